This design comes from an exercise in tuning for small area on the open sky130 flow, not from production work. Function was checked by simulation only, so behaviour that the tests miss may differ from the original. The runs stand in the order in which they began. Some may have run side by side, so a run need not build on the results above it, and the first need not be the original design. Some runs may be left out. An edit can pass the tests and still lose a function that they never use. No driver is modelled on the clock port, so clocking that relies on it looks cheaper here than on a real chip. No activity file was given, so power comes from the tool's default toggle rates.

==> design/flow/design.v <==
package decode_pkg;
  localparam logic [3:0] ALU_ADD  = 4'd0;
  localparam logic [3:0] ALU_SUB  = 4'd1;
  localparam logic [3:0] ALU_SLL  = 4'd2;
  localparam logic [3:0] ALU_SLT  = 4'd3;
  localparam logic [3:0] ALU_SLTU = 4'd4;
  localparam logic [3:0] ALU_XOR  = 4'd5;
  localparam logic [3:0] ALU_SRL  = 4'd6;
  localparam logic [3:0] ALU_SRA  = 4'd7;
  localparam logic [3:0] ALU_OR   = 4'd8;
  localparam logic [3:0] ALU_AND  = 4'd9;
  localparam logic [3:0] ALU_NOP  = 4'd15;
  localparam logic [6:0] OPC_RTYPE = 7'b0110011;
  localparam logic [6:0] F7_BASE   = 7'h00;
  localparam logic [6:0] F7_ALT    = 7'h20;
  typedef struct packed {
    logic [3:0] alu_op;
    logic [4:0] rd;
    logic [4:0] rs1;
    logic [4:0] rs2;
    logic       illegal;
  } dec_t;
  function automatic dec_t decode(
    input logic [31:0] ins
  );
    dec_t       d;
    logic [6:0] f7;
    logic [2:0] f3;
    logic       base;
    logic       alt;
    logic       ok;
    f7   = ins[31:25];
    f3   = ins[14:12];
    base = (f7 == F7_BASE);
    alt  = (f7 == F7_ALT);
    ok   = 1'b0;
    d.alu_op = ALU_NOP;
    d.rs1    = ins[19:15];
    d.rs2    = ins[24:20];
    if (ins[6:0] == OPC_RTYPE) begin
      unique case (f3)
        3'd0: begin
          if (base) begin
            d.alu_op = ALU_ADD; ok = 1'b1;
          end else if (alt) begin
            d.alu_op = ALU_SUB; ok = 1'b1;
          end
        end
        3'd1: if (base) begin
          d.alu_op = ALU_SLL; ok = 1'b1;
        end
        3'd2: if (base) begin
          d.alu_op = ALU_SLT; ok = 1'b1;
        end
        3'd3: if (base) begin
          d.alu_op = ALU_SLTU; ok = 1'b1;
        end
        3'd4: if (base) begin
          d.alu_op = ALU_XOR; ok = 1'b1;
        end
        3'd5: begin
          if (base) begin
            d.alu_op = ALU_SRL; ok = 1'b1;
          end else if (alt) begin
            d.alu_op = ALU_SRA; ok = 1'b1;
          end
        end
        3'd6: if (base) begin
          d.alu_op = ALU_OR; ok = 1'b1;
        end
        3'd7: if (base) begin
          d.alu_op = ALU_AND; ok = 1'b1;
        end
      endcase
    end
    if (!ok) d.alu_op = ALU_NOP;
    d.illegal = !ok;
    d.rd      = ok ? ins[11:7] : 5'd0;
    decode = d;
  endfunction
endpackage
module regfile_2r1w #(
  parameter int XLEN  = 32,
  parameter int NREGS = 32
) (
  input  logic            clk,
  input  logic            reset,
  input  logic            we_i,
  input  logic [4:0]      waddr_i,
  input  logic [XLEN-1:0] wdata_i,
  input  logic [4:0]      raddr1_i,
  input  logic [4:0]      raddr2_i,
  output logic [XLEN-1:0] rdata1_o,
  output logic [XLEN-1:0] rdata2_o
);
  logic [XLEN-1:0] mem_q [NREGS];
  always_ff @(posedge clk) begin
    if (reset) begin
      for (int i = 0; i < NREGS; i++) begin
        mem_q[i] <= '0;
      end
    end else if (we_i && waddr_i != 5'd0) begin
      mem_q[waddr_i] <= wdata_i;
    end
  end
  assign rdata1_o = (raddr1_i == 5'd0) ? '0
                                       : mem_q[raddr1_i];
  assign rdata2_o = (raddr2_i == 5'd0) ? '0
                                       : mem_q[raddr2_i];
endmodule
module decode_stage #(
  parameter int XLEN  = 32,
  parameter int NREGS = 32,
  parameter int CNT_W = 8
) (
  input  logic             clk,
  input  logic             reset,
  input  logic             in_valid,
  input  logic [XLEN-1:0]  instruction_code,
  output logic             in_ready,
  input  logic             wb_en,
  input  logic [4:0]       wb_rd,
  input  logic [XLEN-1:0]  wb_data,
  output logic             ex_valid,
  input  logic             ex_ready,
  output logic [3:0]       ex_alu_op,
  output logic [4:0]       ex_rd,
  output logic [XLEN-1:0]  ex_rs1_data,
  output logic [XLEN-1:0]  ex_rs2_data,
  output logic             ex_illegal,
  output logic [CNT_W-1:0] illegal_count
);
  localparam decode_pkg::dec_t DEC_RST = {
    decode_pkg::ALU_NOP, 5'd0, 5'd0, 5'd0, 1'b0
  };
  decode_pkg::dec_t            dec;
  decode_pkg::dec_t            bun_q, bun_d;
  logic            valid_q, valid_d;
  logic [XLEN-1:0] a_q, a_d, b_q, b_d;
  logic [XLEN-1:0] rf_a, rf_b, fwd_a, fwd_b;
  logic [CNT_W-1:0] cnt_q, cnt_d;
  logic            wb_hit, accept;
  assign dec    = decode_pkg::decode(instruction_code[31:0]);
  assign wb_hit = wb_en && (wb_rd != 5'd0);
  regfile_2r1w #(
    .XLEN (XLEN),
    .NREGS(NREGS)
  ) u_rf (
    .clk     (clk),
    .reset   (reset),
    .we_i    (wb_en),
    .waddr_i (wb_rd),
    .wdata_i (wb_data),
    .raddr1_i(dec.rs1),
    .raddr2_i(dec.rs2),
    .rdata1_o(rf_a),
    .rdata2_o(rf_b)
  );
  assign fwd_a = (wb_hit && wb_rd == dec.rs1) ? wb_data
                                              : rf_a;
  assign fwd_b = (wb_hit && wb_rd == dec.rs2) ? wb_data
                                              : rf_b;
  assign in_ready = !valid_q || ex_ready;
  assign accept   = in_valid && in_ready;
  always_comb begin
    valid_d = valid_q;
    bun_d   = bun_q;
    a_d     = a_q;
    b_d     = b_q;
    cnt_d   = cnt_q;
    if (accept) begin
      valid_d = 1'b1;
      bun_d   = dec;
      a_d     = fwd_a;
      b_d     = fwd_b;
      if (dec.illegal && cnt_q != '1) begin
        cnt_d = cnt_q + CNT_W'(1);
      end
    end else if (valid_q && ex_ready) begin
      valid_d = 1'b0;
    end else if (valid_q) begin
      if (wb_hit && wb_rd == bun_q.rs1) a_d = wb_data;
      if (wb_hit && wb_rd == bun_q.rs2) b_d = wb_data;
    end
  end
  always_ff @(posedge clk) begin
    if (reset) begin
      valid_q <= 1'b0;
      bun_q   <= DEC_RST;
      a_q     <= '0;
      b_q     <= '0;
      cnt_q   <= '0;
    end else begin
      valid_q <= valid_d;
      bun_q   <= bun_d;
      a_q     <= a_d;
      b_q     <= b_d;
      cnt_q   <= cnt_d;
    end
  end
  assign ex_valid      = valid_q;
  assign ex_alu_op     = bun_q.alu_op;
  assign ex_rd         = bun_q.rd;
  assign ex_rs1_data   = a_q;
  assign ex_rs2_data   = b_q;
  assign ex_illegal    = bun_q.illegal;
  assign illegal_count = cnt_q;
endmodule
==> design/flow/run.sh <==
#!/bin/bash
# synth_recipe.tcl (not shown) runs the flow's synth.tcl, then flattens the netlist and writes it again
# the make line also repeats each setting of config.mk as NAME=value (left out here)
make -C /OpenROAD-flow-scripts/flow DESIGN_CONFIG=/design/flow/config.mk WORK_HOME=/design/flow/orfs CLKGATE_MAP_FILE= SYNTH_SCRIPT=/design/flow/synth_recipe.tcl finish
==> design/flow/config.mk <==
export PLATFORM = sky130hd
export DESIGN_NAME = decode_stage
export DESIGN_NICKNAME = decode_stage
export VERILOG_FILES = /design/flow/design.v
export SDC_FILE = /design/flow/constraint.sdc
export NUM_CORES = 4
export LEC_CHECK = 0
export CAP_MARGIN = 20
export CORE_MARGIN = 2
export CORE_UTILIZATION = 40
export SLEW_MARGIN = 20
==> design/flow/constraint.sdc <==
create_clock -name core_clock -period 4.0 [get_ports {clk}]
set_input_delay 0.8000 -clock core_clock [delete_from_list [all_inputs] [get_ports {clk}]]
set_output_delay 0.8000 -clock core_clock [all_outputs]
set_load 0.01 [all_outputs]
==> impl_metrics.py, run 1 <==
metrics = {
    "status": {
        "status": "complete, no violations",
    },
    "synth": {
        "avgSynthCellArea_sq_um": 13.7,
        "synth_flop_cell": "edfxtp_1",
        "synth_edf_count": 1024,
        "netlist_instances": 4270,
        "ys_types": 62,
        "ys_seq_area_share_pct": 55.6,
        "netlist_area_sq_um": 58600,
        "ys_warn_count": 2,
        "ys_ff_latch": 1117,
        "postSynth.asyncResetShare_pct": 0,
    },
    "die": {
        "die_h_um": 387,
        "start_util_pct": 40.3,
        "fp.dieArea_sq_um": 150000,
        "rows": 140,
        "die_w_um": 387,
        "ios": 158,
        "fp.coreArea_sq_um": 146000,
    },
    "sta": {
        "rsz0062_at_grt": "false",
        "skew_ps": 37.1,
        "slew_headroom_pct": 22.5,
        "postLayoutSetupSlackWorst_ps": 761,
        "final_hold_viol_count": 0,
        "finalSetupViolCount": 0,
        "worstMarginPinSlew_ps": 1160,
        "min_period_ps": 3240,
        "min_period_over_period_pct": 81.0,
        "fmax_mhz": 309,
        "drv_slew": 0,
    },
    "worst_setup_path": {
        "crit_path_end_kind": "flop",
        "crit_type": "input port to flop",
        "path_max_fanout": 9,
        "arrival_ps": 3890,
        "cp-start-kind": "input port",
        "cp.required_ps": 4650,
    },
    "global_route": {
        "grt_max_degree": 57,
        "grt_overflow": 0,
        "antenna_found_initial": 16,
        "grt_usage_pct": 28.9,
        "grt_pass1_vias": 39900,
        "grt_pass1_wl_um": 307000,
    },
    "pwr": {
        "cellPowerDensity_nw_per_um2": 422,
        "max-vdd-ir-drop_uv": 352,
        "leakagePower_nw": 24.4,
        "finalPower_mw": 28.9,
    },
    "clock_tree": {
        "insertion_delay_ps": 770,
        "cts_buffer_depth": 3,
        "cts_root_buffer": "clkbuf_16",
        "cts_max_level": 3,
        "cts_tree": "built",
        "cts_setup_buffers": 0,
        "cts.sinks": 1117,
        "ctsHoldBuffers": 0,
        "cts_resized": 0,
        "cts_made_buffers": 119,
        "clk_pin_slew_worst_paths_ps": 60,
    },
    "routing": {
        "first_pass_iters": 7,
        "drtIter0Drc": 6036,
        "vias_per_cell": 6.25,
        "drt-wirelength-per-cell_um": 33.9,
        "drtAntennaViolNets": 0,
        "vias": 40500,
        "finalWirelength_um": 220000,
        "drc": 0,
    },
    "placed_design": {
        "port_buffers": 157,
        "place_ws_ps": 223,
        "dpl.hpwl_um": 136000,
        "finalWeightedCongestion": 0.935,
        "placed_area_sq_um": 64500,
        "dp_cells": 6246,
    },
    "cells_and_area": {
        "postLayoutCellArea_sq_um": 68400,
        "final_core_util_pct": 47.0,
        "fin_cells": 6477,
        "areaGrowthSynthToFinish_pct": 16.7,
        "drive_gt1_share_pct": 21.2,
        "nets": 4525,
    },
    "run": {
        "cap_violations": 0,
    },
    "min_path": {
        "holdCritPathClass": "flop to flop",
    },
}
[per-layer routing]
layer / routed length (um) / up-vias / GRT usage, %
met2: 96800 / 2612 / 43.1
met1: 85600 / 20800 / 39.4
met5: 44 / - / 0
li1: - / 16500 / -
met3: 24500 / 484 / 6.53
met4: 12500 / 6 / 14.9
[critical path: stages]
cell and delay, ps:
clkdlybuf4s50_1 420, buf_4 220, and2_1 290, nand2b_1 580, buf_4 300, o22ai_1 170
buf_4 190, nor3_1 440, o211ai_1 180, a211oi_1 290
[state kept, by name, indices dropped and copies added, names as in the netlist]
| register | count |
|---|---|
| a_q | 32 |
| b_q | 32 |
| bun_q | 20 |
| cnt_q | 8 |
| u_rf.mem_q | 1024 |
| valid_q | 1 |
[logic make-up (layout without fill, tap and decap cells)]
logic type / after synthesis / count (layout) / share of synthesized area, %
and+or+nand+nor: 1401 / 1401 / 13.9
DFF: 1117 / 1117 / 55.6
muxes: 759 / 759 / 20.0
AOI/OAI and AO/OA: 521 / 521 / 6.44
buffers and inverters: 442 / 694 / 3.63
xor gates and xnor gates: 28 / 28 / 0.418
adders and majority gates: 1 / 1 / 0.0213
other: 1 / 39 / 0.00640
[cell usage after synthesis, drive strengths merged, types with 57 or more instances]
master / count / area share, %
a21oi: 62 / 0.53
a22oi: 98 / 1.3
and2: 1000 / 11
buf: 163 / 1.8
clkbuf: 275 / 1.8
dfxtp: 93 / 3.2
edfxtp: 1024 / 52
mux2i: 391 / 6.7
mux4: 326 / 13
nand2: 118 / 0.76
nor2: 137 / 0.89
o211ai: 57 / 0.73
o22ai: 66 / 0.70
[placed cells by master, fill, tap and decap left out, drive strengths merged, types with 8 or more instances in the layout]
| cell type | n |
|---|---|
| a221o | 34 |
| bufinv | 10 |
| o221ai | 23 |
| conb | 32 |
| dfxtp | 93 |
| mux2i | 391 |
| a211o | 14 |
| buf | 325 |
| and2 | 1000 |
| o22ai | 66 |
| o211ai | 57 |
| a22oi | 98 |
| xnor2 | 9 |
| edfxtp | 1024 |
| clkdlybuf4s50 | 141 |
| clkbuf | 163 |
| mux4 | 326 |
| inv | 8 |
| a221oi | 43 |
| nand3 | 10 |
| o21ai | 53 |
| nor2 | 137 |
| mux2 | 42 |
| nor4 | 8 |
| nor2b | 32 |
| nand2 | 118 |
| clkinv | 42 |
| a211oi | 45 |
| a21oi | 62 |
| xor2 | 19 |
| nor3 | 48 |
[worst paths after layout]
| kind | endpoint | cells after the start | slack (ps) | start |
|---|---|---|---|---|
| min | bun_q[15]$_SDFFE_PP0P_ | 2 | 460 | bun_q[15]$_SDFFE_PP0P_ |
| min reg2reg | bun_q[15]$_SDFFE_PP0P_ | 2 | 460 | bun_q[15]$_SDFFE_PP0P_ |
| max | a_q[6]$_SDFFE_PP0P_ | 10 | 760 | instruction_code[18] |
| max reg2reg | b_q[28]$_SDFFE_PP0P_ | 7 | 1400 | valid_q$_SDFFE_PP0P_ |
[final cells by class]
| cell class | count | area (sq um) |
|---|---|---|
| inverters | 4 | 15.0 |
| diodes | 7 | 17.5 |
| repair buffers | 466 | 4740 |
| multi-input cells | 2742 | 24700 |
| fillers | 12600 | 77100 |
| clock buffers | 163 | 3320 |
| clock inverters | 61 | 624 |
| well taps | 1917 | 2400 |
| flip-flops and latches | 1117 | 32600 |
[through the flow]
| stage | hold slack (ps) | TNS (ps) |
|---|---|---|
| 2_1_floorplan | 437 | -203440 |
| 3_3_place_gp | 442 | 0 |
| 3_5_place_dp | 455 | 0 |
| 4_1_cts | 464 | 0 |
| 5_1_grt | 494 | 0 |
| 6_report | 459 | 0 |
[power by group]
part	internal (mW)	switching (mW)	leakage, nW
registers	13.4	0.451	10.5
clock network	6.45	4.85	1.93
logic	1.53	2.16	12.0
==> inputs of run 2 (changes only) <==
--- a/design/flow/design.v
+++ b/design/flow/design.v
@@ -94,18 +94,165 @@
   output logic [XLEN-1:0] rdata2_o
 );
-  logic [XLEN-1:0] mem_q [NREGS];
+  logic [XLEN-1:0] mem_q [1:NREGS-1];
+  logic [XLEN-1:0] mem_d [1:NREGS-1];
+  logic [XLEN-1:0] wdata;
+  logic [NREGS-1:1] row_we, sel1, sel2;
+  logic            wb_hit, byp1, byp2;
+  assign wdata  = wdata_i & {XLEN{~reset}};
+  assign wb_hit = we_i && (waddr_i != 5'd0);
+  assign byp1   = wb_hit && (waddr_i == raddr1_i);
+  assign byp2   = wb_hit && (waddr_i == raddr2_i);
+  always_comb begin
+    for (int i = 1; i < NREGS; i++) begin
+      row_we[i] = (we_i && waddr_i == 5'(i)) || reset;
+      sel1[i]   = (raddr1_i == 5'(i)) && !byp1;
+      sel2[i]   = (raddr2_i == 5'(i)) && !byp2;
+    end
+  end
+  for (genvar i = 1; i < NREGS; i++) begin : g_row
+    for (genvar b = 0; b < XLEN; b++) begin : g_bit
+      hold_sel u_h (
+        .ld  (row_we[i]),
+        .ld_n(~row_we[i]),
+        .d   (wdata[b]),
+        .q   (mem_q[i][b]),
+        .y   (mem_d[i][b])
+      );
+    end
+  end
   always_ff @(posedge clk) begin
-    if (reset) begin
-      for (int i = 0; i < NREGS; i++) begin
-        mem_q[i] <= '0;
-      end
-    end else if (we_i && waddr_i != 5'd0) begin
-      mem_q[waddr_i] <= wdata_i;
-    end
-  end
-  assign rdata1_o = (raddr1_i == 5'd0) ? '0
-                                       : mem_q[raddr1_i];
-  assign rdata2_o = (raddr2_i == 5'd0) ? '0
-                                       : mem_q[raddr2_i];
+    for (int i = 1; i < NREGS; i++) begin
+      mem_q[i] <= mem_d[i];
+    end
+  end
+  rf_read #(.XLEN(XLEN)) u_rd1 (
+    .mem_i0 (mem_q[1]),
+    .mem_i1 (mem_q[2]),
+    .mem_i2 (mem_q[3]),
+    .mem_i3 (mem_q[4]),
+    .mem_i4 (mem_q[5]),
+    .mem_i5 (mem_q[6]),
+    .mem_i6 (mem_q[7]),
+    .mem_i7 (mem_q[8]),
+    .mem_i8 (mem_q[9]),
+    .mem_i9 (mem_q[10]),
+    .mem_i10(mem_q[11]),
+    .mem_i11(mem_q[12]),
+    .mem_i12(mem_q[13]),
+    .mem_i13(mem_q[14]),
+    .mem_i14(mem_q[15]),
+    .mem_i15(mem_q[16]),
+    .mem_i16(mem_q[17]),
+    .mem_i17(mem_q[18]),
+    .mem_i18(mem_q[19]),
+    .mem_i19(mem_q[20]),
+    .mem_i20(mem_q[21]),
+    .mem_i21(mem_q[22]),
+    .mem_i22(mem_q[23]),
+    .mem_i23(mem_q[24]),
+    .mem_i24(mem_q[25]),
+    .mem_i25(mem_q[26]),
+    .mem_i26(mem_q[27]),
+    .mem_i27(mem_q[28]),
+    .mem_i28(mem_q[29]),
+    .mem_i29(mem_q[30]),
+    .mem_i30(mem_q[31]),
+    .sel_i  (sel1),
+    .wsel_i (byp1),
+    .wdata_i(wdata_i),
+    .data_o (rdata1_o)
+  );
+  rf_read #(.XLEN(XLEN)) u_rd2 (
+    .mem_i0 (mem_q[1]),
+    .mem_i1 (mem_q[2]),
+    .mem_i2 (mem_q[3]),
+    .mem_i3 (mem_q[4]),
+    .mem_i4 (mem_q[5]),
+    .mem_i5 (mem_q[6]),
+    .mem_i6 (mem_q[7]),
+    .mem_i7 (mem_q[8]),
+    .mem_i8 (mem_q[9]),
+    .mem_i9 (mem_q[10]),
+    .mem_i10(mem_q[11]),
+    .mem_i11(mem_q[12]),
+    .mem_i12(mem_q[13]),
+    .mem_i13(mem_q[14]),
+    .mem_i14(mem_q[15]),
+    .mem_i15(mem_q[16]),
+    .mem_i16(mem_q[17]),
+    .mem_i17(mem_q[18]),
+    .mem_i18(mem_q[19]),
+    .mem_i19(mem_q[20]),
+    .mem_i20(mem_q[21]),
+    .mem_i21(mem_q[22]),
+    .mem_i22(mem_q[23]),
+    .mem_i23(mem_q[24]),
+    .mem_i24(mem_q[25]),
+    .mem_i25(mem_q[26]),
+    .mem_i26(mem_q[27]),
+    .mem_i27(mem_q[28]),
+    .mem_i28(mem_q[29]),
+    .mem_i29(mem_q[30]),
+    .mem_i30(mem_q[31]),
+    .sel_i  (sel2),
+    .wsel_i (byp2),
+    .wdata_i(wdata_i),
+    .data_o (rdata2_o)
+  );
+endmodule
+module rf_read #(
+  parameter int XLEN = 32
+) (
+  input  logic [XLEN-1:0] mem_i0, mem_i1, mem_i2, mem_i3, mem_i4,
+  input  logic [XLEN-1:0] mem_i5, mem_i6, mem_i7, mem_i8, mem_i9,
+  input  logic [XLEN-1:0] mem_i10, mem_i11, mem_i12, mem_i13, mem_i14,
+  input  logic [XLEN-1:0] mem_i15, mem_i16, mem_i17, mem_i18, mem_i19,
+  input  logic [XLEN-1:0] mem_i20, mem_i21, mem_i22, mem_i23, mem_i24,
+  input  logic [XLEN-1:0] mem_i25, mem_i26, mem_i27, mem_i28, mem_i29,
+  input  logic [XLEN-1:0] mem_i30,
+  input  logic [31:1]     sel_i,
+  input  logic            wsel_i,
+  input  logic [XLEN-1:0] wdata_i,
+  output logic [XLEN-1:0] data_o
+);
+  logic [XLEN-1:0] g_n [11];
+  for (genvar b = 0; b < XLEN; b++) begin : g_bit
+    aoi222 u_g0 (.a(mem_i0[b]), .sa(sel_i[1]), .b(mem_i1[b]), .sb(sel_i[2]), .c(mem_i2[b]), .sc(sel_i[3]), .y_n(g_n[0][b]));
+    aoi222 u_g1 (.a(mem_i3[b]), .sa(sel_i[4]), .b(mem_i4[b]), .sb(sel_i[5]), .c(mem_i5[b]), .sc(sel_i[6]), .y_n(g_n[1][b]));
+    aoi222 u_g2 (.a(mem_i6[b]), .sa(sel_i[7]), .b(mem_i7[b]), .sb(sel_i[8]), .c(mem_i8[b]), .sc(sel_i[9]), .y_n(g_n[2][b]));
+    aoi222 u_g3 (.a(mem_i9[b]), .sa(sel_i[10]), .b(mem_i10[b]), .sb(sel_i[11]), .c(mem_i11[b]), .sc(sel_i[12]), .y_n(g_n[3][b]));
+    aoi222 u_g4 (.a(mem_i12[b]), .sa(sel_i[13]), .b(mem_i13[b]), .sb(sel_i[14]), .c(mem_i14[b]), .sc(sel_i[15]), .y_n(g_n[4][b]));
+    aoi222 u_g5 (.a(mem_i15[b]), .sa(sel_i[16]), .b(mem_i16[b]), .sb(sel_i[17]), .c(mem_i17[b]), .sc(sel_i[18]), .y_n(g_n[5][b]));
+    aoi222 u_g6 (.a(mem_i18[b]), .sa(sel_i[19]), .b(mem_i19[b]), .sb(sel_i[20]), .c(mem_i20[b]), .sc(sel_i[21]), .y_n(g_n[6][b]));
+    aoi222 u_g7 (.a(mem_i21[b]), .sa(sel_i[22]), .b(mem_i22[b]), .sb(sel_i[23]), .c(mem_i23[b]), .sc(sel_i[24]), .y_n(g_n[7][b]));
+    aoi222 u_g8 (.a(mem_i24[b]), .sa(sel_i[25]), .b(mem_i25[b]), .sb(sel_i[26]), .c(mem_i26[b]), .sc(sel_i[27]), .y_n(g_n[8][b]));
+    aoi222 u_g9 (.a(mem_i27[b]), .sa(sel_i[28]), .b(mem_i28[b]), .sb(sel_i[29]), .c(mem_i29[b]), .sc(sel_i[30]), .y_n(g_n[9][b]));
+    aoi22 u_g10 (.a(mem_i30[b]), .sa(sel_i[31]), .b(wdata_i[b]), .sb(wsel_i), .y_n(g_n[10][b]));
+    assign data_o[b] = ~(g_n[0][b] & g_n[1][b] & g_n[2][b] & g_n[3][b] &
+                         g_n[4][b] & g_n[5][b] & g_n[6][b] & g_n[7][b] &
+                         g_n[8][b] & g_n[9][b] & g_n[10][b]);
+  end
+endmodule
+module aoi222 (
+  input  logic a, sa,
+  input  logic b, sb,
+  input  logic c, sc,
+  output logic y_n
+);
+  assign y_n = ~((a & sa) | (b & sb) | (c & sc));
+endmodule
+module aoi22 (
+  input  logic a, sa,
+  input  logic b, sb,
+  output logic y_n
+);
+  assign y_n = ~((a & sa) | (b & sb));
+endmodule
+module hold_sel (
+  input  logic ld, ld_n,
+  input  logic d, q,
+  output logic y
+);
+  assign y = (ld & d) | (ld_n & q);
 endmodule
 module decode_stage #(
@@ -131,16 +278,17 @@
   output logic [CNT_W-1:0] illegal_count
 );
-  localparam decode_pkg::dec_t DEC_RST = {
-    decode_pkg::ALU_NOP, 5'd0, 5'd0, 5'd0, 1'b0
-  };
-  decode_pkg::dec_t            dec;
-  decode_pkg::dec_t            bun_q, bun_d;
-  logic            valid_q, valid_d;
-  logic [XLEN-1:0] a_q, a_d, b_q, b_d;
-  logic [XLEN-1:0] rf_a, rf_b, fwd_a, fwd_b;
-  logic [CNT_W-1:0] cnt_q, cnt_d;
-  logic            wb_hit, accept;
-  assign dec    = decode_pkg::decode(instruction_code[31:0]);
-  assign wb_hit = wb_en && (wb_rd != 5'd0);
+  decode_pkg::dec_t dec;
+  logic             valid_q;
+  logic [3:0]       op_q;
+  logic [4:0]       rd_q, rs1_q, rs2_q, ra1, ra2;
+  logic             ill_q;
+  logic [CNT_W-1:0] cnt_q;
+  logic [XLEN-1:0]  a_q, b_q, rf_a, rf_b;
+  logic             accept;
+  assign dec = decode_pkg::decode(instruction_code[31:0]);
+  assign in_ready = !valid_q || ex_ready;
+  assign accept   = in_valid && in_ready;
+  assign ra1 = accept ? dec.rs1 : rs1_q;
+  assign ra2 = accept ? dec.rs2 : rs2_q;
   regfile_2r1w #(
     .XLEN (XLEN),
@@ -152,57 +300,40 @@
     .waddr_i (wb_rd),
     .wdata_i (wb_data),
-    .raddr1_i(dec.rs1),
-    .raddr2_i(dec.rs2),
+    .raddr1_i(ra1),
+    .raddr2_i(ra2),
     .rdata1_o(rf_a),
     .rdata2_o(rf_b)
   );
-  assign fwd_a = (wb_hit && wb_rd == dec.rs1) ? wb_data
-                                              : rf_a;
-  assign fwd_b = (wb_hit && wb_rd == dec.rs2) ? wb_data
-                                              : rf_b;
-  assign in_ready = !valid_q || ex_ready;
-  assign accept   = in_valid && in_ready;
-  always_comb begin
-    valid_d = valid_q;
-    bun_d   = bun_q;
-    a_d     = a_q;
-    b_d     = b_q;
-    cnt_d   = cnt_q;
-    if (accept) begin
-      valid_d = 1'b1;
-      bun_d   = dec;
-      a_d     = fwd_a;
-      b_d     = fwd_b;
-      if (dec.illegal && cnt_q != '1) begin
-        cnt_d = cnt_q + CNT_W'(1);
-      end
-    end else if (valid_q && ex_ready) begin
-      valid_d = 1'b0;
-    end else if (valid_q) begin
-      if (wb_hit && wb_rd == bun_q.rs1) a_d = wb_data;
-      if (wb_hit && wb_rd == bun_q.rs2) b_d = wb_data;
-    end
-  end
   always_ff @(posedge clk) begin
     if (reset) begin
       valid_q <= 1'b0;
-      bun_q   <= DEC_RST;
-      a_q     <= '0;
-      b_q     <= '0;
+      op_q    <= decode_pkg::ALU_NOP;
+      rd_q    <= 5'd0;
+      ill_q   <= 1'b0;
       cnt_q   <= '0;
     end else begin
-      valid_q <= valid_d;
-      bun_q   <= bun_d;
-      a_q     <= a_d;
-      b_q     <= b_d;
-      cnt_q   <= cnt_d;
-    end
+      if (accept) begin
+        valid_q <= 1'b1;
+        op_q    <= dec.alu_op;
+        rd_q    <= dec.rd;
+        ill_q   <= dec.illegal;
+        if (dec.illegal && cnt_q != '1) cnt_q <= cnt_q + CNT_W'(1);
+      end else if (ex_ready) begin
+        valid_q <= 1'b0;
+      end
+    end
+  end
+  always_ff @(posedge clk) begin
+    rs1_q <= ra1;
+    rs2_q <= ra2;
+    a_q   <= rf_a;
+    b_q   <= rf_b;
   end
   assign ex_valid      = valid_q;
-  assign ex_alu_op     = bun_q.alu_op;
-  assign ex_rd         = bun_q.rd;
+  assign ex_alu_op     = op_q;
+  assign ex_rd         = rd_q;
   assign ex_rs1_data   = a_q;
   assign ex_rs2_data   = b_q;
-  assign ex_illegal    = bun_q.illegal;
+  assign ex_illegal    = ill_q;
   assign illegal_count = cnt_q;
 endmodule
--- a/design/flow/config.mk
+++ b/design/flow/config.mk
@@ -10,2 +10,4 @@
 export CORE_UTILIZATION = 40
 export SLEW_MARGIN = 20
+export SYNTH_HIERARCHICAL = 1
+export SYNTH_MINIMUM_KEEP_SIZE = 0
==> impl_metrics.py, run 2 <==
metrics = {
    "placed_design": {
        "place_ws_ps": -1050,
        "port_buffers": 157,
        "dpl.hpwl_um": 132000,
        "finalWeightedCongestion": 1.01,
    },
    "synth": {
        "ys_types": 67,
        "ys_top_cells_by_area": "dfxtp_1 (52%), a22o_1 (21%), a222oi_1 (15%)",
        "netlist_area_sq_um": 41700,
        "netlist_top_cells_count": "dfxtp_1 (1085), a22o_1 (992), a222oi_1 (640), nand4_1 (130), nand3_1 (75)",
        "netlist_instances": 3444,
        "ys_ff_latch": 1085,
        "synth_mux_area_share_pct": 0.0781,
        "synth_flop_cell": "dfxtp_1",
        "postSynth.asyncResetShare_pct": 0,
        "synth-simple-area-share_pct": 6.05,
        "ys_seq_area_share_pct": 52.1,
        "synthXorXnorAreaFrac_pct": 0.231,
        "netlist.area_leader.share_pct": 52.1,
        "ys_warn_count": 13,
        "synthAdderAreaFrac_pct": 0.0300,
        "yosys.area.top_type": "dfxtp_1",
        "synth_edf_count": 0,
        "yosysMostFrequentCell": "dfxtp_1",
        "synth_compound_area_share_pct": 40.8,
        "avgSynthCellArea_sq_um": 12.1,
        "synth_comb_area_leader": "compound AO/OA/AOI/OAI gates",
    },
    "min_path": {
        "hold_path.startpoint": "rd_q[3]$_SDFFE_PP0P_",
        "holdPathEnd": "rd_q[3]$_SDFFE_PP0P_",
        "whs_path_depth": 2,
        "holdCritPathClass": "flop to flop",
    },
    "cells_and_area": {
        "nets": 4421,
        "areaGrowthSynthToFinish_pct": 36.2,
        "top_regs": "u_rf.mem_q (992), a_q (32), b_q (32)",
        "final_cell_mix": "dfxtp_1 (1085), a22o_1 (992), a222oi_1 (640), buf_4 (555), clkdlybuf4s50_1 (156)",
        "nFillCells": 8774,
        "largest_reg_flops": 992,
        "top_register": "u_rf.mem_q",
        "drive_gt1_share_pct": 24.9,
        "layout_commonest_cell": "dfxtp_1",
    },
    "routing": {
        "vias": 42900,
        "drtIter0Drc": 10200,
        "drt-wirelength-per-cell_um": 34.1,
        "vias_per_cell": 7.36,
        "first_pass_iters": 15,
        "drc": 0,
        "finalWirelength_um": 199000,
        "drtAntennaViolNets": 0,
    },
    "worst_setup_path": {
        "worst_r2r_endpoint": "a_q[3]$_DFF_P_",
        "r2r_slack_ps": 150,
        "crit_type": "input port to flop",
        "crit_chain": "clkdlybuf4s50_1 > or2b_2 > and2_4 > buf_4 > nand2_1 > nand2_1 > xor2_1 > nor3_4 > buf_12 > buf_12 > a211oi_4 > buf_4 > a222oi_1 > nand4_1 > or3_1",
        "cp.required_ps": 4570,
        "crit_family": "simple AND/OR/NAND/NOR gates",
        "crit_path_end_kind": "flop",
        "r2r_start": "valid_q$_SDFFE_PP0P_",
        "crit_buf_inv": 5,
        "cp-start-kind": "input port",
        "path_max_fanout": 10,
        "crit_start": "ex_ready",
        "reg2regPathDepth": 14,
        "arrival_ps": 4580,
        "slowest_stage": "or3_1",
        "slowest_delay_ps": 470,
    },
    "pwr": {
        "max-vdd-ir-drop_uv": 401,
        "cellPowerDensity_nw_per_um2": 499,
        "finalPower_mw": 28.3,
        "leakagePower_nw": 22.2,
    },
    "sta": {
        "postLayoutSetupSlackWorst_ps": -2.61,
        "finalSetupTns_ps": -2.61,
        "worstMarginPinSlew_ps": 1230,
        "min_period_over_period_pct": 100,
        "drv_slew": 0,
        "final_hold_viol_count": 0,
        "slew_headroom_pct": 18.0,
        "worst_hold_slack_ps": 455,
        "min_period_ps": 4000,
        "rsz0062_at_grt": "true",
        "fmax_mhz": 250,
        "skew_ps": 40.2,
        "finalSetupViolCount": 1,
    },
    "clock_tree": {
        "cts.sinks": 1085,
        "insertion_delay_ps": 730,
        "cts_max_level": 3,
        "cts_made_buffers": 111,
        "cts_buffer_depth": 3,
        "cts_root_buffer": "clkbuf_16",
        "cts_tree": "built",
        "clk_pin_slew_worst_paths_ps": 60,
    },
    "die": {
        "die_w_um": 327,
        "rows": 118,
        "ios": 158,
        "die_h_um": 327,
        "fp.coreArea_sq_um": 103000,
        "fp.dieArea_sq_um": 107000,
        "start_util_pct": 40.3,
    },
    "status": {
        "status": "finished with violations",
        "violations": "negative setup slack",
    },
    "global_route": {
        "grt_usage_pct": 35.2,
        "grt_max_degree": 52,
        "antenna_found_initial": 8,
        "grt_pass1_wl_um": 282000,
        "grt_overflow": 0,
        "grt_pass1_vias": 40000,
    },
    "run": {
        "cap_violations": 0,
    },
}
run 2: cell count changes in the layout (fill, tap and decap cells not counted), sizes merged, moves of 65 or more:
cell | previous run | this run
edfxtp | 1024 | 0
and2 | 1000 | 7
dfxtp | 93 | 1085
a22o | 5 | 992
a222oi | 0 | 640
mux2i | 391 | 1
buf | 325 | 685
mux4 | 326 | 0
nand4 | 7 | 130
nor2 | 137 | 16
o22ai | 66 | 0
nand2 | 118 | 53
nand3 | 10 | 75
run 2: how the worst max path moves through the flow:
| stage | endpoint | cells after the start |
|---|---|---|
| 6_report | a_q[3]$_DFF_P_ | 15 |
| 3_5_place_dp | a_q[16]$_DFF_P_ | 15 |
| 5_1_grt | a_q[3]$_DFF_P_ | 16 |
| 4_1_cts | a_q[16]$_DFF_P_ | 16 |
| 3_3_place_gp | a_q[16]$_DFF_P_ | 15 |
| 2_1_floorplan | b_q[0]$_DFF_P_ | 13 |
run 2: per-stage QoR:
step | area, sq um | instances | utilization, %
final | 56800 | 5824 | 54.8
after global placement | 52300 | 5580 | 50.6
after global routing | 56800 | 5820 | 54.8
after detailed placement | 52500 | 5586 | 50.7
after CTS | 56400 | 5798 | 54.5
after floorplan | 42400 | 3444 | -
run 2: worst reg2reg max path, delay by kind of cell, from the launching register on:
kind	cells	cell delay (ps)
simple gates	7	1970
buf+inv	4	680
xor+xnor	1	170
compound gates	2	530
flops	1	340
run 2: modules after synthesis (local to each module, per instance), a selection:
| module | cells | times used | flip-flops and latches | area (sq um) |
|---|---|---|---|---|
| decode_stage | 226 | 1 | 93 | 2680 |
| aoi22 | 1 | 64 | 0 | 12.5 |
| aoi222 | 1 | 640 | 0 | 10.0 |
| hold_sel | 1 | 992 | 0 | 8.76 |
run 2: layout make-up:
class | count | area, sq um | share of cell area, %
multi-input combinational | 2299 | 21000 | 37.0
clock inverter | 50 | 696 | 1.23
clock buffer | 157 | 3220 | 5.68
inverter | 8 | 30.0 | 0.0529
tap | 1380 | 1730 | 3.04
timing repair buffer | 841 | 8350 | 14.7
antenna | 4 | 10.0 | 0.0176
sequential | 1085 | 21700 | 38.3
run 2: power by group:
group	total, mW	internal, mW	leakage [nW]	switching, mW
registers	12.7	11.9	9.01	0.852
logic	4.46	1.95	11.3	2.51
clock network	11.2	6.59	1.93	4.59
run 2: timing repair:
item                                    CTS  global route
gates resized for setup                   3             5
setup buffers                             5            18
hold buffers                              0             0
endpoints found under the setup margin   23            15
cloned                                    0             1
pin swaps                                 5            21
run 2: cell families (layout without fill, tap and decap cells):
group | after synthesis | count (layout)
other | 0 | 4
buffers and inverters | 61 | 1056
xor gates and xnor gates | 11 | 11
DFF | 1085 | 1085
and+or+nand+nor | 436 | 436
AOI/OAI and AO/OA | 1847 | 1848
muxes | 3 | 3
adders and majority gates | 1 | 1
run 2: layer usage:
layer / share of wire [%] / track usage, % / vias up
met2: 42 / 51.8 / 3493
met4: 6.3 / 20.4 / 4
met5: 0.013 / 0 / -
met1: 39 / 47.1 / 21200
li1: - / - / 17700
met3: 13 / 8.51 / 539
==> inputs of run 3 (changes only) <==
--- a/design/flow/design.v
+++ b/design/flow/design.v
@@ -98,14 +98,10 @@
   logic [XLEN-1:0] wdata;
   logic [NREGS-1:1] row_we, sel1, sel2;
-  logic            wb_hit, byp1, byp2;
   assign wdata  = wdata_i & {XLEN{~reset}};
-  assign wb_hit = we_i && (waddr_i != 5'd0);
-  assign byp1   = wb_hit && (waddr_i == raddr1_i);
-  assign byp2   = wb_hit && (waddr_i == raddr2_i);
   always_comb begin
     for (int i = 1; i < NREGS; i++) begin
       row_we[i] = (we_i && waddr_i == 5'(i)) || reset;
-      sel1[i]   = (raddr1_i == 5'(i)) && !byp1;
-      sel2[i]   = (raddr2_i == 5'(i)) && !byp2;
+      sel1[i]   = (raddr1_i == 5'(i));
+      sel2[i]   = (raddr2_i == 5'(i));
     end
   end
@@ -127,75 +123,71 @@
   end
   rf_read #(.XLEN(XLEN)) u_rd1 (
-    .mem_i0 (mem_q[1]),
-    .mem_i1 (mem_q[2]),
-    .mem_i2 (mem_q[3]),
-    .mem_i3 (mem_q[4]),
-    .mem_i4 (mem_q[5]),
-    .mem_i5 (mem_q[6]),
-    .mem_i6 (mem_q[7]),
-    .mem_i7 (mem_q[8]),
-    .mem_i8 (mem_q[9]),
-    .mem_i9 (mem_q[10]),
-    .mem_i10(mem_q[11]),
-    .mem_i11(mem_q[12]),
-    .mem_i12(mem_q[13]),
-    .mem_i13(mem_q[14]),
-    .mem_i14(mem_q[15]),
-    .mem_i15(mem_q[16]),
-    .mem_i16(mem_q[17]),
-    .mem_i17(mem_q[18]),
-    .mem_i18(mem_q[19]),
-    .mem_i19(mem_q[20]),
-    .mem_i20(mem_q[21]),
-    .mem_i21(mem_q[22]),
-    .mem_i22(mem_q[23]),
-    .mem_i23(mem_q[24]),
-    .mem_i24(mem_q[25]),
-    .mem_i25(mem_q[26]),
-    .mem_i26(mem_q[27]),
-    .mem_i27(mem_q[28]),
-    .mem_i28(mem_q[29]),
-    .mem_i29(mem_q[30]),
-    .mem_i30(mem_q[31]),
+    .mem_i0 (mem_d[1]),
+    .mem_i1 (mem_d[2]),
+    .mem_i2 (mem_d[3]),
+    .mem_i3 (mem_d[4]),
+    .mem_i4 (mem_d[5]),
+    .mem_i5 (mem_d[6]),
+    .mem_i6 (mem_d[7]),
+    .mem_i7 (mem_d[8]),
+    .mem_i8 (mem_d[9]),
+    .mem_i9 (mem_d[10]),
+    .mem_i10(mem_d[11]),
+    .mem_i11(mem_d[12]),
+    .mem_i12(mem_d[13]),
+    .mem_i13(mem_d[14]),
+    .mem_i14(mem_d[15]),
+    .mem_i15(mem_d[16]),
+    .mem_i16(mem_d[17]),
+    .mem_i17(mem_d[18]),
+    .mem_i18(mem_d[19]),
+    .mem_i19(mem_d[20]),
+    .mem_i20(mem_d[21]),
+    .mem_i21(mem_d[22]),
+    .mem_i22(mem_d[23]),
+    .mem_i23(mem_d[24]),
+    .mem_i24(mem_d[25]),
+    .mem_i25(mem_d[26]),
+    .mem_i26(mem_d[27]),
+    .mem_i27(mem_d[28]),
+    .mem_i28(mem_d[29]),
+    .mem_i29(mem_d[30]),
+    .mem_i30(mem_d[31]),
     .sel_i  (sel1),
-    .wsel_i (byp1),
-    .wdata_i(wdata_i),
     .data_o (rdata1_o)
   );
   rf_read #(.XLEN(XLEN)) u_rd2 (
-    .mem_i0 (mem_q[1]),
-    .mem_i1 (mem_q[2]),
-    .mem_i2 (mem_q[3]),
-    .mem_i3 (mem_q[4]),
-    .mem_i4 (mem_q[5]),
-    .mem_i5 (mem_q[6]),
-    .mem_i6 (mem_q[7]),
-    .mem_i7 (mem_q[8]),
-    .mem_i8 (mem_q[9]),
-    .mem_i9 (mem_q[10]),
-    .mem_i10(mem_q[11]),
-    .mem_i11(mem_q[12]),
-    .mem_i12(mem_q[13]),
-    .mem_i13(mem_q[14]),
-    .mem_i14(mem_q[15]),
-    .mem_i15(mem_q[16]),
-    .mem_i16(mem_q[17]),
-    .mem_i17(mem_q[18]),
-    .mem_i18(mem_q[19]),
-    .mem_i19(mem_q[20]),
-    .mem_i20(mem_q[21]),
-    .mem_i21(mem_q[22]),
-    .mem_i22(mem_q[23]),
-    .mem_i23(mem_q[24]),
-    .mem_i24(mem_q[25]),
-    .mem_i25(mem_q[26]),
-    .mem_i26(mem_q[27]),
-    .mem_i27(mem_q[28]),
-    .mem_i28(mem_q[29]),
-    .mem_i29(mem_q[30]),
-    .mem_i30(mem_q[31]),
+    .mem_i0 (mem_d[1]),
+    .mem_i1 (mem_d[2]),
+    .mem_i2 (mem_d[3]),
+    .mem_i3 (mem_d[4]),
+    .mem_i4 (mem_d[5]),
+    .mem_i5 (mem_d[6]),
+    .mem_i6 (mem_d[7]),
+    .mem_i7 (mem_d[8]),
+    .mem_i8 (mem_d[9]),
+    .mem_i9 (mem_d[10]),
+    .mem_i10(mem_d[11]),
+    .mem_i11(mem_d[12]),
+    .mem_i12(mem_d[13]),
+    .mem_i13(mem_d[14]),
+    .mem_i14(mem_d[15]),
+    .mem_i15(mem_d[16]),
+    .mem_i16(mem_d[17]),
+    .mem_i17(mem_d[18]),
+    .mem_i18(mem_d[19]),
+    .mem_i19(mem_d[20]),
+    .mem_i20(mem_d[21]),
+    .mem_i21(mem_d[22]),
+    .mem_i22(mem_d[23]),
+    .mem_i23(mem_d[24]),
+    .mem_i24(mem_d[25]),
+    .mem_i25(mem_d[26]),
+    .mem_i26(mem_d[27]),
+    .mem_i27(mem_d[28]),
+    .mem_i28(mem_d[29]),
+    .mem_i29(mem_d[30]),
+    .mem_i30(mem_d[31]),
     .sel_i  (sel2),
-    .wsel_i (byp2),
-    .wdata_i(wdata_i),
     .data_o (rdata2_o)
   );
@@ -212,9 +204,7 @@
   input  logic [XLEN-1:0] mem_i30,
   input  logic [31:1]     sel_i,
-  input  logic            wsel_i,
-  input  logic [XLEN-1:0] wdata_i,
   output logic [XLEN-1:0] data_o
 );
-  logic [XLEN-1:0] g_n [11];
+  logic [XLEN-1:0] g_n [10];
   for (genvar b = 0; b < XLEN; b++) begin : g_bit
     aoi222 u_g0 (.a(mem_i0[b]), .sa(sel_i[1]), .b(mem_i1[b]), .sb(sel_i[2]), .c(mem_i2[b]), .sc(sel_i[3]), .y_n(g_n[0][b]));
@@ -228,8 +218,7 @@
     aoi222 u_g8 (.a(mem_i24[b]), .sa(sel_i[25]), .b(mem_i25[b]), .sb(sel_i[26]), .c(mem_i26[b]), .sc(sel_i[27]), .y_n(g_n[8][b]));
     aoi222 u_g9 (.a(mem_i27[b]), .sa(sel_i[28]), .b(mem_i28[b]), .sb(sel_i[29]), .c(mem_i29[b]), .sc(sel_i[30]), .y_n(g_n[9][b]));
-    aoi22 u_g10 (.a(mem_i30[b]), .sa(sel_i[31]), .b(wdata_i[b]), .sb(wsel_i), .y_n(g_n[10][b]));
     assign data_o[b] = ~(g_n[0][b] & g_n[1][b] & g_n[2][b] & g_n[3][b] &
                          g_n[4][b] & g_n[5][b] & g_n[6][b] & g_n[7][b] &
-                         g_n[8][b] & g_n[9][b] & g_n[10][b]);
+                         g_n[8][b] & g_n[9][b]) | (mem_i30[b] & sel_i[31]);
   end
 endmodule
@@ -242,11 +231,4 @@
   assign y_n = ~((a & sa) | (b & sb) | (c & sc));
 endmodule
-module aoi22 (
-  input  logic a, sa,
-  input  logic b, sb,
-  output logic y_n
-);
-  assign y_n = ~((a & sa) | (b & sb));
-endmodule
 module hold_sel (
   input  logic ld, ld_n,
@@ -285,10 +267,11 @@
   logic [CNT_W-1:0] cnt_q;
   logic [XLEN-1:0]  a_q, b_q, rf_a, rf_b;
-  logic             accept;
+  logic             accept, stall;
   assign dec = decode_pkg::decode(instruction_code[31:0]);
   assign in_ready = !valid_q || ex_ready;
   assign accept   = in_valid && in_ready;
-  assign ra1 = accept ? dec.rs1 : rs1_q;
-  assign ra2 = accept ? dec.rs2 : rs2_q;
+  assign stall = valid_q && !ex_ready;
+  assign ra1   = stall ? rs1_q : dec.rs1;
+  assign ra2   = stall ? rs2_q : dec.rs2;
   regfile_2r1w #(
     .XLEN (XLEN),
--- a/design/flow/config.mk
+++ b/design/flow/config.mk
@@ -9,4 +9,5 @@
 export CORE_MARGIN = 2
 export CORE_UTILIZATION = 40
+export GPL_TIMING_DRIVEN = 0
 export SLEW_MARGIN = 20
 export SYNTH_HIERARCHICAL = 1
==> impl_metrics.py, run 3 <==
metrics = {
    "status": {
        "status": "finished with violations",
        "violations": "negative setup slack",
    },
    "cells_and_area": {
        "top_regs": "u_rf.mem_q (992), a_q (32), b_q (32)",
        "layout_commonest_cell": "dfxtp_1",
        "areaGrowthSynthToFinish_pct": 32.4,
        "seq_area_sq_um": 21700,
        "final_cell_mix": "dfxtp_1 (1085), a22o_1 (997), a222oi_1 (640), clkdlybuf4s50_1 (148), nand4_1 (130)",
        "fin_cells": 5313,
        "multiInputGateArea_sq_um": 20000,
        "final_core_util_pct": 53.2,
        "nets": 3924,
        "largest_reg_flops": 992,
        "top_register": "u_rf.mem_q",
        "postLayoutCellArea_sq_um": 54000,
        "drive_gt1_share_pct": 16.7,
        "nFillCells": 8421,
    },
    "global_route": {
        "grt_overflow": 0,
        "grt_max_degree": 33,
        "grt_pass1_wl_um": 287000,
        "met2_usage_pct": 54.1,
        "grt_usage_pct": 37.5,
        "grtUsageMet3_pct": 14.1,
        "grt_pass1_vias": 39200,
        "grt_util_met1_pct": 44.8,
        "busiest_layer": "met2",
        "antenna_found_initial": 6,
    },
    "routing": {
        "drtAntennaViolNets": 0,
        "vias": 41600,
        "drtIter0Drc": 10600,
        "first_pass_iters": 16,
        "vias_per_cell": 7.82,
        "drt-wirelength-per-cell_um": 38.8,
        "finalWirelength_um": 206000,
        "drc": 0,
    },
    "synth": {
        "netlist_instances": 3338,
        "yosys.area.top_type": "dfxtp_1",
        "postSynth.asyncResetShare_pct": 0,
        "netlist_area_sq_um": 40800,
        "yosysMostFrequentCell": "dfxtp_1",
        "avgSynthCellArea_sq_um": 12.2,
        "ys_seq_area_share_pct": 53.3,
        "synth_edf_count": 0,
        "synth_flop_cell": "dfxtp_1",
        "netlist_top_cells_count": "dfxtp_1 (1085), a22o_1 (997), a222oi_1 (640), nand4_1 (130), nand2_1 (103)",
        "ys_types": 54,
        "ys_ff_latch": 1085,
        "ys_top_cells_by_area": "dfxtp_1 (53%), a22o_1 (21%), a222oi_1 (16%)",
        "netlist.area_leader.share_pct": 53.3,
        "ys_warn_count": 13,
    },
    "clock_tree": {
        "cts.sinks": 1085,
        "insertion_delay_ps": 720,
        "cts_made_buffers": 113,
        "cts_max_level": 3,
        "cts_tree": "built",
        "clk_pin_slew_worst_paths_ps": 60,
        "cts_buffer_depth": 3,
        "cts_root_buffer": "clkbuf_16",
        "ctsHoldBuffers": 0,
    },
    "worst_setup_path": {
        "arrival_ps": 4650,
        "slowest_delay_ps": 710,
        "slowest_stage": "nand4_1",
        "crit_path_end_kind": "flop",
        "cp-start-kind": "input port",
        "crit_start": "wb_en",
        "crit_type": "input port to flop",
        "crit_chain": "clkdlybuf4s50_1 > and4bb_1 > clkbuf_4 > a21o_2 > buf_16 > a22o_1 > a222oi_1 > nand4_1 > a2111o_1",
        "cp.required_ps": 4550,
        "r2r_start": "valid_q$_SDFFE_PP0P_",
        "path_max_fanout": 19,
    },
    "die": {
        "die_h_um": 323,
        "rows": 117,
        "fp.dieArea_sq_um": 105000,
        "start_util_pct": 40.2,
        "die_w_um": 323,
        "fp.coreArea_sq_um": 101000,
        "ios": 158,
    },
    "sta": {
        "rsz0062_at_grt": "false",
        "worstMarginPinSlew_ps": 1330,
        "slew_headroom_pct": 10.9,
        "min_period_over_period_pct": 103,
        "finalSetupViolCount": 2,
        "final_hold_viol_count": 0,
        "finalSetupTns_ps": -129,
        "skew_ps": 26.3,
        "postLayoutSetupSlackWorst_ps": -100,
        "min_period_ps": 4100,
        "drv_slew": 0,
        "fmax_mhz": 244,
    },
    "placed_design": {
        "dpl.hpwl_um": 133000,
        "finalWeightedCongestion": 0.864,
        "placed_area_sq_um": 49700,
        "port_buffers": 153,
        "dp_cells": 5090,
    },
    "pwr": {
        "finalPower_mw": 27.6,
        "leakagePower_nw": 21.1,
        "max-vdd-ir-drop_uv": 374,
        "cellPowerDensity_nw_per_um2": 512,
    },
    "min_path": {
        "hold_path.startpoint": "op_q[3]$_SDFFE_PP1P_",
        "holdCritPathClass": "flop to flop",
    },
    "run": {
        "cap_violations": 0,
    },
}
## run 3: changes by cell type after synthesis, sizes merged, moves of 13 or more
cell / change
a2111o: +64
a211oi: -50
a21o: +13
a22oi: -64
clkbuf: -20
nand2: +50
nand3: -71
nor2: +45
nor3: +20
or3: -63
## run 3: worst paths after layout
check	to	cells past startpoint	slack (ps)
worst min register to register	op_q[3]$_SDFFE_PP1P_	1	460
worst max-delay path	b_q[6]$_DFF_P_	9	-100
worst min-delay path	op_q[3]$_SDFFE_PP1P_	1	460
worst max register to register	b_q[6]$_DFF_P_	13	120
## run 3: power breakdown
group | internal, mW | leakage (nW) | switching [mW]
clock | 6.63 | 1.94 | 4.60
sequential | 11.8 | 9.01 | 0.273
combinational | 1.64 | 10.1 | 2.69
## run 3: cell families (layout without fill, tap and decap cells)
family,Yosys count,count (layout),share of synthesized area [%]
AOI/OAI and AO/OA,1789,1789,40.3
DFF,1085,1085,53.3
and+or+nand+nor,403,404,5.40
buffers and inverters,50,654,0.684
muxes,8,8,0.221
xor gates and xnor gates,2,2,0.0430
adders and majority gates,1,1,0.0307
other,0,2,0
## run 3: timing repair
item	4_1_cts	5_1_grt
setup buffers	4	8
resized for setup	13	49
gates cloned	0	1
pin swaps	7	12
setup endpoints to repair	64	41
## run 3: Yosys stat by module (local to each module, per instance), a selection
module | times used | cells inside | flip-flops and latches | cell area (sq um)
decode_stage | 1 | 228 | 93 | 2720
hold_sel | 992 | 1 | 0 | 8.76
aoi222 | 640 | 1 | 0 | 10.0
## run 3: per-layer routing
| layer | wire length [um] | up-vias |
|---|---|---|
| met3 | 31800 | 1078 |
| met1 | 70700 | 20000 |
| met2 | 85000 | 4002 |
| li1 | - | 16500 |
| met4 | 18500 | 6 |
| met5 | 37 | - |
## run 3: critical path, delay by kind of cell
kind / cells / cell delay, ps
buf+inv: 3 / 1060
simple gates: 2 / 1030
compound gates: 4 / 1740
## run 3: layout make-up
type,count,area share [%]
Antenna cell,2,0.00927
Buffer,43,0.589
Clock buffer,163,6.19
Clock inverter,46,1.16
Inverter,5,0.0348
Multi-Input combinational cell,2204,37.0
Sequential cell,1085,40.2
Tap cell,1368,3.17
Timing Repair Buffer,397,11.6
## run 3: per-stage QoR
stage / hold slack [ps] / setup WS (ps)
final: 463 / -100
after global routing: 494 / 0.961
after CTS: 465 / 9.33
after detailed placement: 451 / -1290
after global placement: 446 / -4810
after floorplan: 460 / 1.57
==> inputs of run 4 (changes only) <==
--- a/design/flow/design.v
+++ b/design/flow/design.v
@@ -91,4 +91,12 @@
   input  logic [4:0]      raddr1_i,
   input  logic [4:0]      raddr2_i,
+  input  logic            ren1_i,
+  input  logic            ren2_i,
+  input  logic [1:0]      xsel1_i,
+  input  logic [1:0]      xsel2_i,
+  input  logic [XLEN-1:0] xdata10_i,
+  input  logic [XLEN-1:0] xdata11_i,
+  input  logic [XLEN-1:0] xdata20_i,
+  input  logic [XLEN-1:0] xdata21_i,
   output logic [XLEN-1:0] rdata1_o,
   output logic [XLEN-1:0] rdata2_o
@@ -98,10 +106,10 @@
   logic [XLEN-1:0] wdata;
   logic [NREGS-1:1] row_we, sel1, sel2;
-  assign wdata  = wdata_i & {XLEN{~reset}};
+  assign wdata = wdata_i & {XLEN{~reset}};
   always_comb begin
     for (int i = 1; i < NREGS; i++) begin
       row_we[i] = (we_i && waddr_i == 5'(i)) || reset;
-      sel1[i]   = (raddr1_i == 5'(i));
-      sel2[i]   = (raddr2_i == 5'(i));
+      sel1[i]   = (raddr1_i == 5'(i)) && ren1_i;
+      sel2[i]   = (raddr2_i == 5'(i)) && ren2_i;
     end
   end
@@ -154,5 +162,8 @@
     .mem_i29(mem_d[30]),
     .mem_i30(mem_d[31]),
+    .x0_i   (xdata10_i),
+    .x1_i   (xdata11_i),
     .sel_i  (sel1),
+    .xsel_i (xsel1_i),
     .data_o (rdata1_o)
   );
@@ -189,5 +200,8 @@
     .mem_i29(mem_d[30]),
     .mem_i30(mem_d[31]),
+    .x0_i   (xdata20_i),
+    .x1_i   (xdata21_i),
     .sel_i  (sel2),
+    .xsel_i (xsel2_i),
     .data_o (rdata2_o)
   );
@@ -203,8 +217,10 @@
   input  logic [XLEN-1:0] mem_i25, mem_i26, mem_i27, mem_i28, mem_i29,
   input  logic [XLEN-1:0] mem_i30,
+  input  logic [XLEN-1:0] x0_i, x1_i,
   input  logic [31:1]     sel_i,
+  input  logic [1:0]      xsel_i,
   output logic [XLEN-1:0] data_o
 );
-  logic [XLEN-1:0] g_n [10];
+  logic [XLEN-1:0] g_n [11];
   for (genvar b = 0; b < XLEN; b++) begin : g_bit
     aoi222 u_g0 (.a(mem_i0[b]), .sa(sel_i[1]), .b(mem_i1[b]), .sb(sel_i[2]), .c(mem_i2[b]), .sc(sel_i[3]), .y_n(g_n[0][b]));
@@ -218,7 +234,8 @@
     aoi222 u_g8 (.a(mem_i24[b]), .sa(sel_i[25]), .b(mem_i25[b]), .sb(sel_i[26]), .c(mem_i26[b]), .sc(sel_i[27]), .y_n(g_n[8][b]));
     aoi222 u_g9 (.a(mem_i27[b]), .sa(sel_i[28]), .b(mem_i28[b]), .sb(sel_i[29]), .c(mem_i29[b]), .sc(sel_i[30]), .y_n(g_n[9][b]));
+    aoi222 u_g10 (.a(mem_i30[b]), .sa(sel_i[31]), .b(x0_i[b]), .sb(xsel_i[0]), .c(x1_i[b]), .sc(xsel_i[1]), .y_n(g_n[10][b]));
     assign data_o[b] = ~(g_n[0][b] & g_n[1][b] & g_n[2][b] & g_n[3][b] &
                          g_n[4][b] & g_n[5][b] & g_n[6][b] & g_n[7][b] &
-                         g_n[8][b] & g_n[9][b]) | (mem_i30[b] & sel_i[31]);
+                         g_n[8][b] & g_n[9][b] & g_n[10][b]);
   end
 endmodule
@@ -263,15 +280,19 @@
   logic             valid_q;
   logic [3:0]       op_q;
-  logic [4:0]       rd_q, rs1_q, rs2_q, ra1, ra2;
+  logic [4:0]       rd_q, rs1_q, rs2_q;
   logic             ill_q;
   logic [CNT_W-1:0] cnt_q;
   logic [XLEN-1:0]  a_q, b_q, rf_a, rf_b;
-  logic             accept, stall;
+  logic [1:0]       xsel_a, xsel_b;
+  logic             accept, stall, wb_hit, upd_a, upd_b;
   assign dec = decode_pkg::decode(instruction_code[31:0]);
   assign in_ready = !valid_q || ex_ready;
   assign accept   = in_valid && in_ready;
-  assign stall = valid_q && !ex_ready;
-  assign ra1   = stall ? rs1_q : dec.rs1;
-  assign ra2   = stall ? rs2_q : dec.rs2;
+  assign stall    = valid_q && !ex_ready;
+  assign wb_hit = wb_en && (wb_rd != 5'd0);
+  assign upd_a  = wb_hit && (wb_rd == rs1_q);
+  assign upd_b  = wb_hit && (wb_rd == rs2_q);
+  assign xsel_a = {stall && upd_a, stall && !upd_a};
+  assign xsel_b = {stall && upd_b, stall && !upd_b};
   regfile_2r1w #(
     .XLEN (XLEN),
@@ -283,6 +304,14 @@
     .waddr_i (wb_rd),
     .wdata_i (wb_data),
-    .raddr1_i(ra1),
-    .raddr2_i(ra2),
+    .raddr1_i(dec.rs1),
+    .raddr2_i(dec.rs2),
+    .ren1_i  (!stall),
+    .ren2_i  (!stall),
+    .xsel1_i (xsel_a),
+    .xsel2_i (xsel_b),
+    .xdata10_i(a_q),
+    .xdata11_i(wb_data),
+    .xdata20_i(b_q),
+    .xdata21_i(wb_data),
     .rdata1_o(rf_a),
     .rdata2_o(rf_b)
@@ -308,8 +337,10 @@
   end
   always_ff @(posedge clk) begin
-    rs1_q <= ra1;
-    rs2_q <= ra2;
-    a_q   <= rf_a;
-    b_q   <= rf_b;
+    if (!stall) begin
+      rs1_q <= dec.rs1;
+      rs2_q <= dec.rs2;
+    end
+    a_q <= rf_a;
+    b_q <= rf_b;
   end
   assign ex_valid      = valid_q;
==> design/flow/flow/run.sh (new file) <==
#!/bin/bash
# Layout flow: the standard ORFS flow (standard.sh). The standard
# synthesis runs first, unchanged; the later steps run with these changes:
#  - the port buffers are the smallest buffer, buf_1, instead of the
#    delay cell the resizer picks by default (every port still gets one);
#  - clock tree synthesis uses clkbuf_8 and inserts no dummy loads;
#  - the resizer may not use the largest buffers (buf_8, buf_12, buf_16)
#    nor the delay cells, so the many high-fanout select nets get small
#    plain buffers.
# Each make call writes its output to a log of its own here; ORFS also
# keeps each step's log under orfs/logs/.
set -euo pipefail
cd "$(dirname "$0")/.."
bash standard.sh synth > synth.log 2>&1
export BUFFER_PORTS_ARGS="-inputs -outputs -buffer_cell sky130_fd_sc_hd__buf_1"
export CTS_ARGS="-sink_clustering_enable -repair_clock_nets -dont_use_dummy_load -buf_list sky130_fd_sc_hd__clkbuf_8"
DU="sky130_fd_sc_hd__buf_8 sky130_fd_sc_hd__buf_12 sky130_fd_sc_hd__buf_16"
for c in clkdlybuf4s15_1 clkdlybuf4s15_2 clkdlybuf4s18_1 clkdlybuf4s18_2 \
         clkdlybuf4s25_1 clkdlybuf4s25_2 clkdlybuf4s50_1 clkdlybuf4s50_2 \
         dlygate4sd1_1 dlygate4sd2_1 dlygate4sd3_1; do
  DU="$DU sky130_fd_sc_hd__$c"
done
export DONT_USE_CELLS="$DU"
bash standard.sh > layout.log 2>&1
==> design/flow/standard.sh (new file) <==
#!/bin/bash
# synth_recipe.tcl (not shown) runs the flow's synth.tcl, then flattens the netlist and writes it again
# the make line also repeats each setting of config.mk as NAME=value (left out here)
make -C /OpenROAD-flow-scripts/flow DESIGN_CONFIG=/design/flow/config.mk WORK_HOME=/design/flow/orfs CLKGATE_MAP_FILE= SYNTH_SCRIPT=/design/flow/synth_recipe.tcl "${@:-finish}"
--- a/design/flow/config.mk
+++ b/design/flow/config.mk
@@ -6,9 +6,10 @@
 export NUM_CORES = 4
 export LEC_CHECK = 0
-export CAP_MARGIN = 20
+export CAP_MARGIN = 5
 export CORE_MARGIN = 2
-export CORE_UTILIZATION = 40
+export CORE_UTILIZATION = 45
 export GPL_TIMING_DRIVEN = 0
-export SLEW_MARGIN = 20
+export SETUP_SLACK_MARGIN = 0.25
+export SLEW_MARGIN = 5
 export SYNTH_HIERARCHICAL = 1
 export SYNTH_MINIMUM_KEEP_SIZE = 0
removed: design/flow/run.sh
==> impl_metrics.py, run 4 <==
metrics = {
    "synth": {
        "synth_flop_cell": "dfxtp_1",
        "yosys.area.top_type": "dfxtp_1",
        "ys_ff_latch": 1085,
        "synth_edf_count": 10,
        "avgSynthCellArea_sq_um": 12.2,
        "netlist_top_cells_count": "dfxtp_1 (1075), a22o_1 (997), a222oi_1 (704), nand4_1 (132), nor2_1 (76)",
        "ys_seq_area_share_pct": 53.1,
        "yosysMostFrequentCell": "dfxtp_1",
        "netlist.area_leader.share_pct": 52.4,
        "ys_top_cells_by_area": "dfxtp_1 (52%), a22o_1 (21%), a222oi_1 (17%)",
        "netlist_area_sq_um": 41100,
        "netlist_instances": 3374,
        "ys_types": 48,
        "ys_warn_count": 13,
        "postSynth.asyncResetShare_pct": 0,
    },
    "clock_tree": {
        "cts_root_buffer": "clkbuf_8",
        "insertion_delay_ps": 910,
        "clk_pin_slew_worst_paths_ps": 60,
        "cts.sinks": 1085,
        "cts_buffer_depth": 3,
        "cts_max_level": 4,
        "cts_tree": "built",
        "cts_made_buffers": 180,
    },
    "worst_setup_path": {
        "r2r_start": "valid_q$_SDFFE_PP0P_",
        "r2r_slack_ps": 270,
        "worst_r2r_endpoint": "b_q[10]$_DFF_P_",
        "endpoint": "b_q[10]$_DFF_P_",
        "crit_path_end_kind": "flop",
        "cp-start-kind": "input port",
        "cp.required_ps": 4760,
        "crit_type": "input port to flop",
        "path_max_fanout": 17,
        "arrival_ps": 4640,
        "reg2regPathDepth": 9,
        "crit_start": "wb_en",
    },
    "sta": {
        "finalSetupViolCount": 0,
        "min_period_over_period_pct": 97.1,
        "drv_slew": 0,
        "slew_headroom_pct": 14.0,
        "fmax_mhz": 257,
        "min_period_ps": 3880,
        "rsz0062_at_grt": "false",
        "skew_ps": 81.3,
        "postLayoutSetupSlackWorst_ps": 116,
        "final_hold_viol_count": 0,
        "worstMarginPinSlew_ps": 1280,
    },
    "global_route": {
        "grt_pass1_vias": 42900,
        "antenna_found_initial": 22,
        "grt_max_degree": 32,
        "grt_overflow": 0,
        "grt_usage_pct": 44.5,
        "grt_pass1_wl_um": 305000,
    },
    "routing": {
        "vias": 43700,
        "drtIter0Drc": 11300,
        "first_pass_iters": 13,
        "drc": 0,
        "finalWirelength_um": 218000,
        "drtAntennaViolNets": 0,
        "vias_per_cell": 8.61,
        "drt-wirelength-per-cell_um": 43.0,
    },
    "cells_and_area": {
        "top_regs": "u_rf.mem_q (992), a_q (32), b_q (32)",
        "nets": 3959,
        "final_cell_mix": "dfxtp_1 (1075), a22o_1 (997), a222oi_1 (704), clkbuf_8 (180), buf_1 (154)",
        "postLayoutCellArea_sq_um": 50500,
        "top_register": "u_rf.mem_q",
        "largest_reg_flops": 992,
        "drive_gt1_share_pct": 14.3,
        "final_core_util_pct": 55.9,
        "areaGrowthSynthToFinish_pct": 22.8,
        "layout_commonest_cell": "dfxtp_1",
    },
    "pwr": {
        "leakagePower_nw": 19.0,
        "cellPowerDensity_nw_per_um2": 473,
        "finalPower_mw": 23.9,
        "max-vdd-ir-drop_uv": 311,
    },
    "die": {
        "fp.coreArea_sq_um": 90300,
        "rows": 110,
        "die_h_um": 306,
        "fp.dieArea_sq_um": 93800,
        "start_util_pct": 45.5,
        "die_w_um": 306,
        "ios": 158,
    },
    "run": {
        "cap_violations": 0,
    },
    "placed_design": {
        "dpl.hpwl_um": 135000,
        "port_buffers": 157,
        "placed_area_sq_um": 47900,
        "finalWeightedCongestion": 0.968,
        "place_ws_ps": -1350,
    },
    "status": {
        "status": "complete, no violations",
    },
    "min_path": {
        "holdCritPathClass": "input port to flop",
    },
}
[run 4: cell types whose count changed after synthesis, moves of 15 or more]
cell,before,now
a2111o_1,64,0
a222oi_1,640,704
nand2_1,103,10
nand3_1,4,69
nor2_1,61,76
nor3_1,22,5
or3_1,4,66
[run 4: layout make-up]
cell class	count	area, sq um
Fill cell	7315	39800
Sequential cell	1085	21800
Multi-Input combinational cell	2252	20200
Timing Repair Buffer	328	4290
Clock buffer	180	2480
Tap cell	1176	1470
Buffer	35	188
Antenna cell	20	50.0
Inverter	2	7.51
[run 4: what timing repair did]
action,CTS,global route
gates resized for setup,8,30
pin swaps,0,3
endpoints found under the setup margin,64,10
hold buffers,0,0
setup buffers,0,0
gates cloned,0,0
[run 4: how the worst min path moves through the flow]
stage                                    startpoint                         to  cells after the start
after floorplan           u_rf.mem_q[10][0]$_DFF_P_  u_rf.mem_q[10][0]$_DFF_P_                      1
after global placement         rd_q[0]$_SDFFE_PP0P_       rd_q[0]$_SDFFE_PP0P_                      1
after detailed placement       rd_q[4]$_SDFFE_PP0P_       rd_q[4]$_SDFFE_PP0P_                      1
after CTS                      instruction_code[11]       rd_q[4]$_SDFFE_PP0P_                      2
after global routing            instruction_code[8]       rd_q[1]$_SDFFE_PP0P_                      2
final                          instruction_code[11]       rd_q[4]$_SDFFE_PP0P_                      2
[run 4: metrics by stage]
step,std cells,TNS (ps),hold WS (ps)
global route,5071,0,159
CTS,5058,0,129
detailed placement,4878,-73910,465
global placement,4707,-1758310,469
floorplan,3374,0,460
finish,5078,0,155
[run 4: power breakdown]
| part | switching [mW] | internal (mW) | total, mW |
|---|---|---|---|
| clock network | 4.16 | 3.94 | 8.11 |
| registers | 0.379 | 11.8 | 12.2 |
| logic | 2.39 | 1.20 | 3.59 |
[run 4: per-module statistics from Yosys, one instance, submodules excluded, a selection]
module,cells inside,area [sq um],flops+latches
decode_stage,208,2740,93
aoi222,1,10.0,0
hold_sel,1,8.76,0
[run 4: kinds of logic (layout without fill, tap and decap cells)]
kind of cell | after synthesis | in the layout | share of synthesized area [%]
simple gates | 450 | 450 | 6.43
flops | 1085 | 1085 | 53.1
mux | 4 | 4 | 0.110
compound gates | 1786 | 1786 | 39.7
buf+inv | 37 | 545 | 0.399
xor+xnor | 11 | 11 | 0.234
other cells | 0 | 20 | 0
fa+ha+maj | 1 | 1 | 0.0304
[run 4: per-layer routing]
metal | routed length, um | global-route usage (%) | vias to the layer above | part of all wire (%)
met2 | 88800 | 62.2 | 4628 | 41
li1 | - | - | 16700 | -
met4 | 20500 | 37.7 | 18 | 9.4
met5 | 232 | 1.09 | - | 0.11
met3 | 34700 | 18.8 | 1264 | 16
met1 | 74100 | 52.4 | 21100 | 34
[run 4: worst max-delay path, stage by stage]
cell      delay, ps
buf_1           260
nor4bb_1        510
clkbuf_4        360
a21oi_4         270
buf_16          270
a22o_1          260
a222oi_1        430
nand4_1         840
or3_1           640
==> inputs of run 5 (changes only) <==
==> design/flow/flow/run.sh (replaced) <==
#!/bin/bash
# Layout flow: the standard ORFS flow (standard.sh). The standard
# synthesis runs first, unchanged; the later steps run with these changes:
#  - the port buffers are the smallest buffer, buf_1, instead of the
#    delay cell the resizer picks by default (every port still gets one);
#  - clock tree synthesis clusters up to 25 sinks within 70 um per leaf
#    buffer (sink slew stays near 100 ps) and inserts no dummy loads;
#  - flow/dont_use.tcl, sourced before each placement, clock tree and
#    routing step, keeps the resizer off the largest buffers (buf_8,
#    buf_12, buf_16) and the clock delay cells.
# Each make call writes its output to a log of its own here; ORFS also
# keeps each step's log under orfs/logs/.
set -euo pipefail
cd "$(dirname "$0")/.."
bash standard.sh synth > synth.log 2>&1
export BUFFER_PORTS_ARGS="-inputs -outputs -buffer_cell sky130_fd_sc_hd__buf_1"
export CTS_ARGS="-sink_clustering_enable -repair_clock_nets -dont_use_dummy_load -sink_clustering_size 25 -sink_clustering_max_diameter 70"
DU="$PWD/flow/dont_use.tcl"
export PRE_FLOORPLAN_TCL="$DU" PRE_GLOBAL_PLACE_TCL="$DU" PRE_RESIZE_TCL="$DU" \
       PRE_CTS_TCL="$DU" PRE_GLOBAL_ROUTE_TCL="$DU" PRE_DETAIL_PLACE_TCL="$DU" \
       PRE_REPAIR_TIMING_POST_PLACE_TCL="$DU"
bash standard.sh > layout.log 2>&1
==> design/flow/flow/dont_use.tcl (new file) <==
# Sourced before each step that sizes or buffers cells: keeps the resizer
# and timing repair off the largest buffers and the clock delay cells, so
# the many high-fanout select nets get small plain buffers.
set_dont_use [get_lib_cells {sky130_fd_sc_hd__buf_8 sky130_fd_sc_hd__buf_12 sky130_fd_sc_hd__buf_16 sky130_fd_sc_hd__clkdlybuf4s*}]
==> impl_metrics.py, run 5 <==
metrics = {
    "worst_setup_path": {
        "crit_path_end_kind": "flop",
        "arrival_ps": 4420,
        "r2r_start": "valid_q$_SDFFE_PP0P_",
        "crit_start": "reset",
        "path_max_fanout": 17,
        "cp-start-kind": "input port",
        "cp.required_ps": 4580,
        "crit_type": "input port to flop",
    },
    "global_route": {
        "grt_util_met1_pct": 51.7,
        "met2_usage_pct": 60.6,
        "antenna_found_initial": 18,
        "grt_max_degree": 32,
        "grt_overflow": 0,
        "grtUsageMet3_pct": 16.0,
        "busiest_layer": "met2",
        "grt_usage_pct": 42.9,
        "grt_pass1_wl_um": 296000,
        "grt_pass1_vias": 41300,
    },
    "synth": {
        "ys_warn_count": 13,
        "synth_compound_area_share_pct": 39.7,
        "yosysMostFrequentCell": "dfxtp_1",
        "yosys.area.top_type": "dfxtp_1",
        "synth_comb_area_leader": "compound AO/OA/AOI/OAI gates",
        "ys_ff_latch": 1085,
        "synthXorXnorAreaFrac_pct": 0.234,
        "synthAdderAreaFrac_pct": 0.0304,
        "postSynth.asyncResetShare_pct": 0,
        "synth_flop_cell": "dfxtp_1",
        "netlist.area_leader.share_pct": 52.4,
        "ys_top_cells_by_area": "dfxtp_1 (52%), a22o_1 (21%), a222oi_1 (17%)",
        "synth_mux_area_share_pct": 0.110,
        "netlist_instances": 3374,
        "synth_edf_count": 10,
        "ys_types": 48,
        "synth-simple-area-share_pct": 6.43,
        "netlist_area_sq_um": 41100,
        "ys_seq_area_share_pct": 53.1,
        "avgSynthCellArea_sq_um": 12.2,
        "netlist_top_cells_count": "dfxtp_1 (1075), a22o_1 (997), a222oi_1 (704), nand4_1 (132), nor2_1 (76)",
    },
    "routing": {
        "drc": 0,
        "vias_per_cell": 8.61,
        "drt-wirelength-per-cell_um": 42.9,
        "first_pass_iters": 17,
        "drtAntennaViolNets": 0,
        "vias": 42500,
        "finalWirelength_um": 212000,
        "drtIter0Drc": 11000,
    },
    "run": {
        "cap_violations": 0,
    },
    "clock_tree": {
        "insertion_delay_ps": 700,
        "clk_pin_slew_worst_paths_ps": 100,
        "cts_setup_buffers": 0,
        "ctsHoldBuffers": 0,
        "cts.sinks": 1085,
        "cts_tree": "built",
        "cts_made_buffers": 58,
    },
    "die": {
        "ios": 158,
        "die_h_um": 306,
        "start_util_pct": 45.5,
        "die_w_um": 306,
        "fp.dieArea_sq_um": 93800,
        "rows": 110,
        "fp.coreArea_sq_um": 90300,
    },
    "cells_and_area": {
        "drive_gt1_share_pct": 11.3,
        "layout_commonest_cell": "dfxtp_1",
        "nets": 3829,
        "final_cell_mix": "dfxtp_1 (1075), a22o_1 (997), a222oi_1 (704), buf_6 (166), buf_1 (157)",
        "largest_reg_flops": 992,
        "areaGrowthSynthToFinish_pct": 15.7,
        "top_regs": "u_rf.mem_q (992), a_q (32), b_q (32)",
        "postLayoutCellArea_sq_um": 47600,
        "top_register": "u_rf.mem_q",
    },
    "sta": {
        "rsz0062_at_grt": "false",
        "skew_ps": 70.2,
        "min_period_ps": 3840,
        "slew_headroom_pct": 18.8,
        "worstMarginPinSlew_ps": 1210,
        "worst_hold_slack_ps": 346,
        "min_period_over_period_pct": 95.9,
        "drv_slew": 0,
        "fmax_mhz": 261,
        "finalSetupViolCount": 0,
        "final_hold_viol_count": 0,
        "finalSetupTns_ps": 0,
    },
    "pwr": {
        "internal_power_mw": 15.4,
        "power_frac_comb_pct": 15.6,
        "seq_power_share_pct": 56.0,
        "leakagePower_nw": 17.7,
        "max-vdd-ir-drop_uv": 361,
        "cellPowerDensity_nw_per_um2": 456,
        "p_sw_share_pct": 29.0,
        "finalPower_mw": 21.7,
        "pwr-share-clk_pct": 28.5,
        "p_switching_mw": 6.29,
    },
    "status": {
        "status": "complete, no violations",
    },
    "placed_design": {
        "port_buffers": 157,
        "placed_area_sq_um": 46000,
        "dpl.hpwl_um": 131000,
        "finalWeightedCongestion": 0.968,
    },
    "min_path": {
        "hold_path.startpoint": "instruction_code[7]",
        "holdCritPathClass": "input port to flop",
    },
}
[run 5: power groups by stage]
stage          clock, mW  sequential, mW  combinational [mW]
3_3_place_gp           0            12.3                2.82
6_report            6.17            12.1                3.37
3_5_place_dp           0            12.4                3.15
2_1_floorplan          0            12.3                1.74
4_1_cts             6.14            12.1                3.17
5_1_grt             6.52            12.2                3.43
[run 5: area by class of cell]
class / count / area [sq um]
buffer: 35 / 191
fill: 7546 / 42700
multi-input combinational: 2252 / 20200
tap: 1176 / 1470
clock buffer: 58 / 1450
inverter: 2 / 7.51
sequential: 1085 / 21800
timing repair buffer: 320 / 2430
antenna: 14 / 35.0
[run 5: modules after synthesis, one instance, submodules excluded, a selection]
module        cell area [sq um]  copies in the design  cells inside  flops+latches
decode_stage               2740                     1           208             93
aoi222                     10.0                   704             1              0
hold_sel                   8.76                   992             1              0
[run 5: cell families after synthesis]
| kind of cell | Yosys count |
|---|---|
| AOI/OAI and AO/OA | 1786 |
| DFF | 1085 |
| and+or+nand+nor | 450 |
| buffers and inverters | 37 |
| xor gates and xnor gates | 11 |
| muxes | 4 |
| adders and majority gates | 1 |
[run 5: timing repair]
| action | 4_1_cts | 5_1_grt |
|---|---|---|
| pin swaps | 0 | 1 |
| resized for setup | 8 | 24 |
| setup endpoints to repair | 64 | 19 |
[run 5: critical path: stages]
cell and delay, ps:
buf_2 280, buf_4 420, clkbuf_4 430, a21oi_4 190, buf_6 250, a22o_1 250
a222oi_1 410, nand4_1 720, or3_1 600
[run 5: worst paths after layout]
path / end / cells past startpoint / slack [ps]
max: b_q[8]$_DFF_P_ / 9 / 160
min reg2reg: u_rf.mem_q[7][20]$_DFF_P_ / 1 / 500
max reg2reg: b_q[8]$_DFF_P_ / 9 / 480
min: rd_q[0]$_SDFFE_PP0P_ / 2 / 350
[run 5: per-stage QoR]
stage	setup WS, ps	cells	utilization (%)
floorplan	370	3374	-
global placement	-3180	4707	47.8
detailed placement	-1240	4870	51.0
CTS	308	4928	52.6
global route	215	4938	52.7
finish	164	4942	52.7
[run 5: per-layer routing]
metal / vias to the layer above / wire length [um] / part of all wire, %
met3: 1095 / 32300 / 15
met1: 20700 / 73500 / 35
met2: 4261 / 86000 / 41
met5: - / 460 / 0.22
met4: 23 / 19700 / 9.3
li1: 16400 / - / -
==> inputs of run 6 (changes only) <==
==> design/flow/design.v: back to that of run 3 <==
==> impl_metrics.py, run 6 <==
metrics = {
    "status": {
        "status": "complete, no violations",
    },
    "clock_tree": {
        "cts.sinks": 1085,
        "ctsHoldBuffers": 0,
        "clk_pin_slew_worst_paths_ps": 90,
        "cts_made_buffers": 59,
        "cts_tree": "built",
        "insertion_delay_ps": 720,
    },
    "sta": {
        "finalSetupViolCount": 0,
        "postLayoutSetupSlackWorst_ps": 162,
        "worstMarginPinSlew_ps": 1320,
        "min_period_over_period_pct": 96.0,
        "min_period_ps": 3840,
        "skew_ps": 57.3,
        "slew_headroom_pct": 12.3,
        "final_hold_viol_count": 0,
        "fmax_mhz": 261,
        "drv_slew": 0,
        "rsz0062_at_grt": "true",
    },
    "synth": {
        "avgSynthCellArea_sq_um": 12.2,
        "synth_mux_area_share_pct": 0.221,
        "ys_ff_latch": 1085,
        "synth-simple-area-share_pct": 5.40,
        "netlist.area_leader.share_pct": 53.3,
        "netlist_area_sq_um": 40800,
        "postSynth.asyncResetShare_pct": 0,
        "synthAdderAreaFrac_pct": 0.0307,
        "netlist_instances": 3338,
        "synthXorXnorAreaFrac_pct": 0.0430,
        "ys_types": 54,
        "synth_flop_cell": "dfxtp_1",
        "netlist_top_cells_count": "dfxtp_1 (1085), a22o_1 (997), a222oi_1 (640), nand4_1 (130), nand2_1 (103)",
        "synth_edf_count": 0,
        "ys_warn_count": 13,
        "ys_top_cells_by_area": "dfxtp_1 (53%), a22o_1 (21%), a222oi_1 (16%)",
        "yosysMostFrequentCell": "dfxtp_1",
        "yosys.area.top_type": "dfxtp_1",
        "synth_comb_area_leader": "compound AO/OA/AOI/OAI gates",
        "ys_seq_area_share_pct": 53.3,
        "synth_compound_area_share_pct": 40.3,
    },
    "global_route": {
        "grt_overflow": 0,
        "grt_pass1_wl_um": 281000,
        "grt_usage_pct": 41.0,
        "antenna_found_initial": 8,
        "grt_pass1_vias": 39200,
        "grt_max_degree": 33,
    },
    "die": {
        "start_util_pct": 45.4,
        "fp.coreArea_sq_um": 89900,
        "die_w_um": 305,
        "ios": 158,
        "die_h_um": 305,
        "rows": 110,
        "fp.dieArea_sq_um": 93000,
    },
    "routing": {
        "vias_per_cell": 8.31,
        "drtIter0Drc": 10400,
        "first_pass_iters": 15,
        "drtAntennaViolNets": 0,
        "vias": 40600,
        "drc": 0,
        "drt-wirelength-per-cell_um": 41.2,
        "finalWirelength_um": 201000,
    },
    "min_path": {
        "holdCritPathClass": "input port to flop",
    },
    "worst_setup_path": {
        "crit_type": "flop to flop",
        "arrival_ps": 4410,
        "cp-start-kind": "flop",
        "crit_path_end_kind": "flop",
        "path_max_fanout": 22,
        "cp.required_ps": 4570,
    },
    "placed_design": {
        "port_buffers": 153,
        "finalWeightedCongestion": 0.929,
        "dpl.hpwl_um": 130000,
        "place_ws_ps": -1030,
    },
    "pwr": {
        "p_switching_mw": 6.51,
        "pwr-share-clk_pct": 28.2,
        "leakagePower_nw": 18.2,
        "power_frac_comb_pct": 17.0,
        "cellPowerDensity_nw_per_um2": 466,
        "max-vdd-ir-drop_uv": 377,
        "seq_power_share_pct": 54.7,
        "internal_power_mw": 15.5,
        "p_sw_share_pct": 29.5,
    },
    "cells_and_area": {
        "top_regs": "u_rf.mem_q (992), a_q (32), b_q (32)",
        "final_core_util_pct": 52.6,
        "final_cell_mix": "dfxtp_1 (1085), a22o_1 (997), a222oi_1 (640), buf_6 (161), buf_1 (155)",
        "nFillCells": 7548,
        "layout_commonest_cell": "dfxtp_1",
        "largest_reg_flops": 992,
        "nets": 3782,
        "areaGrowthSynthToFinish_pct": 15.9,
        "drive_gt1_share_pct": 11.8,
        "top_register": "u_rf.mem_q",
    },
    "run": {
        "cap_violations": 0,
    },
}
==> run 6: changes by cell type in the layout (fill, tap and decap cells not counted), sizes merged, moves of 9 or more <==
| cell | previous run | this run |
|---|---|---|
| nand3 | 69 | 4 |
| dfxtp | 1075 | 1085 |
| xnor2 | 10 | 1 |
| nand2 | 10 | 103 |
| nor3 | 5 | 24 |
| edfxtp | 10 | 0 |
| a2111o | 0 | 64 |
| a222oi | 704 | 640 |
| or3 | 68 | 4 |
| nor2 | 76 | 61 |
==> run 6: power groups by stage <==
stage / logic, mW / clock network, mW / registers [mW]
floorplan: 1.88 / 0 / 12.3
global placement: 3.14 / 0 / 12.3
detailed placement: 3.49 / 0 / 12.3
CTS: 3.52 / 6.23 / 12.0
global route: 3.80 / 6.62 / 12.1
finish: 3.76 / 6.22 / 12.1
==> run 6: cells by family (layout without fill, tap and decap cells) <==
kind of cell	count (synthesis)	after routing
XOR/XNOR	2	2
multiplexers	8	8
adder cells (fa/ha/maj)	1	1
buffers and inverters	50	417
flip-flops	1085	1085
other	0	6
AO/OA/AOI/OAI	1789	1789
AND/OR/NAND/NOR	403	403
==> run 6: modules after synthesis (local to each module, per instance), a selection <==
module	flops+latches	cells	copies in the design	cell area (sq um)
decode_stage	93	228	1	2720
aoi222	0	1	640	10.0
hold_sel	0	1	992	8.76
==> run 6: area by class of cell <==
class / count / area [sq um] / area share (%)
antenna: 6 / 15.0 / 0.0318
buffer: 45 / 307 / 0.649
clock buffer: 59 / 1480 / 3.12
inverter: 5 / 18.8 / 0.0397
multi-input combinational: 2203 / 20000 / 42.2
sequential: 1085 / 21700 / 46.0
tap: 1176 / 1470 / 3.11
timing repair buffer: 308 / 2290 / 4.85
==> run 6: path summary, 6_finish.rpt <==
kind,slack [ps],cells past startpoint,end,start
worst min-delay path,370,2,rd_q[0]$_SDFFE_PP0P_,instruction_code[7]
worst min register to register,470,1,rd_q[0]$_SDFFE_PP0P_,rd_q[0]$_SDFFE_PP0P_
worst max-delay path,160,12,a_q[11]$_DFF_P_,valid_q$_SDFFE_PP0P_
worst max register to register,160,12,a_q[11]$_DFF_P_,valid_q$_SDFFE_PP0P_
==> run 6: worst max-delay path: stages, from the launching register on <==
cell,delay (ps)
dfxtp_1,310
nor2b_4,140
inv_2,110
clkbuf_2,230
nand2_1,120
nand2_1,300
nand2b_1,170
clkbuf_4,310
nor2_4,150
buf_6,250
a222oi_1,340
nand4_1,670
a2111o_1,630
==> run 6: routing by layer <==
layer,global-route usage [%],up-vias,wire length (um)
li1,-,16000,-
met1,50.9,20000,71700
met2,57.9,3831,82200
met3,15.8,779,31600
met4,28.8,10,15600
met5,1.86,-,303
==> run 6: what timing repair did <==
item,in CTS,in global routing
gates resized for setup,21,23
setup buffers,3,1
cloned,0,0
pin swaps,8,14
setup endpoints to repair,64,37
==> run 6: through the flow <==
stage	area (sq um)	power [mW]	setup TNS (ps)	hold slack (ps)	instances
finish	47300	22.0	0	372	4887
global placement	42900	15.4	-1020610	457	4667
global route	47300	22.6	0	387	4884
detailed placement	45600	15.8	-44520	467	4817
floorplan	40900	14.2	0	460	3338
CTS	47200	21.8	0	338	4879
==> inputs of run 7 (changes only) <==
--- a/design/flow/config.mk
+++ b/design/flow/config.mk
@@ -8,5 +8,5 @@
 export CAP_MARGIN = 5
 export CORE_MARGIN = 2
-export CORE_UTILIZATION = 45
+export CORE_UTILIZATION = 52
 export GPL_TIMING_DRIVEN = 0
 export SETUP_SLACK_MARGIN = 0.25
==> impl_metrics.py, run 7 <==
metrics = {
    "status": {
        "status": "complete, no violations",
    },
    "routing": {
        "drc": 0,
        "vias_per_cell": 8.47,
        "vias": 40200,
        "drtAntennaViolNets": 0,
        "finalWirelength_um": 185000,
        "drtIter0Drc": 9574,
        "drt-wirelength-per-cell_um": 39.1,
        "first_pass_iters": 15,
    },
    "sta": {
        "worstMarginPinSlew_ps": 1460,
        "min_period_over_period_pct": 94.8,
        "skew_ps": 44.2,
        "slew_headroom_pct": 2.85,
        "fmax_mhz": 264,
        "rsz0062_at_grt": "true",
        "drv_slew": 0,
        "min_period_ps": 3790,
        "finalSetupViolCount": 0,
        "final_hold_viol_count": 0,
    },
    "worst_setup_path": {
        "crit_buf_inv": 2,
        "cp-start-kind": "input port",
        "cp.required_ps": 4510,
        "crit_path_end_kind": "flop",
        "path_max_fanout": 18,
        "arrival_ps": 4310,
        "crit_chain": "clkbuf_1 > nor2b_2 > buf_6 > a22o_1 > a222oi_1 > nand4_1 > a2111o_1",
        "slowest_stage": "clkbuf_1",
        "slowest_delay_ps": 1030,
        "crit_type": "input port to flop",
        "crit_family": "buffers and inverters",
    },
    "global_route": {
        "grt_max_degree": 33,
        "grtUsageMet3_pct": 14.2,
        "grt_pass1_wl_um": 261000,
        "busiest_layer": "met2",
        "grt_usage_pct": 42.9,
        "grt_overflow": 0,
        "met2_usage_pct": 62.6,
        "grt_pass1_vias": 38300,
        "antenna_found_initial": 6,
        "grt_util_met1_pct": 54.9,
    },
    "die": {
        "fp.coreArea_sq_um": 77600,
        "ios": 158,
        "die_w_um": 284,
        "start_util_pct": 52.5,
        "fp.dieArea_sq_um": 80700,
        "die_h_um": 284,
        "rows": 102,
    },
    "clock_tree": {
        "cts.sinks": 1085,
        "cts_tree": "built",
        "cts_made_buffers": 54,
        "clk_pin_slew_worst_paths_ps": 90,
        "insertion_delay_ps": 680,
    },
    "cells_and_area": {
        "top_register": "u_rf.mem_q",
        "top_regs": "u_rf.mem_q (992), a_q (32), b_q (32)",
        "seq_area_sq_um": 21700,
        "multiInputGateArea_sq_um": 19900,
        "layout_commonest_cell": "dfxtp_1",
        "areaGrowthSynthToFinish_pct": 14.9,
        "final_cell_mix": "dfxtp_1 (1085), a22o_1 (997), a222oi_1 (640), buf_6 (159), buf_1 (154)",
        "nets": 3779,
        "antenna_cells": 0,
        "drive_gt1_share_pct": 11.5,
        "nFillCells": 6195,
        "largest_reg_flops": 992,
        "fin_cells": 4742,
    },
    "pwr": {
        "cellPowerDensity_nw_per_um2": 461,
        "max-vdd-ir-drop_uv": 358,
        "leakagePower_nw": 18.0,
        "finalPower_mw": 21.6,
    },
    "synth": {
        "ys_top_cells_by_area": "dfxtp_1 (53%), a22o_1 (21%), a222oi_1 (16%)",
        "netlist_instances": 3338,
        "ys_ff_latch": 1085,
        "yosysMostFrequentCell": "dfxtp_1",
        "yosys.area.top_type": "dfxtp_1",
        "ys_types": 54,
        "synth_edf_count": 0,
        "netlist_area_sq_um": 40800,
        "netlist.area_leader.share_pct": 53.3,
        "postSynth.asyncResetShare_pct": 0,
        "ys_warn_count": 13,
        "avgSynthCellArea_sq_um": 12.2,
        "ys_seq_area_share_pct": 53.3,
        "netlist_top_cells_count": "dfxtp_1 (1085), a22o_1 (997), a222oi_1 (640), nand4_1 (130), nand2_1 (103)",
        "synth_flop_cell": "dfxtp_1",
    },
    "placed_design": {
        "port_buffers": 153,
        "dp_cells": 4679,
        "finalWeightedCongestion": 0.988,
        "dpl.hpwl_um": 117000,
    },
    "min_path": {
        "holdCritPathClass": "input port to flop",
    },
    "run": {
        "cap_violations": 0,
    },
}
[run 7: logic make-up (layout without fill, tap and decap cells)]
logic type                 after synthesis  after routing  synth area share, %
AOI/OAI and AO/OA                     1789           1789                 40.3
DFF                                   1085           1085                 53.3
and+or+nand+nor                        403            403                 5.40
buffers and inverters                   50            414                0.684
muxes                                    8              8                0.221
xor gates and xnor gates                 2              2               0.0430
adders and majority gates                1              1               0.0307
[run 7: cell type report]
cell class | instances | area share [%]
Multi-Input combinational cell | 2203 | 42.4
Inverter | 5 | 0.0401
Clock buffer | 54 | 2.88
Tap cell | 1040 | 2.78
Sequential cell | 1085 | 46.4
Buffer | 45 | 0.614
Timing Repair Buffer | 310 | 4.93
[run 7: repair_timing]
action / CTS / global route
gates resized for setup: 5 / 30
pin swaps: 4 / 2
setup endpoints to repair: 64 / 62
setup buffers: 9 / 0
hold buffers: 0 / 0
[run 7: worst paths after layout]
| path | start | endpoint | slack (ps) | cells past startpoint |
|---|---|---|---|---|
| max | reset | b_q[18]$_DFF_P_ | 210 | 7 |
| min | instruction_code[10] | rd_q[3]$_SDFFE_PP0P_ | 350 | 2 |
| max reg2reg | valid_q$_SDFFE_PP0P_ | a_q[31]$_DFF_P_ | 230 | 12 |
| min reg2reg | op_q[3]$_SDFFE_PP1P_ | op_q[3]$_SDFFE_PP1P_ | 480 | 1 |
[run 7: power by group]
| group | total [mW] | internal [mW] | switching (mW) |
|---|---|---|---|
| registers | 12.1 | 11.8 | 0.294 |
| clock network | 5.89 | 2.40 | 3.49 |
| logic | 3.63 | 1.14 | 2.49 |
| total | 21.6 | 15.3 | 6.27 |
[run 7: per-layer routing]
layer	up-vias	routed length, um
met2	3853	77600
met3	693	28100
met5	-	0
met1	19600	67100
li1	16000	-
met4	0	12500
[run 7: stage by stage]
stage          util [%]  hold slack, ps  TNS (ps)  instance area (sq um)  worst slack [ps]
3_3_place_gp       55.1             448   -989460                  42700             -2310
4_1_cts            60.3             343         0                  46800               248
5_1_grt            60.4             389         0                  46800               235
6_report           60.4             353         0                  46800               206
2_1_floorplan         -             460         0                  40900               477
3_5_place_dp       58.5             468    -33730                  45400              -717
[run 7: modules after synthesis, one instance, submodules excluded, a selection]
module | copies in the design | flip-flops and latches | cells | cell area [sq um]
aoi222 | 640 | 0 | 1 | 10.0
decode_stage | 1 | 93 | 228 | 2720
hold_sel | 992 | 0 | 1 | 8.76
==> inputs of run 8 (changes only) <==
--- a/design/flow/design.v
+++ b/design/flow/design.v
@@ -98,5 +98,5 @@
   logic [XLEN-1:0] wdata;
   logic [NREGS-1:1] row_we, sel1, sel2;
-  assign wdata  = wdata_i & {XLEN{~reset}};
+  assign wdata = wdata_i & {XLEN{~reset}};
   always_comb begin
     for (int i = 1; i < NREGS; i++) begin
--- a/design/flow/config.mk
+++ b/design/flow/config.mk
@@ -8,5 +8,5 @@
 export CAP_MARGIN = 5
 export CORE_MARGIN = 2
-export CORE_UTILIZATION = 52
+export CORE_UTILIZATION = 45
 export GPL_TIMING_DRIVEN = 0
 export SETUP_SLACK_MARGIN = 0.25
==> impl_metrics.py, run 8 <==
metrics = {
    "pwr": {
        "cellPowerDensity_nw_per_um2": 466,
        "p_sw_share_pct": 29.5,
        "p_switching_mw": 6.51,
        "leakagePower_nw": 18.2,
        "pwr-share-clk_pct": 28.2,
        "power_frac_comb_pct": 17.0,
        "max-vdd-ir-drop_uv": 377,
        "seq_power_share_pct": 54.7,
        "finalPower_mw": 22.0,
        "internal_power_mw": 15.5,
    },
    "worst_setup_path": {
        "crit_type": "flop to flop",
        "crit_start": "valid_q$_SDFFE_PP0P_",
        "r2r_slack_ps": 160,
        "crit_chain": "nor2b_4 > inv_2 > clkbuf_2 > nand2_1 > nand2_1 > nand2b_1 > clkbuf_4 > nor2_4 > buf_6 > a222oi_1 > nand4_1 > a2111o_1",
        "cp.required_ps": 4570,
        "arrival_ps": 4410,
        "reg2regPathDepth": 12,
        "path_max_fanout": 22,
        "r2r_start": "valid_q$_SDFFE_PP0P_",
        "crit_path_end_kind": "flop",
        "worst_r2r_endpoint": "a_q[11]$_DFF_P_",
        "worst_path_most_repeated_cell": "nand2_1",
        "endpoint": "a_q[11]$_DFF_P_",
        "path_depth": 12,
        "cp-start-kind": "flop",
        "crit_buf_inv": 4,
        "slowest_delay_ps": 670,
        "slowest_stage": "nand4_1",
        "crit_family": "simple AND/OR/NAND/NOR gates",
    },
    "synth": {
        "ys_top_cells_by_area": "dfxtp_1 (53%), a22o_1 (21%), a222oi_1 (16%)",
        "ys_seq_area_share_pct": 53.3,
        "netlist_instances": 3338,
        "postSynth.asyncResetShare_pct": 0,
        "synth-simple-area-share_pct": 5.40,
        "yosysMostFrequentCell": "dfxtp_1",
        "ys_warn_count": 13,
        "synth_mux_area_share_pct": 0.221,
        "avgSynthCellArea_sq_um": 12.2,
        "synthXorXnorAreaFrac_pct": 0.0430,
        "yosys.area.top_type": "dfxtp_1",
        "synth_edf_count": 0,
        "synth_compound_area_share_pct": 40.3,
        "ys_types": 54,
        "netlist_area_sq_um": 40800,
        "netlist.area_leader.share_pct": 53.3,
        "synth_flop_cell": "dfxtp_1",
        "netlist_top_cells_count": "dfxtp_1 (1085), a22o_1 (997), a222oi_1 (640), nand4_1 (130), nand2_1 (103)",
        "ys_ff_latch": 1085,
        "synth_comb_area_leader": "compound AO/OA/AOI/OAI gates",
        "synthAdderAreaFrac_pct": 0.0307,
    },
    "clock_tree": {
        "clk_pin_slew_worst_paths_ps": 90,
        "cts_made_buffers": 59,
        "cts_tree": "built",
        "insertion_delay_ps": 720,
        "ctsHoldBuffers": 0,
        "cts.sinks": 1085,
    },
    "sta": {
        "skew_ps": 57.3,
        "min_period_ps": 3840,
        "slew_headroom_pct": 12.3,
        "postLayoutSetupSlackWorst_ps": 162,
        "min_period_over_period_pct": 96.0,
        "fmax_mhz": 261,
        "final_hold_viol_count": 0,
        "worstMarginPinSlew_ps": 1320,
        "finalSetupTns_ps": 0,
        "rsz0062_at_grt": "true",
        "finalSetupViolCount": 0,
        "worst_hold_slack_ps": 372,
        "drv_slew": 0,
    },
    "global_route": {
        "grt_pass1_wl_um": 281000,
        "grt_overflow": 0,
        "grt_pass1_vias": 39200,
        "antenna_found_initial": 8,
        "grt_usage_pct": 41.0,
        "grt_max_degree": 33,
    },
    "die": {
        "fp.coreArea_sq_um": 89900,
        "ios": 158,
        "die_h_um": 305,
        "die_w_um": 305,
        "start_util_pct": 45.4,
        "fp.dieArea_sq_um": 93000,
        "rows": 110,
    },
    "status": {
        "status": "complete, no violations",
    },
    "cells_and_area": {
        "final_core_util_pct": 52.6,
        "multiInputGateArea_sq_um": 20000,
        "layout_commonest_cell": "dfxtp_1",
        "fin_cells": 4887,
        "top_regs": "u_rf.mem_q (992), a_q (32), b_q (32)",
        "top_register": "u_rf.mem_q",
        "postLayoutCellArea_sq_um": 47300,
        "areaGrowthSynthToFinish_pct": 15.9,
        "drive_gt1_share_pct": 11.8,
        "final_cell_mix": "dfxtp_1 (1085), a22o_1 (997), a222oi_1 (640), buf_6 (161), buf_1 (155)",
        "nFillCells": 7548,
        "seq_area_sq_um": 21700,
        "largest_reg_flops": 992,
        "nets": 3782,
    },
    "placed_design": {
        "placed_area_sq_um": 45600,
        "finalWeightedCongestion": 0.929,
        "dp_cells": 4817,
        "port_buffers": 153,
        "place_ws_ps": -1030,
        "dpl.hpwl_um": 130000,
    },
    "routing": {
        "vias": 40600,
        "drc": 0,
        "vias_per_cell": 8.31,
        "drtIter0Drc": 10400,
        "drtAntennaViolNets": 0,
        "finalWirelength_um": 201000,
        "drt-wirelength-per-cell_um": 41.2,
        "first_pass_iters": 15,
    },
    "run": {
        "cap_violations": 0,
    },
    "min_path": {
        "holdCritPathClass": "input port to flop",
    },
}
==> run 8: cell count changes in the layout (fill, tap and decap cells not counted), moves of 2 or more <==
cell | previous run | this run
nor2b_2 | 20 | 3
nor2b_4 | 13 | 30
diode_2 | 0 | 6
nand2_1 | 98 | 92
clkbuf_16 | 54 | 59
nand2_2 | 5 | 10
buf_2 | 19 | 15
buf_4 | 6 | 3
clkbuf_1 | 6 | 3
clkbuf_2 | 7 | 10
buf_6 | 159 | 161
clkbuf_4 | 4 | 6
nand2b_2 | 4 | 2
==> run 8: cell families (layout without fill, tap and decap cells) <==
kind of cell,Yosys count,after routing
AND/OR/NAND/NOR,403,403
XOR/XNOR,2,2
adder cells (fa/ha/maj),1,1
multiplexers,8,8
other,0,6
AO/OA/AOI/OAI,1789,1789
buffers and inverters,50,417
flip-flops,1085,1085
==> run 8: area by class of cell <==
cell class                 instances  share of cell area [%]
antenna                            6                  0.0318
buffer                            45                   0.649
clock buffer                      59                    3.12
inverter                           5                  0.0397
multi-input combinational       2203                    42.2
sequential                      1085                    46.0
tap                             1176                    3.11
timing repair buffer             308                    4.85
==> run 8: worst min path at each step <==
stage          slack (ps)  depth (start not counted)                        end                       from
4_1_cts               340                          2       rd_q[0]$_SDFFE_PP0P_        instruction_code[7]
2_1_floorplan         460                          1  u_rf.mem_q[10][0]$_DFF_P_  u_rf.mem_q[10][0]$_DFF_P_
3_5_place_dp          470                          1       rd_q[3]$_SDFFE_PP0P_       rd_q[3]$_SDFFE_PP0P_
5_1_grt               390                          2       rd_q[4]$_SDFFE_PP0P_       instruction_code[11]
3_3_place_gp          460                          1       op_q[3]$_SDFFE_PP1P_       op_q[3]$_SDFFE_PP1P_
6_report              370                          2       rd_q[0]$_SDFFE_PP0P_        instruction_code[7]
==> run 8: layer usage <==
metal	vias to the layer above	GRT usage, %	wire length [um]
met5	-	1.86	303
met4	10	28.8	15600
met3	779	15.8	31600
met2	3831	57.9	82200
met1	20000	50.9	71700
li1	16000	-	-
==> run 8: timing repair <==
action | in CTS | in global routing
resized for setup | 21 | 23
cloned | 0 | 0
endpoints found under the setup margin | 64 | 37
pin swaps | 8 | 14
setup buffers | 3 | 1
==> run 8: power groups by stage <==
stage	Clock, mW	Sequential (mW)	Combinational (mW)
floorplan	0	12.3	1.88
global placement	0	12.3	3.14
detailed placement	0	12.3	3.49
CTS	6.23	12.0	3.52
global route	6.62	12.1	3.80
finish	6.22	12.1	3.76
==> run 8: per-module statistics from Yosys (local to each module, per instance), a selection <==
module,flops+latches,cells,cell area [sq um]
aoi222,0,1,10.0
decode_stage,93,228,2720
hold_sel,0,1,8.76
==> inputs of run 9 (changes only) <==
--- a/design/flow/config.mk
+++ b/design/flow/config.mk
@@ -8,5 +8,5 @@
 export CAP_MARGIN = 5
 export CORE_MARGIN = 2
-export CORE_UTILIZATION = 45
+export CORE_UTILIZATION = 52
 export GPL_TIMING_DRIVEN = 0
 export SETUP_SLACK_MARGIN = 0.25
==> impl_metrics.py, run 9 <==
metrics = {
    "die": {
        "die_h_um": 284,
        "fp.coreArea_sq_um": 77600,
        "start_util_pct": 52.5,
        "fp.dieArea_sq_um": 80700,
        "rows": 102,
        "die_w_um": 284,
        "ios": 158,
    },
    "sta": {
        "skew_ps": 44.2,
        "finalSetupTns_ps": 0,
        "postLayoutSetupSlackWorst_ps": 206,
        "finalSetupViolCount": 0,
        "worst_hold_slack_ps": 353,
        "worstMarginPinSlew_ps": 1460,
        "fmax_mhz": 264,
        "min_period_over_period_pct": 94.8,
        "drv_slew": 0,
        "slew_headroom_pct": 2.85,
        "min_period_ps": 3790,
        "rsz0062_at_grt": "true",
        "final_hold_viol_count": 0,
    },
    "worst_setup_path": {
        "reg2regPathDepth": 12,
        "arrival_ps": 4310,
        "path_max_fanout": 18,
        "cp-start-kind": "input port",
        "slowest_delay_ps": 1030,
        "worst_r2r_endpoint": "a_q[31]$_DFF_P_",
        "crit_chain": "clkbuf_1 > nor2b_2 > buf_6 > a22o_1 > a222oi_1 > nand4_1 > a2111o_1",
        "r2r_start": "valid_q$_SDFFE_PP0P_",
        "crit_path_end_kind": "flop",
        "crit_type": "input port to flop",
        "crit_start": "reset",
        "cp.required_ps": 4510,
        "r2r_slack_ps": 230,
        "slowest_stage": "clkbuf_1",
    },
    "clock_tree": {
        "cts_tree": "built",
        "cts_made_buffers": 54,
        "cts.sinks": 1085,
        "clk_pin_slew_worst_paths_ps": 90,
        "insertion_delay_ps": 680,
    },
    "cells_and_area": {
        "top_register": "u_rf.mem_q",
        "fin_cells": 4742,
        "nets": 3779,
        "areaGrowthSynthToFinish_pct": 14.9,
        "top_regs": "u_rf.mem_q (992), a_q (32), b_q (32)",
        "final_cell_mix": "dfxtp_1 (1085), a22o_1 (997), a222oi_1 (640), buf_6 (159), buf_1 (154)",
        "largest_reg_flops": 992,
        "drive_gt1_share_pct": 11.5,
        "layout_commonest_cell": "dfxtp_1",
        "antenna_cells": 0,
    },
    "synth": {
        "synthXorXnorAreaFrac_pct": 0.0430,
        "yosys.area.top_type": "dfxtp_1",
        "netlist_instances": 3338,
        "ys_types": 54,
        "postSynth.asyncResetShare_pct": 0,
        "ys_seq_area_share_pct": 53.3,
        "synth_compound_area_share_pct": 40.3,
        "ys_ff_latch": 1085,
        "ys_top_cells_by_area": "dfxtp_1 (53%), a22o_1 (21%), a222oi_1 (16%)",
        "synth_edf_count": 0,
        "synth_flop_cell": "dfxtp_1",
        "yosysMostFrequentCell": "dfxtp_1",
        "synthAdderAreaFrac_pct": 0.0307,
        "synth-simple-area-share_pct": 5.40,
        "netlist_area_sq_um": 40800,
        "synth_comb_area_leader": "compound AO/OA/AOI/OAI gates",
        "synth_mux_area_share_pct": 0.221,
        "ys_warn_count": 13,
        "avgSynthCellArea_sq_um": 12.2,
        "netlist_top_cells_count": "dfxtp_1 (1085), a22o_1 (997), a222oi_1 (640), nand4_1 (130), nand2_1 (103)",
        "netlist.area_leader.share_pct": 53.3,
    },
    "status": {
        "status": "complete, no violations",
    },
    "min_path": {
        "whs_path_depth": 2,
        "holdCritPathClass": "input port to flop",
        "hold_path.startpoint": "instruction_code[10]",
        "holdPathEnd": "rd_q[3]$_SDFFE_PP0P_",
    },
    "routing": {
        "wl_met1_um": 67100,
        "drtAntennaViolNets": 0,
        "drc": 0,
        "drt-wirelength-per-cell_um": 39.1,
        "wl_met3_um": 28100,
        "finalWirelength_um": 185000,
        "met2_length_um": 77600,
        "top_layer_used": "met4",
        "first_pass_iters": 15,
        "drtIter0Drc": 9574,
        "vias": 40200,
        "vias_per_cell": 8.47,
    },
    "pwr": {
        "p_switching_mw": 6.27,
        "max-vdd-ir-drop_uv": 358,
        "cellPowerDensity_nw_per_um2": 461,
        "p_sw_share_pct": 29.1,
        "seq_power_share_pct": 55.9,
        "internal_power_mw": 15.3,
        "leakagePower_nw": 18.0,
        "finalPower_mw": 21.6,
        "pwr-share-clk_pct": 27.3,
        "power_frac_comb_pct": 16.8,
    },
    "placed_design": {
        "dp_cells": 4679,
        "dpl.hpwl_um": 117000,
        "place_ws_ps": -717,
        "finalWeightedCongestion": 0.988,
        "port_buffers": 153,
    },
    "run": {
        "cap_violations": 0,
    },
    "global_route": {
        "grt_pass1_vias": 38300,
        "grt_usage_pct": 42.9,
        "grt_pass1_wl_um": 261000,
        "grt_max_degree": 33,
        "antenna_found_initial": 6,
        "grt_overflow": 0,
    },
}
## run 9: layout make-up
cell class	count	area [sq um]
fill	6195	30800
sequential	1085	21700
multi-input combinational	2203	19900
timing repair buffer	310	2310
clock buffer	54	1350
tap	1040	1300
buffer	45	288
inverter	5	18.8
## run 9: modules after synthesis (local to each module, per instance), excerpt
module	times used	cells
decode_stage	1	228
aoi222	640	1
hold_sel	992	1
## run 9: routing by layer
metal	track usage (%)	vias up
li1	-	16000
met1	54.9	19600
met2	62.6	3853
met3	14.2	693
met4	26.4	0
met5	0.357	-
## run 9: cells by family (layout without fill, tap and decap cells)
| logic type | count (synthesis) | in the layout |
|---|---|---|
| flops | 1085 | 1085 |
| mux | 8 | 8 |
| compound gates | 1789 | 1789 |
| buf+inv | 50 | 414 |
| fa+ha+maj | 1 | 1 |
| xor+xnor | 2 | 2 |
| simple gates | 403 | 403 |
## run 9: worst max-delay path: cells and delay by family
family | cells | cell delay, ps
AO/OA/AOI/OAI | 3 | 1270
AND/OR/NAND/NOR | 2 | 860
buffers and inverters | 2 | 1340
## run 9: through the flow
step	instance area (sq um)	utilization, %
after floorplan	40900	-
after global placement	42700	55.1
after detailed placement	45400	58.5
after CTS	46800	60.3
after global routing	46800	60.4
final	46800	60.4
## run 9: worst max path at each step
| stage | endpoint | slack, ps | depth (start not counted) |
|---|---|---|---|
| floorplan | a_q[0]$_DFF_P_ | 480 | 10 |
| global placement | a_q[19]$_DFF_P_ | -2310 | 10 |
| detailed placement | b_q[19]$_DFF_P_ | -720 | 12 |
| CTS | b_q[16]$_DFF_P_ | 250 | 11 |
| global route | a_q[12]$_DFF_P_ | 230 | 11 |
| finish | b_q[18]$_DFF_P_ | 210 | 7 |
## run 9: power by group through the flow
stage                     registers (mW)  logic, mW  clock network [mW]
final                               12.1       3.63                5.89
after global routing                12.1       3.68                6.24
after CTS                           12.1       3.42                5.88
after detailed placement            12.3       3.38                   0
after global placement              12.3       3.04                   0
after floorplan                     12.3       1.88                   0
## run 9: what timing repair did
action / in CTS / in global routing
pin swaps: 4 / 2
endpoints found under the setup margin: 64 / 62
setup buffers: 9 / 0
gates resized for setup: 5 / 30
hold buffers: 0 / 0

==> afterwards: timing with drivers on the ports <==
How much do the figures lean on ideal ports? The routed layouts below were timed once more, with nothing changed but the port constraints. Step 1: set_driving_cell puts a clkbuf_16 on clk and a buf_2 on each other input, an assumption about the parent block. Step 2 moves the port delays by t, midway between the first and last clock arrival at a register: inputs arrive t later, outputs are due t later. That takes back most of the time a late clock gives input paths. Slacks: ideal ports / drivers / drivers and shift; pairs: ideal ports / drivers.
run	t, ns	setup WS [ns]	hold WS [ns]	clock arrival spread, ns
run 1	0.832	0.761 / 0.818 / -0.014	0.459 / 0.459 / 0.459	0.044 / 0.043
run 2	0.788	-0.003 / 0.052 / -0.737	0.455 / 0.455 / 0.455	0.041 / 0.041
run 3	0.777	-0.100 / -0.147 / -0.924	0.463 / 0.441 / 0.463	0.028 / 0.028
run 4	0.937	0.116 / 0.067 / -0.870	0.155 / 0.116 / 0.479	0.092 / 0.092
run 5	0.728	0.164 / 0.205 / -0.522	0.346 / 0.298 / 0.500	0.081 / 0.081
run 6	0.758	0.162 / 0.063 / -0.694	0.372 / 0.337 / 0.472	0.078 / 0.077
run 7	0.725	0.206 / 0.016 / -0.709	0.353 / 0.313 / 0.481	0.054 / 0.054
run 8	0.758	0.162 / 0.063 / -0.694	0.372 / 0.337 / 0.472	0.078 / 0.077
run 9	0.725	0.206 / 0.016 / -0.709	0.353 / 0.313 / 0.481	0.054 / 0.054
Met with ideal ports but missed after step 2: setup timing in 7 of these runs. The setup slack of run 4, which loses most, moves by -0.049 ns with the drivers and by -0.986 ns with both steps.
